This is an optimization exercise on Yosys and OpenROAD, whose aim is small area and a short achievable clock period, not a production implementation.
Where RTL was checked, it was by simulation tests only, not by an equivalence proof against the original.
Order is by start time. A run may have started before the one above it ended, and the first run may already hold edits.
Some runs may be left out. An edit can pass the tests and still lose a function that they never use.
The RTL of runs 2 to 5 was laid out without a check of its function.
Power is estimated from default activity; no workload was simulated.

==> flow/design.v <==
`default_nettype none
package sprite_pkg;
	localparam int COORD_W = 9;  
	localparam int WORD_W  = 32;  
	localparam int INDEX_W = 5;  
	localparam int OFFSET_LSB = 0;
	localparam int Y_LSB      = 9;
	localparam int X_LSB      = 18;
	localparam int ATTR_W     = 3 * COORD_W;  
	localparam logic [WORD_W-1:0] NO_HIT_WORD = 32'h0000_0001;
	typedef enum logic [1:0] {
		FIELD_OFFSET = 2'd0,
		FIELD_Y      = 2'd1,
		FIELD_X      = 2'd2  
	} field_sel_e;
	typedef struct packed {
		logic [COORD_W-1:0] x;  
		logic [COORD_W-1:0] y;  
		logic [COORD_W-1:0] offset;  
	} sprite_attr_t;
	typedef struct packed {
		logic [COORD_W-1:0] x;
		logic [COORD_W-1:0] y;
	} check_t;
	typedef struct packed {
		logic [INDEX_W-1:0] index;  
		field_sel_e         field;
		logic [WORD_W-1:0]  data;  
	} wr_req_t;
endpackage
`default_nettype wire
`timescale 1ns/1ns
`default_nettype none
module sprite_write_ctrl #(
	parameter int NUM_SPRITES = 32
) (
	input  wire                          clk,
	input  wire                          rst_n,
	input  wire                          write,
	input  wire sprite_pkg::wr_req_t     wr_req,
	output logic [NUM_SPRITES-1:0]       entry_we,
	output sprite_pkg::field_sel_e       wr_field,
	output logic [sprite_pkg::COORD_W-1:0] wr_value,
	output logic                         success,
	output logic                         lookup_en
);
	logic idx_ok;
	logic field_ok;
	logic accept;
	assign idx_ok = (wr_req.index != '0) && (32'(wr_req.index) < NUM_SPRITES);
	assign field_ok = (wr_req.field == sprite_pkg::FIELD_OFFSET)
		|| (wr_req.field == sprite_pkg::FIELD_Y) || (wr_req.field == sprite_pkg::FIELD_X);
	assign accept = write && idx_ok && field_ok;
	always_comb begin
		entry_we = '0;
		if (accept) begin
			entry_we[wr_req.index] = 1'b1;  
		end
	end
	assign wr_field = wr_req.field;
	always_comb begin
		case (wr_req.field)
			sprite_pkg::FIELD_OFFSET: wr_value = wr_req.data[sprite_pkg::OFFSET_LSB +: sprite_pkg::COORD_W];
			sprite_pkg::FIELD_Y:      wr_value = wr_req.data[sprite_pkg::Y_LSB +: sprite_pkg::COORD_W];
			sprite_pkg::FIELD_X:      wr_value = wr_req.data[sprite_pkg::X_LSB +: sprite_pkg::COORD_W];
			default:                  wr_value = '0;  
		endcase
	end
	always_ff @(posedge clk) begin
		if (!rst_n) begin
			success <= 1'b0;
		end else begin
			success <= accept;  
		end
	end
	assign lookup_en = !write;  
endmodule
`default_nettype wire
`timescale 1ns/1ns
`default_nettype none
module sprite_reg_bank #(
	parameter int NUM_SPRITES = 32
) (
	input  wire                                     clk,
	input  wire                                     rst_n,
	input  wire [NUM_SPRITES-1:0]                   entry_we,
	input  wire sprite_pkg::field_sel_e             wr_field,
	input  wire [sprite_pkg::COORD_W-1:0]           wr_value,
	output logic [NUM_SPRITES*sprite_pkg::ATTR_W-1:0] entries,  
	output logic [NUM_SPRITES-1:0]                  valid
);
	always_ff @(posedge clk) begin
		if (!rst_n) begin
			entries <= '0;
			valid   <= '0;  
		end else begin
			for (int i = 0; i < NUM_SPRITES; i++) begin
				if (entry_we[i]) begin
					case (wr_field)
						sprite_pkg::FIELD_OFFSET: entries[i*sprite_pkg::ATTR_W + sprite_pkg::OFFSET_LSB +: sprite_pkg::COORD_W] <= wr_value;
						sprite_pkg::FIELD_Y:      entries[i*sprite_pkg::ATTR_W + sprite_pkg::Y_LSB +: sprite_pkg::COORD_W] <= wr_value;
						sprite_pkg::FIELD_X:      entries[i*sprite_pkg::ATTR_W + sprite_pkg::X_LSB +: sprite_pkg::COORD_W] <= wr_value;
						default:                  ;  
					endcase
					valid[i] <= 1'b1;  
				end
			end
		end
	end
endmodule
`default_nettype wire
`timescale 1ns/1ns
`default_nettype none
module sprite_hit_detect #(
	parameter int NUM_SPRITES = 32,
	parameter int SPRITE_LINE = 20
) (
	input  wire [NUM_SPRITES*sprite_pkg::ATTR_W-1:0]        entries,  
	input  wire [NUM_SPRITES-1:0]                           valid,
	input  wire sprite_pkg::check_t                         check,
	output logic [NUM_SPRITES-1:0]                          hit
);
	localparam int Y_EXT_W = sprite_pkg::COORD_W + 1;
	logic [Y_EXT_W-1:0] chk_y;
	assign chk_y = {1'b0, check.y};
	for (genvar i = 0; i < NUM_SPRITES; i++) begin : g_cmp
		logic [Y_EXT_W-1:0] y_top;
		logic [Y_EXT_W-1:0] y_bot;
		logic               x_eq;
		logic               y_in;
		sprite_pkg::sprite_attr_t ent;
		assign ent   = entries[i*sprite_pkg::ATTR_W +: sprite_pkg::ATTR_W];
		assign y_top = {1'b0, ent.y};
		assign y_bot = y_top + Y_EXT_W'(SPRITE_LINE - 1);  
		assign x_eq  = (ent.x == check.x);
		assign y_in  = (chk_y >= y_top) && (chk_y <= y_bot);
		assign hit[i] = valid[i] && x_eq && y_in;
	end
endmodule
`default_nettype wire
`timescale 1ns/1ns
`default_nettype none
module sprite_priority_sel #(
	parameter int NUM_SPRITES = 32
) (
	input  wire                                     clk,
	input  wire                                     rst_n,
	input  wire                                     lookup_en,
	input  wire [NUM_SPRITES-1:0]                   hit,
	input  wire [NUM_SPRITES*sprite_pkg::ATTR_W-1:0] entries,  
	output logic [sprite_pkg::WORD_W-1:0]           read_data
);
	logic                     found;
	sprite_pkg::sprite_attr_t sel_entry;
	always_comb begin
		found     = 1'b0;
		sel_entry = '0;
		for (int i = 0; i < NUM_SPRITES; i++) begin
			if (hit[i] && !found) begin
				found     = 1'b1;
				sel_entry = entries[i*sprite_pkg::ATTR_W +: sprite_pkg::ATTR_W];
			end
		end
	end
	always_ff @(posedge clk) begin
		if (!rst_n) begin
			read_data <= sprite_pkg::NO_HIT_WORD;
		end else if (lookup_en && found) begin
			read_data <= sprite_pkg::WORD_W'(sel_entry);  
		end else begin
			read_data <= sprite_pkg::NO_HIT_WORD;  
		end
	end
endmodule
`default_nettype wire
`timescale 1ns/1ns
`default_nettype none
module sprite_table_top #(
	parameter int NUM_SPRITES = 32,
	parameter int SPRITE_LINE = 20
) (
	input  wire                           clk,
	input  wire                           rst_n,
	input  wire                           write,
	input  wire [38:0]                    wr_req,  
	input  wire [17:0]                    check,  
	output logic [sprite_pkg::WORD_W-1:0] read_data,
	output logic                          success
);
	logic [NUM_SPRITES-1:0]                     entry_we;
	sprite_pkg::field_sel_e                     wr_field;
	logic [sprite_pkg::COORD_W-1:0]             wr_value;
	logic                                       lookup_en;
	logic [NUM_SPRITES*sprite_pkg::ATTR_W-1:0]  entries;
	logic [NUM_SPRITES-1:0]                     valid;
	logic [NUM_SPRITES-1:0]                     hit;
	sprite_write_ctrl #(
		.NUM_SPRITES(NUM_SPRITES)
	) write_ctrl_i (
		.clk      (clk),
		.rst_n    (rst_n),
		.write    (write),
		.wr_req   (sprite_pkg::wr_req_t'(wr_req)),
		.entry_we (entry_we),
		.wr_field (wr_field),
		.wr_value (wr_value),
		.success  (success),
		.lookup_en(lookup_en)
	);
	sprite_reg_bank #(
		.NUM_SPRITES(NUM_SPRITES)
	) reg_bank_i (
		.clk     (clk),
		.rst_n   (rst_n),
		.entry_we(entry_we),
		.wr_field(wr_field),
		.wr_value(wr_value),
		.entries (entries),
		.valid   (valid)
	);
	sprite_hit_detect #(
		.NUM_SPRITES(NUM_SPRITES),
		.SPRITE_LINE(SPRITE_LINE)
	) hit_detect_i (
		.entries(entries),
		.valid  (valid),
		.check  (sprite_pkg::check_t'(check)),
		.hit    (hit)
	);
	sprite_priority_sel #(
		.NUM_SPRITES(NUM_SPRITES)
	) priority_sel_i (
		.clk      (clk),
		.rst_n    (rst_n),
		.lookup_en(lookup_en),
		.hit      (hit),
		.entries  (entries),
		.read_data(read_data)
	);
endmodule
`default_nettype wire
==> flow/run.sh <==
#!/bin/bash
# synth_recipe.tcl (not shown) runs the flow's synth.tcl, then flattens the netlist and writes it again
# the make line also repeats each setting of config.mk as NAME=value (left out here)
make -C /OpenROAD-flow-scripts/flow DESIGN_CONFIG=/design/flow/config.mk WORK_HOME=/design/flow/orfs CLKGATE_MAP_FILE= SYNTH_SCRIPT=/design/flow/synth_recipe.tcl finish
==> flow/config.mk <==
export PLATFORM = sky130hd
export DESIGN_NAME = sprite_table_top
export DESIGN_NICKNAME = sprite_table_top
export VERILOG_FILES = /design/flow/design.v
export SDC_FILE = /design/flow/constraint.sdc
export NUM_CORES = 4
export LEC_CHECK = 0
export CAP_MARGIN = 20
export CORE_MARGIN = 2
export CORE_UTILIZATION = 40
export SETUP_SLACK_MARGIN = 0.2
export SLEW_MARGIN = 20
==> flow/constraint.sdc <==
create_clock -name core_clock -period 7.0 [get_ports {clk}]
set_input_delay 1.4000 -clock core_clock [delete_from_list [all_inputs] [get_ports {clk}]]
set_output_delay 1.4000 -clock core_clock [all_outputs]
set_load 0.01 [all_outputs]
==> results of run 1 <==
==> path summary, 6_finish.rpt <==
path | from | endpoint | slack [ps] | depth (start not counted)
worst min register to register | reg_bank_i.entries[844] | priority_sel_i.read_data[7] | 440 | 2
worst max-delay path | reg_bank_i.entries[118] | priority_sel_i.read_data[23] | 340 | 26
worst min-delay path | reg_bank_i.entries[844] | priority_sel_i.read_data[7] | 440 | 2
worst max register to register | reg_bank_i.entries[118] | priority_sel_i.read_data[23] | 340 | 26
==> placed cells by master, fill, tap and decap left out, drive strengths merged, types with 25 or more instances in the layout <==
cell type	instances
o22ai	36
o211ai	63
clkbuf	147
dfxtp	924
a2111oi	47
buf	458
nand2	1251
nor3	150
a21oi	158
ha	617
o21ai	1126
nand2b	41
a222oi	42
o21a	100
a22o	25
a31oi	38
o221ai	29
a21o	46
clkdlybuf4s50	64
o2111ai	29
a211oi	65
nand3	111
xnor2	336
a22oi	61
and3	34
or3	44
nor2	271
and2	889
a221oi	62
nor2b	37
inv	361
xor2	170
nand4	119
nor4	83
==> through the flow <==
stage,utilization (%),hold slack (ps)
4_1_cts,46.2,443
6_report,46.2,443
3_5_place_dp,43.9,434
2_1_floorplan,-,423
3_3_place_gp,43.9,436
5_1_grt,46.2,466
==> power by group through the flow <==
stage	sequential, W	combinational, W	clock (W)
3_3_place_gp	0.00540	0.00132	0
3_5_place_dp	0.00540	0.00134	0
4_1_cts	0.00528	0.00134	0.00592
5_1_grt	0.00528	0.00146	0.00613
2_1_floorplan	0.00540	0.000698	0
6_report	0.00528	0.00138	0.00588
==> routing by layer <==
layer / wire length [µm] / up-vias / part of all wire [%]
li1: - / 29000 / -
met1: 108000 / 28900 / 43
met2: 111000 / 2694 / 44
met3: 22400 / 553 / 8.8
met4: 12000 / 2 / 4.7
met5: 14 / - / 0.0055
==> tightest hold or removal path, stage by stage (launching register included) <==
cell     delay, ps
dfxtp_1        310
nand2_1         50
nand2_1         40
==> cell families (layout without fill, tap and decap cells) <==
kind of cell / after synthesis / count (layout) / synth area share (%)
mux: 8 / 8 / 0.133
fa+ha+maj: 617 / 617 / 12.2
flops: 924 / 924 / 29.2
compound gates: 2128 / 2128 / 21.1
simple gates: 3154 / 3154 / 25.2
buf+inv: 799 / 1071 / 5.04
xor+xnor: 506 / 506 / 7.02
other cells: 1 / 12 / 0.00593
==> cell type report <==
class                      instances  area share [%]
tap                             2058            3.56
timing repair buffer             522            6.16
sequential                       924            25.6
clock buffer                     147            4.07
inverter                         356            1.85
clock inverter                    46           0.869
antenna                            7          0.0242
multi-input combinational       6418            57.9
==> registers in the layout, summed over array words and instances (netlist names) <==
signal and count:
priority_sel_i.read_data 27, reg_bank_i.valid 32, reg_bank_i.entries 864, write_ctrl_i.success 1
==> repair_timing <==
action,4_1_cts,5_1_grt
setup buffers,0,1
gates resized for setup,0,5
endpoints found under the setup margin,0,6
hold endpoints to repair,0,0
==> flow_summary.ini, run 1 <==
[floorplanning]
fp.dieW_um = 402
ios = 93
core-area_um2 = 157000
die_area_um2 = 161000
fp.dieH_um = 402
rows = 145
initial_utilization_pct = 40.4

[setup_path]
crit_path_max_incr_delay_ps = 530
end_kind = register
required_ps = 7600
critPathKind = reg -> reg
critPathTopFamily = simple AND/OR/NAND/NOR gates
crit_path_frequent_cell = buf_4
crit_fanout = 7
critPathBufInv = 6
crit_arrival_ps = 7260
critPathSlowestCell = or4_1
cp-start-kind = register

[global_routing]
grtUsageMet1_pct = 40.8
grt_pass1_vias = 57700
gr-usage-met3_pct = 4.66
grt_pass1_wl_um = 374000
grt_antenna_before_repair = 11
grt_max_degree = 285
grt_util_all_layers_pct = 30.3
met2_usage_pct = 47.7
overflow = 0
busiest_layer = met2

[place]
placed_area_um2 = 68700
placed_cells = 10300
place_congestion = 0.999
dp_hpwl_um = 183000
preCtsSetupSlack_ps = -235
portBuffers = 82

[route]
drt_iter0_drc = 6597
routed_wl_um = 253000
antenna_left = 0
firstDrtPassIters = 8
viasPerCell = 5.84
drcViolationCount = 0
vias = 61100
avgRoutedWirePerCell_um = 24.2

[power]
p_seq_share_pct = 42.1
swShare_pct = 27.7
clockPowerShare_pct = 46.9
power.density_nw_per_um2 = 173
p_int_w = 0.00907
power_leakage_nw = 27.3
max-vdd-ir-drop_uv = 197
p_switching_w = 0.00348
p_total_w = 0.0125
combPwrFrac_pct = 11.0

[finish]
drive_above_1_share_pct = 8.67
stdcell_count = 10500
syn_to_final_growth_pct = 14.3
regArea_um2 = 18500
fin_area_um2 = 72300
nets = 9003
nFillCells = 15400
multi_input_area_um2 = 41900

[logic_synthesis]
syn_area_per_cell_um2 = 7.77
synthArstFlopShare_pct = 0
yosysTopAreaCell = dfxtp_1
synth.most_common_cell = nand2_1
synth_warnings = 3
synth.area.top_cells = dfxtp_1 29%, ha_1 12%, and2_1 8.8%, o21ai_0 8.7%, nand2_1 7.4%
ys_seq_elements = 924
ys_top_cells_by_count = 1,249 x nand2_1, 1,103 x o21ai_0, 924 x dfxtp_1
syn_area_um2 = 63300
synth_top_area_share_pct = 29.2
netlist-cell-type-count = 112
synth_ff_type = dfxtp_1
synth_cells = 8137
synth_enable_flop_cells = 0
synth-seq-area-share_pct = 29.2

[sta]
final_hold_viol_count = 0
setup_viol = 0
timing.final.ws_setup_ps = 339
max_slew.worst_pin.slew_ps = 1390
fmax_mhz = 150
finClkSkew_ps = 20.0
rsz0062_at_grt = yes
max_slew_margin_pct = 7.19
setup_tns_ps = 0
period_share_pct = 95.2
slew_violations = 0
post-route-min-period_ps = 6660

[clock_tree]
cts_max_level = 3
cts_tree = built
clock-sinks = 924
cts_hold_buf = 0
cts-buffers-inserted = 104
worstSkewPairLatency_ps = 730
cts_buffer_depth = 3
clock_tree.root_cell = clkbuf_16
clk_pin_slew_ps = 70

[worst_hold_path]
hp-class = reg -> reg

[outcome]
run_status = timing/DRC/antenna clean

[run]
drv_cap = 0
==> run 2: changes to the inputs <==
==> flow/design.v (replaced) <==
`default_nettype none
package sprite_pkg;
	localparam int COORD_W = 9;  
	localparam int WORD_W  = 32;  
	localparam int INDEX_W = 5;  
	localparam int OFFSET_LSB = 0;
	localparam int Y_LSB      = 9;
	localparam int X_LSB      = 18;
	localparam int ATTR_W     = 3 * COORD_W;  
	localparam logic [WORD_W-1:0] NO_HIT_WORD = 32'h0000_0001;
	typedef enum logic [1:0] {
		FIELD_OFFSET = 2'd0,
		FIELD_Y      = 2'd1,
		FIELD_X      = 2'd2  
	} field_sel_e;
	typedef struct packed {
		logic [COORD_W-1:0] x;  
		logic [COORD_W-1:0] y;  
		logic [COORD_W-1:0] offset;  
	} sprite_attr_t;
	typedef struct packed {
		logic [COORD_W-1:0] x;
		logic [COORD_W-1:0] y;
	} check_t;
	typedef struct packed {
		logic [INDEX_W-1:0] index;  
		field_sel_e         field;
		logic [WORD_W-1:0]  data;  
	} wr_req_t;
endpackage
`default_nettype wire
`timescale 1ns/1ns
`default_nettype none
module sprite_table_top (
	input  wire        clk,
	input  wire        rst_n,
	input  wire        write,
	input  wire [38:0] wr_req,  
	input  wire [17:0] check,  
	output logic [31:0] read_data,
	output logic        success
);
	localparam int N = 31;  
	wire [4:0] idx = wr_req[38:34];
	wire [1:0] fld = wr_req[33:32];
	wire [8:0] cx  = check[17:9];
	wire [8:0] cy  = check[8:0];
	logic [8:0] ex [1:N];
	logic [8:0] ey [1:N];
	logic [8:0] eo [1:N];
	logic [N:1] valid;
	wire [8:0] dx = wr_req[26:18] & {9{rst_n}};
	wire [8:0] dy = wr_req[17:9]  & {9{rst_n}};
	wire [8:0] doff = wr_req[8:0] & {9{rst_n}};
	always_ff @(posedge clk) begin
		for (int i = 1; i <= N; i++) begin
			if (!rst_n || (write && idx == 5'(i) && fld == 2'd2)) ex[i] <= dx;
			if (!rst_n || (write && idx == 5'(i) && fld == 2'd1)) ey[i] <= dy;
			if (!rst_n || (write && idx == 5'(i) && fld == 2'd0)) eo[i] <= doff;
			valid[i] <= rst_n && (valid[i] || (write && idx == 5'(i) && fld != 2'd3));
		end
	end
	always_ff @(posedge clk) begin
		success <= rst_n && write && idx != 5'd0 && fld != 2'd3;
	end
	wire       lk = rst_n && !write;
	wire [9:0] cym = {1'b0, cy} - 10'd19;
	wire [8:0] lo = cym[9] ? 9'd0 : cym[8:0];
	function automatic logic le9(input logic [8:0] a, input logic [8:0] b);
		logic gt;
		logic eq;
		gt = 1'b0;
		eq = 1'b1;
		for (int k = 8; k >= 0; k--) begin
			gt = gt || (eq && a[k] && !b[k]);
			eq = eq && (a[k] == b[k]);
		end
		le9 = !gt;
	endfunction
	logic [N:1] hit;
	always_comb begin
		for (int i = 1; i <= N; i++)
			hit[i] = lk && valid[i] && (ex[i] == cx) && le9(ey[i], cy) && le9(lo, ey[i]);
	end
	logic [N:1] sel;
	logic       seen;
	logic [13:0] word;
	always_comb begin
		seen = 1'b0;
		word = '0;
		for (int i = 1; i <= N; i++) begin
			sel[i] = hit[i] && !seen;
			seen   = seen || hit[i];
			word   = word | ({14{sel[i]}} & {ey[i][4:0], eo[i]});
		end
	end
	wire [4:0] wyl = word[13:9];
	wire [3:0] wyh = (wyl <= cy[4:0]) ? cy[8:5] : lo[8:5];
	wire [8:0] rx  = cx & {9{seen}};
	wire [3:0] ryh = wyh & {4{seen}};
	always_ff @(posedge clk) begin
		read_data <= {5'b0, rx, ryh, wyl, word[8:1], word[0] | !seen};
	end
endmodule
`default_nettype wire
==> run 2 against run 1 <==
Still clean. Clock power shrank 11%. Hold slack gained 19 ps. Register-to-register slack gained 1300 ps. Utilization grew 3.1 points. Sequential share of layout area grew 22 points. Critical path depth grew 2. Combinational power grew 29%. Sequential power grew 24%. Routed wire length shrank 39%. Worst setup slack gained 55 ps. Via count shrank 42%. Largest power group is now registers.
==> flow_summary.ini, run 2 <==
[outcome]
run_status = timing/DRC/antenna clean

[route]
viasPerCell = 5.92
antenna_left = 0
routed_wl_um = 155000
vias = 35200
drt_iter0_drc = 4296
drcViolationCount = 0
firstDrtPassIters = 6
avgRoutedWirePerCell_um = 26.1

[logic_synthesis]
synthArstFlopShare_pct = 0
syn_area_um2 = 45200
ys_seq_elements = 896
synth_ff_type = edfxtp_1
synth_cells = 3804
ys_top_cells_by_count = 837 x edfxtp_1, 277 x o21ai_0, 258 x nand2_1
synth_enable_flop_cells = 837
netlist-cell-type-count = 101
synth-seq-area-share_pct = 58.2
synth.most_common_cell = edfxtp_1
synth_warnings = 4
synth.area.top_cells = edfxtp_1 56%, xnor2_1 4.8%, o21ai_0 3.1%, dfxtp_1 2.6%, maj3_1 2.2%
synth_top_area_share_pct = 55.5
syn_area_per_cell_um2 = 11.9
yosysTopAreaCell = edfxtp_1

[global_routing]
grt_pass1_wl_um = 226000
grt_antenna_before_repair = 2
grt_util_all_layers_pct = 26.3
grt_pass1_vias = 34100
overflow = 0
grt_max_degree = 141

[setup_path]
cp-start-kind = primary input
critPathKind = in -> reg
end_kind = register
required_ps = 7570
crit_fanout = 16
crit_arrival_ps = 7180
r2r_setup_slack_ps = 1610

[clock_tree]
clk_pin_slew_ps = 60
worstSkewPairLatency_ps = 690
cts_buffer_depth = 3
cts_tree = built
cts_max_level = 3
cts-buffers-inserted = 96
cts_hold_buf = 0
clock-sinks = 896
clock_tree.root_cell = clkbuf_16

[sta]
fmax_mhz = 151
slew_violations = 0
post-route-min-period_ps = 6610
hold_slack_ps = 462
period_share_pct = 94.4
final_hold_viol_count = 0
max_slew.worst_pin.slew_ps = 943
max_slew_margin_pct = 37.2
finClkSkew_ps = 31.1
setup_viol = 0
rsz0062_at_grt = no

[power]
swShare_pct = 25.6
power.density_nw_per_um2 = 246
p_switching_w = 0.00349
p_int_w = 0.0101
power_leakage_nw = 19.7
p_total_w = 0.0136
combPwrFrac_pct = 13.1
max-vdd-ir-drop_uv = 200
clockPowerShare_pct = 38.6
p_seq_share_pct = 48.3

[finish]
layout_common_cells = 837 x edfxtp_1, 579 x buf_4, 263 x o21ai_0, 258 x nand2_1, 246 x xnor2_1
syn_to_final_growth_pct = 22.3
stdcell_count = 5937
nets = 4483
top_regs = eo x279, ex x279, ey x279
final_common_cell = edfxtp_1
drive_above_1_share_pct = 20.1

[place]
place_congestion = 0.982
dp_hpwl_um = 113000
placed_cells = 5749
portBuffers = 82

[floorplanning]
ios = 93
initial_utilization_pct = 40.3
rows = 123
die_area_um2 = 116000
fp.dieW_um = 340
core-area_um2 = 112000
fp.dieH_um = 340

[worst_hold_path]
hp-class = reg -> reg

[run]
drv_cap = 0
run 2: cell types whose count changed after synthesis, sizes merged, moves of 56 or more:
cell and change:
xor2 -67, inv -212, maj3 +100, clkbuf -246, nand2 -993, and2 -845, edfxtp +837, nor2 -112
xnor2 -88, ha -549, dfxtp -865, o21ai -844, nor3 -56
run 2: per-stage QoR:
step / TNS, ps / util [%] / area [µm²] / setup slack [ps]
5_1_grt: 0 / 49.3 / 55300 / 157
3_5_place_dp: -3600 / 46.0 / 51700 / -902
2_1_floorplan: 0 / - / 45300 / 208
3_3_place_gp: -3220 / 46.0 / 51700 / -835
6_report: 0 / 49.3 / 55300 / 394
4_1_cts: 0 / 49.0 / 55100 / 216
run 2: power groups by stage:
stage          registers, W  clock network, W  logic [W]
3_5_place_dp        0.00668                 0    0.00174
6_report            0.00657           0.00526    0.00178
2_1_floorplan       0.00660                 0   0.000998
4_1_cts             0.00657           0.00532    0.00175
5_1_grt             0.00662           0.00553    0.00191
3_3_place_gp        0.00666                 0    0.00171
run 2: layout make-up:
cell class	count	area (µm²)
Multi-Input combinational cell	2522	17700
Tap cell	1500	1880
Clock buffer	128	2640
Sequential cell	896	26300
Inverter	148	556
Antenna cell	2	5.00
Timing Repair Buffer	691	5650
Fill cell	10000	57000
Clock inverter	50	611
run 2: worst max-delay path, stage by stage:
cell and delay [ps]:
clkdlybuf4s50_1 460, buf_4 140, buf_6 220, a211oi_1 80
buf_4 180, buf_4 150, nor2_1 230, nor2_4 120
buf_4 170, maj3_1 360, a31oi_1 170, o211ai_1 280
a211oi_4 680, o2111ai_1 380, o311ai_0 190, a21oi_1 120
buf_4 180, o2111ai_2 290, a21oi_1 80, ha_1 190
nor2b_1 110, o21a_1 130, o21ai_0 80, nand2b_1 90
a21oi_2 60, a31oi_4 310, mux2i_1 230, nor2_1 60
run 2: per-layer routing:
metal | part of all wire (%) | global-route usage, % | vias up
met2 | 47 | 42.3 | 1538
met1 | 41 | 36.0 | 17600
met3 | 7.8 | 3.92 | 270
met5 | 0 | 0 | -
met4 | 4.2 | 10.1 | 0
li1 | - | - | 15700
run 2: path summary, 6_finish.rpt:
path             start       endpoint  cells past startpoint
max reg2reg  ey[11][0]  read_data[17]                     25
max           check[3]  read_data[17]                     28
min          valid[11]      valid[11]                      1
min reg2reg  valid[11]      valid[11]                      1
run 2: kinds of logic (layout without fill, tap and decap cells):
kind of cell / count (synthesis) / count (layout) / synth area share, %
and+or+nand+nor: 989 / 989 / 11.4
buffers and inverters: 390 / 1017 / 3.71
other: 1 / 7 / 0.00829
DFF: 896 / 896 / 58.2
xor gates and xnor gates: 351 / 351 / 6.81
muxes: 22 / 22 / 0.517
adders and majority gates: 168 / 168 / 4.10
AOI/OAI and AO/OA: 987 / 987 / 15.3
run 2: repair_timing:
item / 4_1_cts / 5_1_grt
gates cloned: 0 / 0
pin swaps: 4 / 30
resized for setup: 14 / 54
setup buffers: 3 / 5
setup endpoints to repair: 4 / 4
==> run 3: changes to the inputs <==
--- a/flow/config.mk
+++ b/flow/config.mk
@@ -10,3 +10,3 @@
 export CORE_UTILIZATION = 40
-export SETUP_SLACK_MARGIN = 0.2
+export SETUP_SLACK_MARGIN = 3.2
 export SLEW_MARGIN = 20
==> run 3 against run 2 <==
Utilization rose by 1.2 points. Die area stayed put. Critical endpoint is now read_data[15]. Worst setup slack better by 240 ps. Synthesized cell count did not move. Critical path type unchanged. Sequential power barely moved. First-iteration DRC count up 1.4%. Hold slack improved by 6.7 ps. Non-clock buffer count rose by 56.
==> flow_summary.ini, run 3 <==
[outcome]
run_status = timing/DRC/antenna clean

[global_routing]
overflow = 0
grt_antenna_before_repair = 0
grt_pass1_wl_um = 231000
grt_pass1_vias = 33800
grt_util_all_layers_pct = 26.7
grt_max_degree = 75

[power]
power.density_nw_per_um2 = 244
max-vdd-ir-drop_uv = 185
swShare_pct = 26.2
p_switching_w = 0.00362
clockPowerShare_pct = 39.2
combPwrFrac_pct = 13.2
p_total_w = 0.0138
power_leakage_nw = 20.2
p_seq_share_pct = 47.6
p_int_w = 0.0102

[clock_tree]
cts_max_level = 3
cts-buffers-inserted = 99
cts_buffer_depth = 3
clock_tree.root_cell = clkbuf_16
worstSkewPairLatency_ps = 700
clk_pin_slew_ps = 60
cts_tree = built
clock-sinks = 896

[place]
dp_hpwl_um = 116000
placed_cells = 5765
placed_area_um2 = 51900
place_congestion = 0.971
portBuffers = 82

[floorplanning]
initial_utilization_pct = 40.3
fp.dieH_um = 340
core-area_um2 = 112000
fp.dieW_um = 340
die_area_um2 = 116000
ios = 93
rows = 123

[sta]
hold_slack_ps = 469
max_slew_margin_pct = 29.2
rsz0062_at_grt = yes
post-route-min-period_ps = 6370
setup_viol = 0
slew_violations = 0
fmax_mhz = 157
final_hold_viol_count = 0
finClkSkew_ps = 38.9
period_share_pct = 91.0
max_slew.worst_pin.slew_ps = 1060

[route]
antenna_left = 0
firstDrtPassIters = 8
drt_iter0_drc = 4355
drcViolationCount = 0
routed_wl_um = 158000
avgRoutedWirePerCell_um = 26.4
viasPerCell = 5.86
vias = 35200

[logic_synthesis]
synth.area.top_cells = edfxtp_1 56%, xnor2_1 4.8%, o21ai_0 3.1%, dfxtp_1 2.6%, maj3_1 2.2%
synthArstFlopShare_pct = 0
ys_top_cells_by_count = 837 x edfxtp_1, 277 x o21ai_0, 258 x nand2_1
synth_cells = 3804
synth_enable_flop_cells = 837
synth.most_common_cell = edfxtp_1
netlist-cell-type-count = 101
syn_area_um2 = 45200
synth-seq-area-share_pct = 58.2
synth_warnings = 4
syn_area_per_cell_um2 = 11.9
synth_top_area_share_pct = 55.5
synth_ff_type = edfxtp_1
yosysTopAreaCell = edfxtp_1
ys_seq_elements = 896

[finish]
regArea_um2 = 26300
syn_to_final_growth_pct = 25.3
top_regs = eo x279, ex x279, ey x279
fin_util_pct = 50.4
multi_input_area_um2 = 18300
fin_area_um2 = 56700
nFillCells = 9763
stdcell_count = 5995
final_common_cell = edfxtp_1
num_antenna_cells = 0
nets = 4542
drive_above_1_share_pct = 23.3
layout_common_cells = 837 x edfxtp_1, 595 x buf_4, 259 x o21ai_0, 255 x nand2_1, 246 x xnor2_1

[setup_path]
r2r_setup_slack_ps = 1610
critPathBufInv = 6
required_ps = 7560
crit_path_max_incr_delay_ps = 510
end_kind = register
critPathKind = in -> reg
crit_fanout = 7
cp-start-kind = primary input
crit_arrival_ps = 6930
critPathTopFamily = simple AND/OR/NAND/NOR gates
crit_path_frequent_cell = buf_4
critPathSlowestCell = or4_4

[run]
drv_cap = 0

[worst_hold_path]
hp-class = reg -> reg
-- run 3: cell types whose count changed in the layout (fill, tap and decap cells not counted), moves of 9 or more --
| cell | change |
|---|---|
| nor3_2 | +9 |
| clkinvlp_4 | +10 |
| buf_6 | +41 |
| buf_4 | +16 |
| nor3_1 | -13 |
| ha_1 | -9 |
| a2111oi_0 | -12 |
-- run 3: per-stage QoR --
stage          setup TNS [ps]  setup slack, ps
3_3_place_gp            -2650             -643
5_1_grt                     0              504
6_report                    0              633
3_5_place_dp            -3180             -761
4_1_cts                     0              792
2_1_floorplan               0              592
-- run 3: power by group through the flow --
stage          Clock [W]  Combinational [W]  Sequential [W]
2_1_floorplan          0            0.00101         0.00660
3_3_place_gp           0            0.00171         0.00666
3_5_place_dp           0            0.00173         0.00667
4_1_cts          0.00549            0.00178         0.00656
5_1_grt          0.00569            0.00195         0.00662
6_report         0.00542            0.00183         0.00657
-- run 3: worst paths after layout --
check | from | end | cells past startpoint
hold reg to reg | valid[26] | valid[26] | 1
setup reg to reg | ey[10][0] | read_data[15] | 24
setup / recovery | check[0] | read_data[15] | 31
hold / removal | valid[26] | valid[26] | 1
-- run 3: per-layer routing --
| metal | share of wire [%] | vias up | global-route usage [%] | wire length (µm) |
|---|---|---|---|---|
| met1 | 43 | 17400 | 38.3 | 68500 |
| met4 | 3.8 | 0 | 9.88 | 5990 |
| li1 | - | 15800 | - | - |
| met5 | 0 | - | 0 | 0 |
| met3 | 7.7 | 305 | 3.14 | 12200 |
| met2 | 45 | 1581 | 41.8 | 71300 |
-- run 3: cell families after synthesis --
kind of cell / count (synthesis) / synth area share, %
AOI/OAI and AO/OA: 987 / 15.3
xor gates and xnor gates: 351 / 6.81
adders and majority gates: 168 / 4.10
buffers and inverters: 390 / 3.71
DFF: 896 / 58.2
muxes: 22 / 0.517
other: 1 / 0.00829
and+or+nand+nor: 989 / 11.4
-- run 3: repair_timing --
| item | in CTS | in global routing |
|---|---|---|
| pin swaps | 82 | 20 |
| cloned | 0 | 0 |
| setup buffers | 38 | 10 |
| hold buffers | 0 | 0 |
| setup endpoints to repair | 27 | 36 |
| resized for setup | 186 | 50 |
-- run 3: area by class of cell --
type                       count  share of cell area [%]
sequential                   896                    46.4
clock buffer                 121                    4.66
inverter                     148                   0.991
tap                         1500                    3.31
multi-input combinational   2522                    32.4
timing repair buffer         747                    11.0
clock inverter                61                    1.25
==> run 4: changes to the inputs <==
--- a/flow/design.v
+++ b/flow/design.v
@@ -65,20 +65,23 @@
 	end
-	wire       lk = rst_n && !write;
-	wire [9:0] cym = {1'b0, cy} - 10'd19;
-	wire [8:0] lo = cym[9] ? 9'd0 : cym[8:0];
-	function automatic logic le9(input logic [8:0] a, input logic [8:0] b);
-		logic gt;
-		logic eq;
-		gt = 1'b0;
-		eq = 1'b1;
-		for (int k = 8; k >= 0; k--) begin
-			gt = gt || (eq && a[k] && !b[k]);
-			eq = eq && (a[k] == b[k]);
+	wire       lk  = rst_n && !write;
+	wire [3:0] ch  = cy[8:5];
+	wire [4:0] cl  = cy[4:0];
+	wire       c_hi = (cl >= 5'd19);  
+	wire       c_z  = (ch == 4'd0);  
+	wire       s_one = c_hi || c_z;  
+	wire [3:0] loh = s_one ? ch : ch - 4'd1;
+	wire [4:0] lol = c_hi ? cl - 5'd19 : (c_z ? 5'd0 : cl + 5'd13);
+	logic [N:1] hit;
+	logic [N:1] inh;  
+	always_comb begin
+		for (int i = 1; i <= N; i++) begin
+			logic xeq, e1, e0, le, ge;
+			xeq = (ex[i] == cx);
+			e1  = (ey[i][8:5] == ch);
+			e0  = (ey[i][8:5] == loh);
+			le  = (ey[i][4:0] <= cl);
+			ge  = (ey[i][4:0] >= lol);
+			inh[i] = e1;
+			hit[i] = lk && valid[i] && xeq && ((e1 && le && (ge || !s_one)) || (e0 && ge && !s_one));
 		end
-		le9 = !gt;
-	endfunction
-	logic [N:1] hit;
-	always_comb begin
-		for (int i = 1; i <= N; i++)
-			hit[i] = lk && valid[i] && (ex[i] == cx) && le9(ey[i], cy) && le9(lo, ey[i]);
 	end
@@ -86,3 +89,3 @@
 	logic       seen;
-	logic [13:0] word;
+	logic [14:0] word;
 	always_comb begin
@@ -93,7 +96,6 @@
 			seen   = seen || hit[i];
-			word   = word | ({14{sel[i]}} & {ey[i][4:0], eo[i]});
+			word   = word | ({15{sel[i]}} & {inh[i], ey[i][4:0], eo[i]});
 		end
 	end
-	wire [4:0] wyl = word[13:9];
-	wire [3:0] wyh = (wyl <= cy[4:0]) ? cy[8:5] : lo[8:5];
+	wire [3:0] wyh = word[14] ? ch : loh;
 	wire [8:0] rx  = cx & {9{seen}};
@@ -101,3 +103,3 @@
 	always_ff @(posedge clk) begin
-		read_data <= {5'b0, rx, ryh, wyl, word[8:1], word[0] | !seen};
+		read_data <= {5'b0, rx, ryh, word[13:1], word[0] | !seen};
 	end
--- a/flow/config.mk
+++ b/flow/config.mk
@@ -9,4 +9,4 @@
 export CORE_MARGIN = 2
-export CORE_UTILIZATION = 40
-export SETUP_SLACK_MARGIN = 3.2
+export CORE_UTILIZATION = 60
+export SETUP_SLACK_MARGIN = 3.5
 export SLEW_MARGIN = 20
==> run 4 against run 3 <==
Sequential power is 0.6% lower. Cell area down 4.9%. Final cell count is 19% lower. Critical endpoint is now read_data[10]. First-iteration DRC count shrank 20%. Critical path type unchanged. Still clean.
==> flow_summary.ini, run 4 <==
[outcome]
run_status = timing/DRC/antenna clean

[clock_tree]
clock-sinks = 896
cts_buffer_depth = 3
cts_hold_buf = 0
cts-buffers-inserted = 95
clock_tree.root_cell = clkbuf_16
worstSkewPairLatency_ps = 670
cts_max_level = 3
cts_tree = built
clk_pin_slew_ps = 60

[global_routing]
grt_pass1_vias = 30900
grt_antenna_before_repair = 2
grt_max_degree = 91
grt_util_all_layers_pct = 33.9
grt_pass1_wl_um = 194000
overflow = 0

[setup_path]
crit_fanout = 5
ff2ff_path_depth = 14
crit_end = read_data[10]
r2r_setup_slack_ps = 2580
end_kind = register
startpoint = check[1]
critPathBufInv = 7
required_ps = 7510
cp.depth = 21
critPathTopFamily = compound AO/OA/AOI/OAI gates
critPathSlowestCell = a2111oi_4
critPathKind = in -> reg
crit_chain = buf_8 > buf_6 > a2111o_1 > a21boi_4 > buf_12 > nor2_4 > buf_6 > ha_4 > nor2b_1 > o21ai_1 > a31oi_2 > buf_4 > a2111oi_4 > a211oi_2 > clkdlybuf4s15_2 > a222oi_1 > nor2_1 > a2111oi_0 > buf_4 > o2111a_1 > nand4_1
cp-start-kind = primary input
timing.rr.start = ex[1][7]
crit_arrival_ps = 6040
r2r_end = read_data[9]
crit_path_max_incr_delay_ps = 610

[logic_synthesis]
synth.area.top_cells = edfxtp_1 55%, ha_1 8.6%, xnor2_1 5.8%, xor2_1 3.7%, dfxtp_1 2.6%
netlist-cell-type-count = 105
synth_top_area_share_pct = 55.3
ys_top_cells_by_count = 837 x edfxtp_1, 311 x ha_1, 299 x xnor2_1
synth_ff_type = edfxtp_1
synth_warnings = 4
synth.most_common_cell = edfxtp_1
ys_seq_elements = 896
synth_cells = 3488
syn_area_per_cell_um2 = 13.0
synth_enable_flop_cells = 837
synth-seq-area-share_pct = 57.9
yosysTopAreaCell = edfxtp_1
synthArstFlopShare_pct = 0
syn_area_um2 = 45400

[sta]
rsz0062_at_grt = yes
timing.final.ws_setup_ps = 1470
final_hold_viol_count = 0
finClkSkew_ps = 30.3
fmax_mhz = 181
setup_viol = 0
max_slew.worst_pin.slew_ps = 1120
max_slew_margin_pct = 24.7
setup_tns_ps = 0
period_share_pct = 79.0
post-route-min-period_ps = 5530
slew_violations = 0

[place]
preCtsSetupSlack_ps = -110
dp_hpwl_um = 88000
place_congestion = 0.914
portBuffers = 82

[route]
vias = 31600
routed_wl_um = 135000
antenna_left = 0
avgRoutedWirePerCell_um = 27.8
firstDrtPassIters = 7
drt_iter0_drc = 3495
drcViolationCount = 0
viasPerCell = 6.52

[floorplanning]
fp.dieW_um = 279
initial_utilization_pct = 60.8
core-area_um2 = 74700
die_area_um2 = 77900
rows = 100
fp.dieH_um = 279
ios = 93

[finish]
multi_input_area_um2 = 19300
syn_to_final_growth_pct = 18.6
regArea_um2 = 26300
nFillCells = 4997
drive_above_1_share_pct = 18.5
final_common_cell = edfxtp_1
nets = 4167
layout_common_cells = 837 x edfxtp_1, 297 x xnor2_1, 291 x ha_1, 232 x buf_4, 190 x xor2_1
top_regs = eo x279, ex x279, ey x279

[run]
drv_cap = 0

[power]
max-vdd-ir-drop_uv = 288
p_total_w = 0.0138
power.density_nw_per_um2 = 256
power_leakage_nw = 19.6

[worst_hold_path]
hold_start = valid[9]
hp-class = reg -> reg
-- run 4: cell families (layout without fill, tap and decap cells) --
| logic type | Yosys count | after routing | share of synthesized area (%) |
|---|---|---|---|
| AO/OA/AOI/OAI | 691 | 691 | 11.0 |
| XOR/XNOR | 490 | 490 | 9.49 |
| adder cells (fa/ha/maj) | 311 | 311 | 8.57 |
| buffers and inverters | 250 | 631 | 2.84 |
| flip-flops | 896 | 896 | 57.9 |
| multiplexers | 11 | 11 | 0.248 |
| other | 1 | 6 | 0.00826 |
| AND/OR/NAND/NOR | 838 | 841 | 9.94 |
-- run 4: area by class of cell --
class,instances,share of cell area [%]
sequential,896,48.8
multi-input combinational,2349,35.8
clock inverter,62,1.64
timing repair buffer,367,6.17
inverter,87,0.625
tap,969,2.25
clock buffer,115,4.67
antenna,1,0.00465
-- run 4: metal layers --
| metal | up-vias | global-route usage [%] | part of all wire, % | wire length, µm |
|---|---|---|---|---|
| met5 | - | 0 | 0.013 | 17 |
| met4 | 2 | 13.8 | 4.4 | 5990 |
| met3 | 365 | 5.71 | 9.2 | 12500 |
| met2 | 1541 | 54.3 | 46 | 62300 |
| met1 | 15700 | 46.4 | 40 | 54100 |
| li1 | 14000 | - | - | - |
-- run 4: timing repair --
action,4_1_cts,5_1_grt
gates cloned,5,4
pin swaps,82,106
gates resized for setup,199,143
endpoints found under the setup margin,207,150
setup buffers,59,46
-- run 4: stage by stage --
step / instance area, µm² / hold WS [ps] / instances / utilization [%]
2_1_floorplan: 45600 / 440 / 3492 / -
5_1_grt: 53900 / 477 / 4846 / 72.1
4_1_cts: 52700 / 467 / 4794 / 70.6
3_5_place_dp: 48000 / 457 / 4553 / 64.2
3_3_place_gp: 48000 / 447 / 4552 / 64.2
6_report: 53900 / 466 / 4846 / 72.1
-- run 4: where the power goes --
| group | internal, W | switching [W] |
|---|---|---|
| combinational | 0.000756 | 0.00113 |
| sequential | 0.00632 | 0.000207 |
| clock | 0.00325 | 0.00215 |
-- run 4: worst min path at each step --
stage / end / slack [ps] / cells past startpoint
2_1_floorplan: valid[30] / 440 / 1
3_3_place_gp: valid[31] / 450 / 1
3_5_place_dp: valid[23] / 460 / 1
4_1_cts: valid[9] / 470 / 1
5_1_grt: valid[9] / 480 / 1
6_report: valid[9] / 470 / 1
==> run 5: changes to the inputs <==
--- a/flow/config.mk
+++ b/flow/config.mk
@@ -10,3 +10,3 @@
 export CORE_UTILIZATION = 60
-export SETUP_SLACK_MARGIN = 3.5
+export SETUP_SLACK_MARGIN = 0.2
 export SLEW_MARGIN = 20
==> run 5 against run 4 <==
Die area did not move. Flip-flop and latch count is the same. Largest power group unchanged. Global-route usage down 0.092 points. First-iteration DRC count grew 7.6%. Critical path depth is 1 lower. Largest cell class unchanged. Utilization shrank 3.4 points. Highest routed layer is now met4. Clock skew decreased by 12 ps.
==> flow_summary.ini, run 5 <==
[finish]
top_regs = eo x279, ex x279, ey x279
nFillCells = 5273
num_antenna_cells = 0
drive_above_1_share_pct = 11.8
layout_common_cells = 837 x edfxtp_1, 310 x ha_1, 299 x xnor2_1, 190 x xor2_1, 189 x buf_4
syn_to_final_growth_pct = 13.1
nets = 4075
final_common_cell = edfxtp_1
regArea_um2 = 26300
multi_input_area_um2 = 17900

[floorplanning]
rows = 100
core-area_um2 = 74700
fp.dieH_um = 279
ios = 93
initial_utilization_pct = 60.8
die_area_um2 = 77900
fp.dieW_um = 279

[logic_synthesis]
synth.area.top_cells = edfxtp_1 55%, ha_1 8.6%, xnor2_1 5.8%, xor2_1 3.7%, dfxtp_1 2.6%
synth_top_area_share_pct = 55.3
synth_cells = 3488
netlist-cell-type-count = 105
yosysTopAreaCell = edfxtp_1
synthArstFlopShare_pct = 0
ys_seq_elements = 896
synth.most_common_cell = edfxtp_1
ys_top_cells_by_count = 837 x edfxtp_1, 311 x ha_1, 299 x xnor2_1
synth_warnings = 4
synth_ff_type = edfxtp_1
syn_area_per_cell_um2 = 13.0
synth_enable_flop_cells = 837
synth-seq-area-share_pct = 57.9
syn_area_um2 = 45400

[setup_path]
crit_arrival_ps = 7110
crit_path_frequent_cell = buf_4
critPathBufInv = 4
critPathTopFamily = compound AO/OA/AOI/OAI gates
crit_chain = clkdlybuf4s50_1 > ha_1 > a2111o_1 > a21boi_0 > buf_4 > nor2_4 > ha_1 > nor2b_1 > o21ai_0 > a31oi_1 > a2111oi_0 > a21o_2 > a21boi_1 > buf_4 > a222oi_1 > nor2_1 > a2111oi_0 > buf_4 > o2111a_1 > nand4_1
crit_path_max_incr_delay_ps = 900
critPathKind = in -> reg
crit_fanout = 10
critPathSlowestCell = a2111oi_0
cp-start-kind = primary input
required_ps = 7510
end_kind = register

[place]
portBuffers = 82
place_congestion = 0.944
dp_hpwl_um = 91400
preCtsSetupSlack_ps = -112

[sta]
period_share_pct = 94.3
final_hold_viol_count = 0
setup_tns_ps = 0
slew_violations = 0
max_slew_margin_pct = 22.2
setup_viol = 0
finClkSkew_ps = 18.7
timing.final.ws_setup_ps = 397
max_slew.worst_pin.slew_ps = 1150
rsz0062_at_grt = no
post-route-min-period_ps = 6600
fmax_mhz = 151

[clock_tree]
clock-sinks = 896
cts_tree = built
ctsResizeCount = 0
cts_setup_buffers = 0
cts_max_level = 3
clock_tree.root_cell = clkbuf_16
clk_pin_slew_ps = 60
cts-buffers-inserted = 94
cts_hold_buf = 0
cts_buffer_depth = 3
worstSkewPairLatency_ps = 660

[route]
vias = 30800
viasPerCell = 6.48
firstDrtPassIters = 8
drcViolationCount = 0
avgRoutedWirePerCell_um = 27.7
drt_iter0_drc = 3760
antenna_left = 0
routed_wl_um = 132000

[global_routing]
met2_usage_pct = 53.6
busiest_layer = met2
grtUsageMet1_pct = 47.5
grt_pass1_wl_um = 193000
grt_max_degree = 55
gr-usage-met3_pct = 6.02
grt_antenna_before_repair = 0
grt_pass1_vias = 30600
overflow = 0
grt_util_all_layers_pct = 33.9

[outcome]
run_status = timing/DRC/antenna clean

[power]
p_total_w = 0.0134
power.density_nw_per_um2 = 262
max-vdd-ir-drop_uv = 257
power_leakage_nw = 18.8

[worst_hold_path]
hp-class = reg -> reg

[run]
drv_cap = 0
run 5: final timing paths:
path | endpoint | startpoint | slack [ps] | cells past startpoint
max | read_data[8] | check[1] | 400 | 20
min | valid[7] | valid[7] | 470 | 1
max reg2reg | read_data[8] | ey[8][2] | 2340 | 14
min reg2reg | valid[7] | valid[7] | 470 | 1
run 5: per-layer routing:
layer / wire (µm) / share of wire (%)
met4: 4280 / 3.2
met1: 54000 / 41
met2: 60600 / 46
met3: 13000 / 9.9
met5: 0 / 0
run 5: cell type report:
class | count | share of cell area (%)
inverters | 87 | 0.636
flip-flops and latches | 896 | 51.3
multi-input cells | 2346 | 34.8
clock inverters | 63 | 1.42
clock buffers | 114 | 4.95
well taps | 969 | 2.36
repair buffers | 279 | 4.55
run 5: worst reg2reg max path, delay by kind of cell, from the launching register on:
kind / cells / cell delay, ps
flip-flops: 1 / 450
AO/OA/AOI/OAI: 8 / 3020
adder cells (fa/ha/maj): 1 / 330
AND/OR/NAND/NOR: 3 / 190
buffers and inverters: 2 / 540
run 5: cells by family after synthesis:
family / Yosys count / synth area share (%)
AO/OA/AOI/OAI: 691 / 11.0
XOR/XNOR: 490 / 9.49
adder cells (fa/ha/maj): 311 / 8.57
buffers and inverters: 250 / 2.84
flip-flops: 896 / 57.9
multiplexers: 11 / 0.248
other: 1 / 0.00826
AND/OR/NAND/NOR: 838 / 9.94
run 5: power breakdown:
part / internal (W) / total (W) / switching [W] / leakage [nW]
clock network: 0.00309 / 0.00524 / 0.00215 / 1.60
registers: 0.00632 / 0.00653 / 0.000208 / 8.55
logic: 0.000636 / 0.00167 / 0.00103 / 8.66
total: 0.0100 / 0.0134 / 0.00339 / 18.8
run 5: through the flow:
step	instance area [µm²]	std cells	util [%]	hold WS [ps]
final	51300	4754	68.7	469
after global routing	51300	4754	68.7	485
after CTS	51300	4754	68.7	471
after detailed placement	48100	4577	64.4	455
after global placement	48100	4576	64.3	446
after floorplan	45400	3492	-	440
==> run 6: changes to the inputs <==
--- a/flow/design.v
+++ b/flow/design.v
@@ -65,10 +65,27 @@
 	end
-	wire       lk  = rst_n && !write;
-	wire [3:0] ch  = cy[8:5];
-	wire [4:0] cl  = cy[4:0];
-	wire       c_hi = (cl >= 5'd19);  
-	wire       c_z  = (ch == 4'd0);  
-	wire       s_one = c_hi || c_z;  
-	wire [3:0] loh = s_one ? ch : ch - 4'd1;
-	wire [4:0] lol = c_hi ? cl - 5'd19 : (c_z ? 5'd0 : cl + 5'd13);
+	wire [3:0] ch = cy[8:5];
+	wire [4:0] cl = cy[4:0];
+	logic [3:0] chm1;  
+	logic [4:0] lol;  
+	logic       c_hi;  
+	always_comb begin
+		chm1 = '0;
+		for (int v = 0; v < 16; v++)
+			if (ch == 4'(v)) chm1 = 4'(v - 1);
+		lol  = '0;
+		c_hi = 1'b0;
+		for (int v = 0; v < 32; v++)
+			if (cl == 5'(v)) begin
+				lol  = 5'(v + 13);
+				c_hi = (v >= 19);
+			end
+	end
+	wire chnz = |ch;
+	function automatic logic le5(input logic [4:0] a, input logic [4:0] b);
+		logic c;
+		c = 1'b1;
+		for (int k = 0; k < 5; k++)
+			c = b[k] ? (!a[k] || c) : (!a[k] && c);
+		le5 = c;
+	endfunction
 	logic [N:1] hit;
@@ -77,29 +94,48 @@
 		for (int i = 1; i <= N; i++) begin
-			logic xeq, e1, e0, le, ge;
-			xeq = (ex[i] == cx);
+			logic xe, e1, e0, le, ge;
+			xe  = (ex[i] == cx);
 			e1  = (ey[i][8:5] == ch);
-			e0  = (ey[i][8:5] == loh);
-			le  = (ey[i][4:0] <= cl);
-			ge  = (ey[i][4:0] >= lol);
+			e0  = (ey[i][8:5] == chm1) && chnz;
+			le  = le5(ey[i][4:0], cl);
+			ge  = le5(lol, ey[i][4:0]);
 			inh[i] = e1;
-			hit[i] = lk && valid[i] && xeq && ((e1 && le && (ge || !s_one)) || (e0 && ge && !s_one));
+			hit[i] = valid[i] && xe && ((e1 && le && (ge || !c_hi)) || (e0 && ge && !c_hi));
 		end
 	end
-	logic [N:1] sel;
-	logic       seen;
+	localparam int G = 8;
+	logic [G-1:0]  gany;
+	logic [14:0]   gword [G];
+	always_comb begin
+		for (int g = 0; g < G; g++) begin
+			logic seen;
+			seen     = 1'b0;
+			gword[g] = '0;
+			for (int k = 0; k < 4; k++) begin
+				int i;
+				i = 4 * g + k;
+				if (i >= 1 && i <= N) begin
+					if (hit[i] && !seen)
+						gword[g] = gword[g] | {inh[i], ey[i][4:0], eo[i]};
+					seen = seen || hit[i];
+				end
+			end
+			gany[g] = seen;
+		end
+	end
+	logic        found;
 	logic [14:0] word;
 	always_comb begin
-		seen = 1'b0;
-		word = '0;
-		for (int i = 1; i <= N; i++) begin
-			sel[i] = hit[i] && !seen;
-			seen   = seen || hit[i];
-			word   = word | ({15{sel[i]}} & {inh[i], ey[i][4:0], eo[i]});
+		found = 1'b0;
+		word  = '0;
+		for (int g = 0; g < G; g++) begin
+			if (gany[g] && !found)
+				word = word | gword[g];
+			found = found || gany[g];
 		end
 	end
-	wire [3:0] wyh = word[14] ? ch : loh;
-	wire [8:0] rx  = cx & {9{seen}};
-	wire [3:0] ryh = wyh & {4{seen}};
+	wire       lk  = rst_n && !write;
+	wire       hv  = lk && found;
+	wire [3:0] wyh = word[14] ? ch : chm1;
 	always_ff @(posedge clk) begin
-		read_data <= {5'b0, rx, ryh, word[13:1], word[0] | !seen};
+		read_data <= {5'b0, cx & {9{hv}}, wyh & {4{hv}}, word[13:1] & {13{hv}}, (word[0] && lk) || !hv};
 	end
--- a/flow/config.mk
+++ b/flow/config.mk
@@ -10,3 +10,3 @@
 export CORE_UTILIZATION = 60
-export SETUP_SLACK_MARGIN = 0.2
+export SETUP_SLACK_MARGIN = 3.5
 export SLEW_MARGIN = 20
==> run 6 against run 5 <==
First-iteration DRC count is 30% higher. Sequential share of layout area fell by 4.5 points. Utilization increased by 5.4 points. Final cell count rose by 13%. Critical path type unchanged. Critical endpoint is now read_data[12]. Highest routed layer is now met5.
==> flow_summary.ini, run 6 <==
[outcome]
run_status = timing/DRC/antenna clean

[worst_hold_path]
hp-class = reg -> reg
whs_path_depth = 2

[sta]
post-route-min-period_ps = 4610
max_slew.worst_pin.slew_ps = 1130
final_hold_viol_count = 0
finClkSkew_ps = 43.7
slew_violations = 0
fmax_mhz = 217
period_share_pct = 65.8
setup_viol = 0
rsz0062_at_grt = yes
setup_tns_ps = 0
hold_slack_ps = 457
max_slew_margin_pct = 24.2

[logic_synthesis]
ys_top_cells_by_count = 837 x edfxtp_1, 321 x nand2_1, 276 x xnor2_1
synth_cells = 3919
synthArstFlopShare_pct = 0
yosysTopAreaCell = edfxtp_1
syn_area_per_cell_um2 = 11.8
syn_area_um2 = 46100
synth_warnings = 5
synth_top_area_share_pct = 54.6
synth_enable_flop_cells = 837
netlist-cell-type-count = 116
ys_seq_elements = 896
synth-seq-area-share_pct = 57.1
synth.most_common_cell = edfxtp_1
synth.area.top_cells = edfxtp_1 55%, xnor2_1 5.2%, nand2_1 2.6%, dfxtp_1 2.6%, o21ai_0 2.5%
synth_ff_type = edfxtp_1

[global_routing]
grt_antenna_before_repair = 9
grt_max_degree = 76
grt_util_all_layers_pct = 43.0
overflow = 0
grt_pass1_wl_um = 244000
grt_pass1_vias = 36300

[route]
drcViolationCount = 0
drt_iter0_drc = 4903
routed_wl_um = 174000
vias = 37800
viasPerCell = 7.04
avgRoutedWirePerCell_um = 32.3
antenna_left = 0
firstDrtPassIters = 8

[setup_path]
cp-start-kind = primary input
crit_arrival_ps = 5170
crit_chain = buf_4 > buf_12 > xnor2_1 > nand4_1 > nor3_2 > nand2_1 > nor4b_4 > nor2_4 > and4b_4 > o2bb2ai_1 > o2bb2ai_4 > or4_4 > o21a_1
critPathKind = in -> reg
ff2ff_path_depth = 12
required_ps = 7560
crit_fanout = 13
crit_path_max_incr_delay_ps = 650
end_kind = register
r2r_setup_slack_ps = 3060
critPathSlowestCell = nor3_2

[clock_tree]
clock_tree.root_cell = clkbuf_16
clock-sinks = 896
clk_pin_slew_ps = 60
worstSkewPairLatency_ps = 680
cts_tree = built
cts_buffer_depth = 3
cts_max_level = 3
cts-buffers-inserted = 92

[place]
place_congestion = 1.05
placed_cells = 4988
placed_area_um2 = 49000
portBuffers = 82
dp_hpwl_um = 110000

[finish]
layout_common_cells = 837 x edfxtp_1, 321 x buf_4, 310 x nand2_1, 268 x xnor2_1, 175 x o21ai_0
drive_above_1_share_pct = 22.1
top_regs = eo x279, ex x279, ey x279
final_common_cell = edfxtp_1
fin_area_um2 = 56300
stdcell_count = 5371
fin_util_pct = 74.2
nFillCells = 4920
nets = 4321
syn_to_final_growth_pct = 22.3
regArea_um2 = 26300
multi_input_area_um2 = 20200

[floorplanning]
initial_utilization_pct = 60.7
rows = 101
fp.dieW_um = 281
core-area_um2 = 75900
die_area_um2 = 79000
fp.dieH_um = 281
ios = 93

[power]
power.density_nw_per_um2 = 236
max-vdd-ir-drop_uv = 254
power_leakage_nw = 19.0

[run]
drv_cap = 0
==> run 6: cell types whose count changed after synthesis, moves of 33 or more <==
cell / before / now
ha_1: 311 / 0
a21oi_1: 78 / 134
o21a_1: 48 / 15
maj3_1: 0 / 38
a22o_1: 47 / 8
xor2_1: 190 / 132
nor3_1: 57 / 98
buf_2: 41 / 91
a222oi_1: 40 / 5
a221o_1: 2 / 37
nand2_1: 147 / 321
a211oi_1: 15 / 48
o21ai_0: 173 / 231
==> run 6: critical path: cells and delay by family <==
kind | cells | cell delay [ps]
AND/OR/NAND/NOR | 7 | 2470
AO/OA/AOI/OAI | 3 | 590
buffers and inverters | 2 | 520
XOR/XNOR | 1 | 160
==> run 6: per-layer routing <==
layer  GRT usage [%]  part of all wire [%]  vias to the layer above
li1                -                     -                    15800
met4            28.8                   8.4                       12
met5               0                  0.16                        -
met1            52.7                    35                    18400
met3            13.3                    13                      794
met2            65.6                    44                     2815
==> run 6: final cells by class <==
cell class	count	share of cell area, %
sequential	896	46.7
multi-input combinational	2673	35.9
timing repair buffer	498	8.96
clock buffer	115	4.29
tap	1030	2.29
clock inverter	56	1.08
inverter	100	0.695
antenna	3	0.0133
==> run 6: repair_timing <==
item | CTS | global route
setup endpoints to repair | 275 | 170
pin swaps | 78 | 74
hold buffers | 0 | 0
endpoints found under the hold margin | 0 | 0
cloned | 12 | 5
gates resized for setup | 341 | 143
setup buffers | 127 | 64
==> run 6: path summary, 6_finish.rpt <==
path,end,from
max,read_data[12],check[13]
min reg2reg,valid[1],valid[1]
max reg2reg,read_data[12],ey[6][0]
min,valid[1],valid[1]
==> run 6: power breakdown <==
part           leakage (nW)  switching [W]  internal, W
clock                  1.48        0.00214      0.00283
combinational          8.95        0.00109     0.000666
sequential             8.55       0.000261      0.00632
total                  19.0        0.00349      0.00982
==> run 6: logic make-up after synthesis <==
kind of cell               Yosys count  share of synthesized area [%]
AOI/OAI and AO/OA                 1028                           16.4
buffers and inverters              356                           3.62
other                                1                        0.00814
adders and majority gates           56                           1.27
xor gates and xnor gates           410                           7.83
DFF                                896                           57.1
and+or+nand+nor                   1142                           13.1
muxes                               30                          0.665
==> run 6: stage by stage <==
| stage | total power [W] | worst slack (ps) |
|---|---|---|
| finish | 0.0133 | 2390 |
| global route | 0.0136 | 2360 |
| CTS | 0.0132 | 2520 |
| detailed placement | 0.00813 | 564 |
| global placement | 0.00805 | 682 |
| floorplan | 0.00760 | 2560 |
==> run 7: changes to the inputs <==
--- a/flow/design.v
+++ b/flow/design.v
@@ -67,24 +67,13 @@
 	wire [4:0] cl = cy[4:0];
-	logic [3:0] chm1;  
-	logic [4:0] lol;  
-	logic       c_hi;  
-	always_comb begin
-		chm1 = '0;
-		for (int v = 0; v < 16; v++)
-			if (ch == 4'(v)) chm1 = 4'(v - 1);
-		lol  = '0;
-		c_hi = 1'b0;
-		for (int v = 0; v < 32; v++)
-			if (cl == 5'(v)) begin
-				lol  = 5'(v + 13);
-				c_hi = (v >= 19);
-			end
-	end
-	wire chnz = |ch;
+	wire c_hi = (cl >= 5'd19);
 	function automatic logic le5(input logic [4:0] a, input logic [4:0] b);
-		logic c;
-		c = 1'b1;
-		for (int k = 0; k < 5; k++)
-			c = b[k] ? (!a[k] || c) : (!a[k] && c);
-		le5 = c;
+		logic gt;
+		logic eqh;
+		gt  = 1'b0;
+		eqh = 1'b1;
+		for (int k = 4; k >= 0; k--) begin
+			gt  = gt | (eqh & a[k] & ~b[k]);
+			eqh = eqh & ~(a[k] ^ b[k]);
+		end
+		le5 = ~gt;
 	endfunction
@@ -95,7 +84,11 @@
 			logic xe, e1, e0, le, ge;
+			logic [4:0] yhp;
+			logic [5:0] w;
 			xe  = (ex[i] == cx);
 			e1  = (ey[i][8:5] == ch);
-			e0  = (ey[i][8:5] == chm1) && chnz;
+			yhp = {1'b0, ey[i][8:5]} + 5'd1;
+			w   = {1'b0, ey[i][4:0]} + 6'd19;
+			e0  = (yhp == {1'b0, ch});
 			le  = le5(ey[i][4:0], cl);
-			ge  = le5(lol, ey[i][4:0]);
+			ge  = c_hi ? (w[5] || le5(cl, w[4:0])) : (w[5] && le5(cl, w[4:0]));
 			inh[i] = e1;
@@ -137,3 +130,3 @@
 	wire       hv  = lk && found;
-	wire [3:0] wyh = word[14] ? ch : chm1;
+	wire [3:0] wyh = word[14] ? ch : ch - 4'd1;
 	always_ff @(posedge clk) begin
--- a/flow/config.mk
+++ b/flow/config.mk
@@ -9,4 +9,6 @@
 export CORE_MARGIN = 2
-export CORE_UTILIZATION = 60
-export SETUP_SLACK_MARGIN = 3.5
+export CORE_UTILIZATION = 70
+export CTS_BUF_LIST = sky130_fd_sc_hd__clkbuf_8
+export CTS_CLUSTER_SIZE = 20
+export SETUP_SLACK_MARGIN = 3.0
 export SLEW_MARGIN = 20
==> run 7 against run 6 <==
Still clean on timing, DRC and antenna. Total power down 5.2%. Cell area decreased by 3.8%. Count of clock-buffer cells in the layout is 44 higher. Global-route usage down 0.29 points. Clock power fell by 15%. Utilization grew 8.3 points. Final cell count shrank 4.5%. Fmax grew 5.5%. Die area is 13% lower. Hold slack better by 5.7 ps. Flip-flop and latch count unchanged. Critical path type unchanged.
==> flow_summary.ini, run 7 <==
[logic_synthesis]
synth.area.top_cells = edfxtp_1 54%, xnor2_1 6.7%, xor2_1 4.4%, ha_1 3.4%, o21ai_0 2.6%
synth-seq-area-share_pct = 56.6
syn_area_um2 = 46500
yosysTopAreaCell = edfxtp_1
synth_top_area_share_pct = 54.0
synth_warnings = 5
ys_top_cells_by_count = 837 x edfxtp_1, 357 x xnor2_1, 241 x nand2_1
synth.most_common_cell = edfxtp_1
synth_enable_flop_cells = 837
syn_area_per_cell_um2 = 12.1
synth_cells = 3859
synth_ff_type = edfxtp_1
ys_seq_elements = 896
netlist-cell-type-count = 102
synthArstFlopShare_pct = 0

[global_routing]
overflow = 0
grt_util_all_layers_pct = 42.7
busiest_layer = met2
met2_usage_pct = 66.1
grt_antenna_before_repair = 4
grt_pass1_wl_um = 212000
grtUsageMet1_pct = 53.5
grt_pass1_vias = 35400
grt_max_degree = 67
gr-usage-met3_pct = 11.7

[clock_tree]
cts-buffers-inserted = 143
clk_pin_slew_ps = 60
cts_max_level = 4
clock_tree.root_cell = clkbuf_8
clock-sinks = 896
cts_tree = built
worstSkewPairLatency_ps = 790
cts_buffer_depth = 3

[outcome]
run_status = timing/DRC/antenna clean

[sta]
rsz0062_at_grt = yes
max_slew.worst_pin.slew_ps = 1050
final_hold_viol_count = 0
fmax_mhz = 229
post-route-min-period_ps = 4370
finClkSkew_ps = 32.5
period_share_pct = 62.4
setup_viol = 0
slew_violations = 0
setup_tns_ps = 0
max_slew_margin_pct = 30.0

[floorplanning]
fp.dieW_um = 262
die_area_um2 = 68500
rows = 94
core-area_um2 = 65700
initial_utilization_pct = 70.8
ios = 93
fp.dieH_um = 262

[setup_path]
crit_chain = buf_4 > buf_6 > a211o_1 > nand2_2 > buf_4 > o2111ai_1 > a2bb2oi_1 > o32a_1 > nor2_1 > buf_4 > nor3_1 > and2_1 > a221oi_1 > o221ai_2 > o31a_1
ff2ff_path_depth = 16
crit_fanout = 18
end_kind = register
critPathSlowestCell = a221oi_1
cp.depth = 15
critPathKind = in -> reg
critPathTopFamily = compound AO/OA/AOI/OAI gates
crit_path_max_incr_delay_ps = 610
crit_arrival_ps = 5040
critPathBufInv = 4
crit_path_frequent_cell = buf_4
cp-start-kind = primary input
required_ps = 7670

[run]
drv_cap = 0

[worst_hold_path]
whs_path_depth = 2
hp-class = reg -> reg

[finish]
nets = 4339
top_regs = eo x279, ex x279, ey x279
final_common_cell = edfxtp_1
drive_above_1_share_pct = 16.9
layout_common_cells = 837 x edfxtp_1, 353 x xnor2_1, 234 x nand2_1, 233 x xor2_1, 190 x buf_4
fin_util_pct = 82.4
syn_to_final_growth_pct = 16.5

[route]
drcViolationCount = 0
avgRoutedWirePerCell_um = 29.1
antenna_left = 0
firstDrtPassIters = 9
routed_wl_um = 150000
vias = 36000
drt_iter0_drc = 5901
viasPerCell = 7.01

[power]
p_total_w = 0.0126
max-vdd-ir-drop_uv = 263
power.density_nw_per_um2 = 233
power_leakage_nw = 19.0

[place]
place_congestion = 0.960
portBuffers = 82
dp_hpwl_um = 91400
run 7: cell types whose count changed after synthesis, moves of 40 or more:
cell / before / now
nor3_1: 98 / 49
xnor2_1: 276 / 357
a221oi_1: 29 / 69
ha_1: 0 / 125
nand2_1: 321 / 241
xor2_1: 132 / 233
run 7: timing repair:
item                                    in CTS  in global routing
gates cloned                                16                  6
pin swaps                                   53                 49
resized for setup                          264                122
hold buffers                                 0                  0
endpoints found under the setup margin      45                 36
setup buffers                               69                 46
run 7: final timing paths:
check	start	endpoint	slack [ps]
setup / recovery	check[3]	read_data[6]	2630
hold / removal	valid[26]	valid[26]	460
setup reg to reg	ey[20][0]	read_data[15]	2650
hold reg to reg	valid[26]	valid[26]	460
run 7: final cells by class:
class | instances | area (µm²)
Clock buffer | 159 | 2190
Timing Repair Buffer | 347 | 3700
Fill cell | 3533 | 11500
Clock inverter | 95 | 479
Antenna cell | 3 | 7.51
Inverter | 120 | 474
Multi-Input combinational cell | 2646 | 19900
Sequential cell | 896 | 26300
Tap cell | 864 | 1080
run 7: cell families after synthesis:
group	Yosys count	synth area share, %
adder cells (fa/ha/maj)	188	4.75
buffers and inverters	328	3.39
multiplexers	26	0.578
AND/OR/NAND/NOR	968	10.8
other	1	0.00806
XOR/XNOR	590	11.1
AO/OA/AOI/OAI	862	12.8
flip-flops	896	56.6
run 7: per-layer routing:
layer	vias up	routed length [µm]
met2	2805	67500
met1	17300	51800
met4	0	10200
met3	704	20000
li1	15200	-
met5	-	0
run 7: worst min-delay path: cells and delay by family, from the launching register on:
kind             cells  cell delay, ps
AO/OA/AOI/OAI        1              50
AND/OR/NAND/NOR      1              50
flip-flops           1             330
run 7: per-stage QoR:
stage	setup WS [ps]	hold slack [ps]	cell area [µm²]	instances
2_1_floorplan	2220	420	46600	3863
3_3_place_gp	993	433	48400	4736
3_5_place_dp	770	450	48400	4736
4_1_cts	2840	464	53100	5075
5_1_grt	2580	485	54200	5128
6_report	2630	463	54200	5130
run 7: report_power, final:
part           internal, W  switching, W
clock network      0.00216       0.00209
registers          0.00633      0.000281
logic             0.000709       0.00106
==> run 8: changes to the inputs <==
==> flow/design.v (replaced) <==
`default_nettype none
package sprite_pkg;
	localparam int COORD_W = 9;  
	localparam int WORD_W  = 32;  
	localparam int INDEX_W = 5;  
	localparam int OFFSET_LSB = 0;
	localparam int Y_LSB      = 9;
	localparam int X_LSB      = 18;
	localparam int ATTR_W     = 3 * COORD_W;  
	localparam logic [WORD_W-1:0] NO_HIT_WORD = 32'h0000_0001;
	typedef enum logic [1:0] {
		FIELD_OFFSET = 2'd0,
		FIELD_Y      = 2'd1,
		FIELD_X      = 2'd2  
	} field_sel_e;
	typedef struct packed {
		logic [COORD_W-1:0] x;  
		logic [COORD_W-1:0] y;  
		logic [COORD_W-1:0] offset;  
	} sprite_attr_t;
	typedef struct packed {
		logic [COORD_W-1:0] x;
		logic [COORD_W-1:0] y;
	} check_t;
	typedef struct packed {
		logic [INDEX_W-1:0] index;  
		field_sel_e         field;
		logic [WORD_W-1:0]  data;  
	} wr_req_t;
endpackage
`default_nettype wire
`timescale 1ns/1ns
`default_nettype none
module sprite_hit_detect (
	input  wire       valid,
	input  wire [8:0] ex,
	input  wire [8:0] ey,
	input  wire [8:0] cx,
	input  wire [3:0] ch,
	input  wire [4:0] cl,
	input  wire       c_hi,  
	output logic      hit,
	output logic      inh  
);
	function automatic logic le5(input logic [4:0] a, input logic [4:0] b);
		logic gt;
		logic eqh;
		gt  = 1'b0;
		eqh = 1'b1;
		for (int k = 4; k >= 0; k--) begin
			gt  = gt | (eqh & a[k] & ~b[k]);
			eqh = eqh & ~(a[k] ^ b[k]);
		end
		le5 = ~gt;
	endfunction
	wire [4:0] yhp = {1'b0, ey[8:5]} + 5'd1;
	wire [5:0] w   = {1'b0, ey[4:0]} + 6'd19;
	wire xe = (ex == cx);
	wire e1 = (ey[8:5] == ch);
	wire e0 = (yhp == {1'b0, ch});
	wire le = le5(ey[4:0], cl);
	wire gc = le5(cl, w[4:0]);
	wire ge = c_hi ? (w[5] || gc) : (w[5] && gc);
	assign inh = e1;
	assign hit = valid && xe && ((e1 && le && (ge || !c_hi)) || (e0 && ge && !c_hi));
endmodule
`default_nettype wire
`timescale 1ns/1ns
`default_nettype none
module sprite_priority_sel #(
	parameter int N = 31,  
	parameter int W = 15
) (
	input  wire [N:1]     hit,
	input  wire [N*W-1:0] data,  
	output logic          found,
	output logic [W-1:0]  word
);
	localparam int G = (N + 1 + 3) / 4;
	logic [G-1:0] gany;
	logic [W-1:0] gword [G];
	always_comb begin
		for (int g = 0; g < G; g++) begin
			logic seen;
			seen     = 1'b0;
			gword[g] = '0;
			for (int k = 0; k < 4; k++) begin
				int i;
				i = 4 * g + k;
				if (i >= 1 && i <= N) begin
					if (hit[i] && !seen)
						gword[g] = gword[g] | data[(i-1)*W +: W];
					seen = seen || hit[i];
				end
			end
			gany[g] = seen;
		end
	end
	always_comb begin
		found = 1'b0;
		word  = '0;
		for (int g = 0; g < G; g++) begin
			if (gany[g] && !found)
				word = word | gword[g];
			found = found || gany[g];
		end
	end
endmodule
`default_nettype wire
`timescale 1ns/1ns
`default_nettype none
module sprite_table_top (
	input  wire        clk,
	input  wire        rst_n,
	input  wire        write,
	input  wire [38:0] wr_req,  
	input  wire [17:0] check,  
	output logic [31:0] read_data,
	output logic        success
);
	localparam int N = 31;  
	wire [4:0] idx = wr_req[38:34];
	wire [1:0] fld = wr_req[33:32];
	wire [8:0] cx  = check[17:9];
	wire [8:0] cy  = check[8:0];
	logic [8:0] ex [1:N];
	logic [8:0] ey [1:N];
	logic [8:0] eo [1:N];
	logic [N:1] valid;
	wire [8:0] dx = wr_req[26:18] & {9{rst_n}};
	wire [8:0] dy = wr_req[17:9]  & {9{rst_n}};
	wire [8:0] doff = wr_req[8:0] & {9{rst_n}};
	always_ff @(posedge clk) begin
		for (int i = 1; i <= N; i++) begin
			if (!rst_n || (write && idx == 5'(i) && fld == 2'd2)) ex[i] <= dx;
			if (!rst_n || (write && idx == 5'(i) && fld == 2'd1)) ey[i] <= dy;
			if (!rst_n || (write && idx == 5'(i) && fld == 2'd0)) eo[i] <= doff;
			valid[i] <= rst_n && (valid[i] || (write && idx == 5'(i) && fld != 2'd3));
		end
	end
	always_ff @(posedge clk) begin
		success <= rst_n && write && idx != 5'd0 && fld != 2'd3;
	end
	wire [3:0] ch   = cy[8:5];
	wire [4:0] cl   = cy[4:0];
	wire       c_hi = (cl >= 5'd19);
	logic [N:1]      hit;
	logic [N:1]      inh;
	logic [N*18-1:0] data;
	wire             lk = rst_n && !write;  
	for (genvar i = 1; i <= N; i++) begin : g_ent
		sprite_hit_detect hit_i (
			.valid(valid[i] && lk),
			.ex   (ex[i]),
			.ey   (ey[i]),
			.cx   (cx),
			.ch   (ch),
			.cl   (cl),
			.c_hi (c_hi),
			.hit  (hit[i]),
			.inh  (inh[i])
		);
		assign data[(i-1)*18 +: 18] = {ey[i], eo[i]};
	end
	logic        found;
	logic [17:0] word;
	sprite_priority_sel #(
		.N(N),
		.W(18)
	) priority_sel_i (
		.hit  (hit),
		.data (data),
		.found(found),
		.word (word)
	);
	always_ff @(posedge clk) begin
		read_data <= {5'b0, cx & {9{found}}, word[17:1], word[0] || !found};
	end
endmodule
`default_nettype wire
--- a/flow/config.mk
+++ b/flow/config.mk
@@ -7,2 +7,3 @@
 export LEC_CHECK = 0
+export ABC_AREA = 1
 export CAP_MARGIN = 20
@@ -12,3 +13,3 @@
 export CTS_CLUSTER_SIZE = 20
-export SETUP_SLACK_MARGIN = 3.0
+export SETUP_SLACK_MARGIN = 3.5
 export SLEW_MARGIN = 20
==> run 8 against run 7 <==
Sequential share of layout area decreased by 2.7 points. Worst setup slack gained 730 ps. Count of clock-buffer cells in the layout is 6 lower. Fmax increased by 20%. Clock skew up 11 ps. Largest cell class unchanged. Flip-flop and latch count is the same. First-iteration DRC count grew 13%. Still clean.
==> flow_summary.ini, run 8 <==
[logic_synthesis]
netlist-cell-type-count = 62
yosysTopAreaCell = edfxtp_1
synth_enable_flop_cells = 837
syn_area_um2 = 49400
syn_area_per_cell_um2 = 9.12
synth_ff_type = edfxtp_1
ys_seq_elements = 896
synthArstFlopShare_pct = 0
synth.most_common_cell = nand2_1
synth_cells = 5418
synth.area.top_cells = edfxtp_1 51%, nand2_1 11%, nand3_1 5.5%, inv_1 3.7%, ha_1 3.1%
ys_top_cells_by_count = 1,477 x nand2_1, 837 x edfxtp_1, 540 x nand3_1
synth-seq-area-share_pct = 53.3
synth_top_area_share_pct = 50.9
synth_warnings = 10

[run]
drv_cap = 0

[setup_path]
crit_fanout = 10
required_ps = 7630
cp.depth = 16
critPathKind = in -> reg
critPathTopFamily = simple AND/OR/NAND/NOR gates
crit_end = read_data[7]
timing.rr.start = ey[4][0]
crit_path_max_incr_delay_ps = 290
startpoint = check[9]
ff2ff_path_depth = 25
end_kind = register
critPathSlowestCell = nor3_4
r2r_setup_slack_ps = 3530
crit_arrival_ps = 4270
r2r_end = read_data[0]
cp-start-kind = primary input
critPathBufInv = 5
crit_chain = clkdlybuf4s15_1 > buf_12 > buf_8 > buf_4 > o21ai_0 > a211oi_1 > nand3_2 > a21oi_1 > nand2_2 > nand3_4 > buf_12 > nor3_1 > nor2_1 > nor2_1 > nor3_4 > nand4_1

[sta]
fmax_mhz = 275
period_share_pct = 52.0
post-route-min-period_ps = 3640
slew_violations = 0
finClkSkew_ps = 43.1
rsz0062_at_grt = yes
max_slew_margin_pct = 24.1
timing.final.ws_setup_ps = 3360
setup_viol = 0
max_slew.worst_pin.slew_ps = 1140
setup_tns_ps = 0
final_hold_viol_count = 0

[global_routing]
grt_util_all_layers_pct = 41.2
grt_pass1_vias = 39000
grt_max_degree = 86
busiest_layer = met2
met2_usage_pct = 65.2
gr-usage-met3_pct = 8.77
overflow = 0
grt_pass1_wl_um = 225000
grt_antenna_before_repair = 3
grtUsageMet1_pct = 53.5

[route]
drcViolationCount = 0
avgRoutedWirePerCell_um = 23.6
routed_wl_um = 160000
drt_iter0_drc = 6686
viasPerCell = 6.32
antenna_left = 0
vias = 42900
firstDrtPassIters = 9

[place]
placed_cells = 6347
portBuffers = 82
place_congestion = 0.976
preCtsSetupSlack_ps = 975
dp_hpwl_um = 96100

[finish]
drive_above_1_share_pct = 14.0
stdcell_count = 6784
syn_to_final_growth_pct = 16.1
top_regs = eo x279, ex x279, ey x279
nets = 5905
layout_common_cells = 1,436 x nand2_1, 837 x edfxtp_1, 530 x inv_1, 503 x nand3_1, 293 x nor2_1
fin_util_pct = 82.1
final_common_cell = nand2_1

[floorplanning]
ios = 93
core-area_um2 = 69900
rows = 97
fp.dieH_um = 270
die_area_um2 = 72700
initial_utilization_pct = 70.7
fp.dieW_um = 270

[power]
power.density_nw_per_um2 = 224
max-vdd-ir-drop_uv = 276
power_leakage_nw = 23.9

[worst_hold_path]
hp-class = reg -> reg
hold_start = valid[20]

[clock_tree]
cts-buffers-inserted = 145
worstSkewPairLatency_ps = 840
clock_tree.root_cell = clkbuf_8
clock-sinks = 896
cts_buffer_depth = 3
clk_pin_slew_ps = 60
cts_hold_buf = 0
cts_max_level = 4
cts_tree = built

[outcome]
run_status = timing/DRC/antenna clean
run 8: changes by cell type in the layout (fill, tap and decap cells not counted), moves of 61 or more:
cell	delta
a21oi_1	-72
xnor2_1	-219
nand3_1	+415
o21ai_0	+94
inv_1	+363
xor2_1	-91
o22ai_1	+61
nor2_1	+117
nand2_1	+1202
nand4_1	+88
run 8: cell type report:
class,instances,area [µm²]
Antenna cell,3,7.51
Clock buffer,153,2110
Clock inverter,114,716
Fill cell,4313,12500
Inverter,521,2240
Multi-Input combinational cell,3776,21000
Sequential cell,896,26300
Tap cell,940,1180
Timing Repair Buffer,375,3790
Timing Repair inverter,6,53.8
run 8: power by group:
part | leakage (nW) | internal [W] | switching, W
clock network | 1.66 | 0.00223 | 0.00221
registers | 8.55 | 0.00632 | 0.000256
logic | 13.7 | 0.000650 | 0.00118
total | 23.9 | 0.00920 | 0.00365
run 8: metal layers:
metal | part of all wire (%) | routed length (µm) | vias up
met5 | 0 | 0 | -
met4 | 6.7 | 10800 | 0
met3 | 14 | 22600 | 734
met2 | 45 | 71600 | 3248
met1 | 34 | 55000 | 19700
li1 | - | - | 19200
run 8: cells by family (layout without fill, tap and decap cells):
group           after synthesis  in the layout  share of synthesized area, %
fa+ha+maj                   124            124                          3.14
xor+xnor                    278            278                          4.93
simple gates               2718           2730                          24.2
other cells                   1              8                       0.00759
buf+inv                     763           1169                          6.95
flops                       896            896                          53.3
compound gates              638            639                          7.52
run 8: what timing repair did:
| action | in CTS | in global routing |
|---|---|---|
| setup buffers | 53 | 84 |
| resized for setup | 272 | 236 |
| hold endpoints to repair | 0 | 0 |
| gates cloned | 10 | 18 |
| endpoints found under the setup margin | 108 | 93 |
| pin swaps | 47 | 99 |
run 8: worst min-delay path, cell delays in order (launching register included):
cell     delay (ps)
dfxtp_1         330
nand2_1          50
o21ai_0          50
run 8: stage by stage:
stage | power [W] | hold WS (ps) | cell area (µm²)
final | 0.0128 | 461 | 57400
after global routing | 0.0133 | 492 | 57400
after CTS | 0.0127 | 462 | 55300
after detailed placement | 0.00828 | 448 | 51000
after global placement | 0.00821 | 437 | 51000
after floorplan | 0.00778 | 425 | 49400
run 8: worst min path at each step:
stage	slack, ps	to	cells past startpoint
after global placement	440	valid[19]	2
final	460	valid[20]	2
after floorplan	430	valid[4]	2
after CTS	460	valid[24]	2
after global routing	490	valid[20]	2
after detailed placement	450	valid[4]	2
==> run 9: changes to the inputs <==
--- a/flow/design.v
+++ b/flow/design.v
@@ -39,2 +39,4 @@
 	input  wire [3:0] ch,
+	input  wire [3:0] chm1,  
+	input  wire       chnz,  
 	input  wire [4:0] cl,
@@ -55,3 +57,2 @@
 	endfunction
-	wire [4:0] yhp = {1'b0, ey[8:5]} + 5'd1;
 	wire [5:0] w   = {1'b0, ey[4:0]} + 6'd19;
@@ -59,3 +60,3 @@
 	wire e1 = (ey[8:5] == ch);
-	wire e0 = (yhp == {1'b0, ch});
+	wire e0 = (ey[8:5] == chm1) && chnz;
 	wire le = le5(ey[4:0], cl);
@@ -146,2 +147,4 @@
 	wire       c_hi = (cl >= 5'd19);
+	wire [3:0] chm1 = ch - 4'd1;
+	wire       chnz = |ch;
 	logic [N:1]      hit;
@@ -157,2 +160,4 @@
 			.ch   (ch),
+			.chm1 (chm1),
+			.chnz (chnz),
 			.cl   (cl),
--- a/flow/config.mk
+++ b/flow/config.mk
@@ -13,3 +13,3 @@
 export CTS_CLUSTER_SIZE = 20
-export SETUP_SLACK_MARGIN = 3.5
+export SETUP_SLACK_MARGIN = 4.0
 export SLEW_MARGIN = 20
==> run 9 against run 8 <==
Non-clock buffer count rose by 60. Count of clock-buffer cells in the layout is 3 higher. Clock skew rose by 14 ps. Fmax shrank 4.0%. Synthesized area decreased by 2.4%. Still clean on timing, DRC and antenna. Sequential share of layout area decreased by 0.20 points. Hold slack gained 1.2 ps. Highest routed layer is now met5. Cell area increased by 0.43%. Critical path depth rose by 3. Largest power group unchanged.
==> flow_summary.ini, run 9 <==
[outcome]
run_status = timing/DRC/antenna clean

[finish]
top_regs = eo x279, ex x279, ey x279
layout_common_cells = 1,340 x nand2_1, 837 x edfxtp_1, 424 x inv_1, 387 x nand3_1, 243 x nor2_1
drive_above_1_share_pct = 18.4
nFillCells = 3777
fin_area_um2 = 57600
final_common_cell = nand2_1
syn_to_final_growth_pct = 19.5
nets = 5630

[clock_tree]
cts-buffers-inserted = 145
clock-sinks = 896
clk_pin_slew_ps = 60
clock_tree.root_cell = clkbuf_8
cts_hold_buf = 0
cts_max_level = 4
cts_buffer_depth = 3
worstSkewPairLatency_ps = 860
cts_tree = built

[route]
avgRoutedWirePerCell_um = 26.3
routed_wl_um = 170000
firstDrtPassIters = 12
drcViolationCount = 0
viasPerCell = 6.62
antenna_left = 0
drt_iter0_drc = 6639
vias = 42900

[place]
placed_area_um2 = 49500
preCtsSetupSlack_ps = 1140
place_congestion = 0.966
dp_hpwl_um = 93200
portBuffers = 82

[logic_synthesis]
synth_ff_type = edfxtp_1
synth_enable_flop_cells = 837
synth_cells = 5105
syn_area_um2 = 48200
ys_top_cells_by_count = 1,384 x nand2_1, 837 x edfxtp_1, 426 x nand3_1
synth.most_common_cell = nand2_1
ys_seq_elements = 896
synth.area.top_cells = edfxtp_1 52%, nand2_1 11%, nand3_1 4.4%, o21ai_0 3.3%, inv_1 3.1%
synth_warnings = 10
netlist-cell-type-count = 67
syn_area_per_cell_um2 = 9.44
yosysTopAreaCell = edfxtp_1
synthArstFlopShare_pct = 0
synth_top_area_share_pct = 52.1
synth-seq-area-share_pct = 54.6

[floorplanning]
fp.dieW_um = 266
ios = 93
core-area_um2 = 68300
fp.dieH_um = 266
initial_utilization_pct = 70.5
die_area_um2 = 71000
rows = 96

[setup_path]
crit_arrival_ps = 4490
cp-start-kind = primary input
ff2ff_path_depth = 22
critPathSlowestCell = clkbuf_8
required_ps = 7700
crit_fanout = 49
end_kind = register
critPathKind = in -> reg
crit_chain = buf_2 > clkbuf_8 > o22ai_1 > inv_1 > nand2_1 > nand2_1 > nand2_1 > a21oi_4 > nand2_8 > nand3_4 > buf_12 > buf_12 > nor2_1 > nor2_1 > nand2_1 > a21oi_2 > nand3_2 > nor2_4 > nand4_1
crit_path_max_incr_delay_ps = 400
crit_path_frequent_cell = nand2_1

[power]
max-vdd-ir-drop_uv = 303
swShare_pct = 28.6
p_switching_w = 0.00367
p_int_w = 0.00917
power_leakage_nw = 24.0
clockPowerShare_pct = 33.6
power.density_nw_per_um2 = 223
combPwrFrac_pct = 15.3
p_total_w = 0.0128
p_seq_share_pct = 51.1

[global_routing]
overflow = 0
grt_max_degree = 78
grt_util_all_layers_pct = 46.4
grt_antenna_before_repair = 8
grt_pass1_vias = 39900
grt_pass1_wl_um = 239000

[sta]
timing.final.ws_setup_ps = 3210
rsz0062_at_grt = yes
fmax_mhz = 264
slew_violations = 0
setup_viol = 0
max_slew.worst_pin.slew_ps = 1190
finClkSkew_ps = 56.9
period_share_pct = 54.1
post-route-min-period_ps = 3790
setup_tns_ps = 0
max_slew_margin_pct = 20.6
final_hold_viol_count = 0

[worst_hold_path]
hp-class = reg -> reg
whs_path_depth = 2

[run]
drv_cap = 0
[run 9: cell families (layout without fill, tap and decap cells)]
group / Yosys count / count (layout) / synth area share [%]
AOI/OAI and AO/OA: 708 / 708 / 8.63
xor gates and xnor gates: 285 / 285 / 5.49
adders and majority gates: 95 / 95 / 2.47
buffers and inverters: 666 / 1132 / 6.31
DFF: 896 / 896 / 54.6
other: 1 / 10 / 0.00778
and+or+nand+nor: 2454 / 2464 / 22.5
[run 9: power by group through the flow]
stage	clock, W	combinational (W)	sequential, W
global route	0.00451	0.00208	0.00660
detailed placement	0	0.00153	0.00665
global placement	0	0.00149	0.00664
floorplan	0	0.00113	0.00659
finish	0.00432	0.00196	0.00656
CTS	0.00426	0.00178	0.00654
[run 9: final timing paths]
kind | end | start | slack (ps)
max reg2reg | read_data[11] | ey[4][1] | 3300
min reg2reg | valid[21] | valid[21] | 460
max | read_data[15] | check[3] | 3210
min | valid[21] | valid[21] | 460
[run 9: metal layers]
| layer | up-vias | GRT usage, % | share of wire [%] |
|---|---|---|---|
| met5 | - | 0 | 0.023 |
| met4 | 6 | 34.6 | 8.9 |
| met3 | 1055 | 14.0 | 16 |
| met2 | 3598 | 69.4 | 43 |
| met1 | 19800 | 57.4 | 32 |
| li1 | 18400 | - | - |
[run 9: per-stage QoR]
| step | std cells | hold WS (ps) | utilization [%] |
|---|---|---|---|
| after detailed placement | 5940 | 448 | 72.5 |
| after global routing | 6470 | 483 | 84.3 |
| final | 6472 | 462 | 84.3 |
| after floorplan | 5109 | 425 | - |
| after global placement | 5938 | 435 | 72.4 |
| after CTS | 6429 | 461 | 82.8 |
[run 9: repair_timing]
action	4_1_cts	5_1_grt
setup buffers	196	35
pin swaps	133	119
cloned	36	2
endpoints found under the setup margin	641	662
gates resized for setup	554	179
[run 9: layout make-up]
class / instances / area [µm²] / share of cell area [%]
clock buffers: 156 / 2150 / 3.73
repair inverters: 8 / 72.6 / 0.126
flip-flops and latches: 896 / 26300 / 45.7
repair buffers: 435 / 4890 / 8.50
multi-input cells: 3557 / 20600 / 35.8
inverters: 432 / 1890 / 3.28
diodes: 5 / 12.5 / 0.0217
well taps: 882 / 1100 / 1.92
clock inverters: 101 / 543 / 0.943
[run 9: critical path: cells and delay by family]
kind	cells	cell delay, ps
simple gates	11	1500
buf+inv	5	860
compound gates	3	670
==> run 10: changes to the inputs <==
--- a/flow/design.v
+++ b/flow/design.v
@@ -39,4 +39,2 @@
 	input  wire [3:0] ch,
-	input  wire [3:0] chm1,  
-	input  wire       chnz,  
 	input  wire [4:0] cl,
@@ -57,2 +55,3 @@
 	endfunction
+	wire [4:0] yhp = {1'b0, ey[8:5]} + 5'd1;
 	wire [5:0] w   = {1'b0, ey[4:0]} + 6'd19;
@@ -60,3 +59,3 @@
 	wire e1 = (ey[8:5] == ch);
-	wire e0 = (ey[8:5] == chm1) && chnz;
+	wire e0 = (yhp == {1'b0, ch});
 	wire le = le5(ey[4:0], cl);
@@ -147,4 +146,2 @@
 	wire       c_hi = (cl >= 5'd19);
-	wire [3:0] chm1 = ch - 4'd1;
-	wire       chnz = |ch;
 	logic [N:1]      hit;
@@ -160,4 +157,2 @@
 			.ch   (ch),
-			.chm1 (chm1),
-			.chnz (chnz),
 			.cl   (cl),
==> run 10 against run 9 <==
Sequential power is essentially flat. Clock skew shrank 12 ps. Register-to-register slack lost 50 ps. Synthesized area grew 2.5%. Critical path type unchanged.
==> flow_summary.ini, run 10 <==
[logic_synthesis]
synth_cells = 5418
ys_seq_elements = 896
synth_enable_flop_cells = 837
synth.most_common_cell = nand2_1
synth.area.top_cells = edfxtp_1 51%, nand2_1 11%, nand3_1 5.5%, inv_1 3.7%, ha_1 3.1%
synth-seq-area-share_pct = 53.3
synth_ff_type = edfxtp_1
synth_warnings = 10
synthArstFlopShare_pct = 0
syn_area_um2 = 49400
syn_area_per_cell_um2 = 9.12
synth_top_area_share_pct = 50.9
ys_top_cells_by_count = 1,477 x nand2_1, 837 x edfxtp_1, 540 x nand3_1
yosysTopAreaCell = edfxtp_1
netlist-cell-type-count = 62

[sta]
fmax_mhz = 259
finClkSkew_ps = 44.9
max_slew.worst_pin.slew_ps = 1070
setup_viol = 0
setup_tns_ps = 0
hold_slack_ps = 459
slew_violations = 0
post-route-min-period_ps = 3850
rsz0062_at_grt = yes
max_slew_margin_pct = 28.6
timing.final.ws_setup_ps = 3150
final_hold_viol_count = 0
period_share_pct = 55.1

[clock_tree]
cts-buffers-inserted = 144
cts_tree = built
cts_buffer_depth = 3
clock_tree.root_cell = clkbuf_8
clock-sinks = 896
cts_hold_buf = 0
worstSkewPairLatency_ps = 860
clk_pin_slew_ps = 70
cts_max_level = 4

[outcome]
run_status = timing/DRC/antenna clean

[power]
power.density_nw_per_um2 = 219
max-vdd-ir-drop_uv = 264
swShare_pct = 29.3
p_int_w = 0.00920
clockPowerShare_pct = 33.6
p_seq_share_pct = 50.6
combPwrFrac_pct = 15.8
p_switching_w = 0.00382
power_leakage_nw = 24.9

[setup_path]
crit_fanout = 13
critPathKind = in -> reg
cp-start-kind = primary input
r2r_setup_slack_ps = 3250
required_ps = 7710
end_kind = register
crit_arrival_ps = 4560

[global_routing]
grt_util_all_layers_pct = 45.1
grt_pass1_vias = 41500
overflow = 0
grt_max_degree = 82
grt_antenna_before_repair = 7
grt_pass1_wl_um = 244000

[place]
place_congestion = 1.00
dp_hpwl_um = 96600
placed_cells = 6308
portBuffers = 82
preCtsSetupSlack_ps = 888

[floorplanning]
rows = 97
fp.dieW_um = 270
ios = 93
fp.dieH_um = 270
core-area_um2 = 69900
initial_utilization_pct = 70.7
die_area_um2 = 72700

[run]
drv_cap = 0

[route]
firstDrtPassIters = 15
drcViolationCount = 0
routed_wl_um = 179000
avgRoutedWirePerCell_um = 26.1
viasPerCell = 6.65
antenna_left = 0
vias = 45700
drt_iter0_drc = 8190

[finish]
syn_to_final_growth_pct = 20.7
final_common_cell = nand2_1
nFillCells = 3743
nets = 5990
layout_common_cells = 1,387 x nand2_1, 837 x edfxtp_1, 492 x inv_1, 485 x nand3_1, 267 x nor2_1
drive_above_1_share_pct = 18.2
top_regs = eo x279, ex x279, ey x279
stdcell_count = 6868

[worst_hold_path]
hp-class = reg -> reg
[run 10: cell count changes after synthesis, moves of 17 or more]
cell	previous run	this run
a21oi_1	124	93
o21ai_0	314	295
nor3_1	44	77
ha_1	95	124
inv_1	399	486
nand2_1	1384	1477
nand3_1	426	540
xor2_1	167	142
o21ai_1	16	33
xnor2_1	104	136
nand4_1	129	168
[run 10: logic make-up after synthesis]
group / Yosys count / synth area share (%)
and+or+nand+nor: 2718 / 24.2
DFF: 896 / 53.3
buffers and inverters: 763 / 6.95
AOI/OAI and AO/OA: 638 / 7.52
xor gates and xnor gates: 278 / 4.93
adders and majority gates: 124 / 3.14
other: 1 / 0.00759
[run 10: repair_timing]
item	CTS	global route
gates cloned	41	8
setup buffers	141	97
setup endpoints to repair	510	603
resized for setup	617	277
pin swaps	138	145
[run 10: worst paths after layout]
kind         startpoint             to  cells past startpoint
max            check[4]  read_data[16]                     19
min reg2reg   valid[24]      valid[24]                      2
min           valid[24]      valid[24]                      2
max reg2reg   ey[10][1]  read_data[16]                     24
[run 10: stage by stage]
step	utilization (%)	power, W	cell area [µm²]
floorplan	-	0.00778	49400
global placement	72.5	0.00820	50700
detailed placement	72.5	0.00827	50700
CTS	82.2	0.0127	57500
global route	85.3	0.0134	59600
finish	85.3	0.0130	59600
[run 10: power by group through the flow]
stage | Clock (W) | Sequential [W] | Combinational, W
final | 0.00438 | 0.00659 | 0.00206
after floorplan | 0 | 0.00660 | 0.00118
after global placement | 0 | 0.00666 | 0.00155
after CTS | 0.00430 | 0.00656 | 0.00181
after detailed placement | 0 | 0.00667 | 0.00160
after global routing | 0.00455 | 0.00662 | 0.00220
[run 10: final cells by class]
| type | count | area, µm² | area share (%) |
|---|---|---|---|
| sequential | 896 | 26300 | 44.1 |
| multi-input combinational | 3782 | 21900 | 36.8 |
| timing repair buffer | 452 | 5110 | 8.58 |
| inverter | 521 | 2290 | 3.85 |
| clock buffer | 153 | 2110 | 3.53 |
| tap | 940 | 1180 | 1.97 |
| clock inverter | 111 | 617 | 1.03 |
| timing repair inverter | 9 | 65.1 | 0.109 |
| antenna | 4 | 10.0 | 0.0168 |
[run 10: routing by layer]
| layer | global-route usage (%) | wire length, µm |
|---|---|---|
| met3 | 10.8 | 27500 |
| met4 | 30.9 | 15900 |
| met2 | 69.9 | 78100 |
| met5 | 0 | 65 |
| met1 | 56.5 | 57800 |
[run 10: worst max-delay path, stage by stage]
cell      delay (ps)
buf_16           120
inv_12            70
buf_16           170
ha_1             190
a21oi_1          140
o21ai_0          130
nor3_1           280
nand2_1          140
nand2_1          120
nand2_2           90
a21oi_4          180
buf_4            140
nor2_1            90
nand2_2          210
clkinv_4         140
nand2_1          140
nand3_2          280
nor3_4           390
nand4_1          120
==> run 11: changes to the inputs <==
--- a/flow/config.mk
+++ b/flow/config.mk
@@ -10,6 +10,6 @@
 export CORE_MARGIN = 2
-export CORE_UTILIZATION = 70
+export CORE_UTILIZATION = 60
 export CTS_BUF_LIST = sky130_fd_sc_hd__clkbuf_8
 export CTS_CLUSTER_SIZE = 20
-export SETUP_SLACK_MARGIN = 4.0
+export SETUP_SLACK_MARGIN = 3.5
 export SLEW_MARGIN = 20
==> run 11 against run 10 <==
First-iteration DRC count is 42% lower. Non-clock buffer count is 59 lower. Via count is 9.5% lower. Flip-flop and latch count stayed put. Routed wire length is 9.7% lower. Synthesized area stayed put.
==> flow_summary.ini, run 11 <==
[sta]
max_slew_margin_pct = 27.2
slew_violations = 0
max_slew.worst_pin.slew_ps = 1090
period_share_pct = 50.2
final_hold_viol_count = 0
fmax_mhz = 284
setup_tns_ps = 0
post-route-min-period_ps = 3520
rsz0062_at_grt = yes
finClkSkew_ps = 58.2
hold_slack_ps = 458
setup_viol = 0

[finish]
top_regs = eo x279, ex x279, ey x279
fin_area_um2 = 58000
nFillCells = 6243
nets = 5932
layout_common_cells = 1,434 x nand2_1, 837 x edfxtp_1, 520 x inv_1, 501 x nand3_1, 290 x nor2_1
regArea_um2 = 26300
drive_above_1_share_pct = 14.8
final_common_cell = nand2_1
syn_to_final_growth_pct = 17.5
multi_input_area_um2 = 21100

[logic_synthesis]
synthArstFlopShare_pct = 0
yosysTopAreaCell = edfxtp_1
synth_cells = 5418
synth.area.top_cells = edfxtp_1 51%, nand2_1 11%, nand3_1 5.5%, inv_1 3.7%, ha_1 3.1%
synth_top_area_share_pct = 50.9
synth_warnings = 10
ys_seq_elements = 896
syn_area_um2 = 49400
synth_ff_type = edfxtp_1
ys_top_cells_by_count = 1,477 x nand2_1, 837 x edfxtp_1, 540 x nand3_1
netlist-cell-type-count = 62
synth_enable_flop_cells = 837
syn_area_per_cell_um2 = 9.12
synth.most_common_cell = nand2_1
synth-seq-area-share_pct = 53.3

[floorplanning]
die_area_um2 = 84600
ios = 93
rows = 105
core-area_um2 = 81800
fp.dieH_um = 291
fp.dieW_um = 291
initial_utilization_pct = 60.4

[power]
power_leakage_nw = 24.2
swShare_pct = 28.0
max-vdd-ir-drop_uv = 260
power.density_nw_per_um2 = 225
combPwrFrac_pct = 14.1
p_int_w = 0.00940
p_seq_share_pct = 50.3
p_switching_w = 0.00365
clockPowerShare_pct = 35.6

[clock_tree]
cts_max_level = 4
cts_hold_buf = 0
cts_buffer_depth = 3
cts_tree = built
worstSkewPairLatency_ps = 830
clk_pin_slew_ps = 60
clock-sinks = 896
cts-buffers-inserted = 150
clock_tree.root_cell = clkbuf_8

[route]
avgRoutedWirePerCell_um = 23.3
routed_wl_um = 162000
drt_iter0_drc = 4756
antenna_left = 0
firstDrtPassIters = 8
viasPerCell = 5.95
drcViolationCount = 0
vias = 41300

[place]
placed_area_um2 = 51200
dp_hpwl_um = 98900
portBuffers = 82
place_congestion = 0.974

[setup_path]
cp-start-kind = primary input
crit_fanout = 9
end_kind = register
required_ps = 7670
crit_arrival_ps = 4190
critPathKind = in -> reg

[global_routing]
overflow = 0
grt_antenna_before_repair = 1
grt_max_degree = 90
grt_pass1_wl_um = 234000
grt_pass1_vias = 38400
grt_util_all_layers_pct = 37.3

[outcome]
run_status = timing/DRC/antenna clean

[worst_hold_path]
hp-class = reg -> reg

[run]
drv_cap = 0
-- run 11: cell counts after synthesis --
No cell type changed its count.
-- run 11: cell families (layout without fill, tap and decap cells) --
| family | Yosys count | in the layout | share of synthesized area (%) |
|---|---|---|---|
| DFF | 896 | 896 | 53.3 |
| AOI/OAI and AO/OA | 638 | 638 | 7.52 |
| buffers and inverters | 763 | 1200 | 6.95 |
| and+or+nand+nor | 2718 | 2734 | 24.2 |
| xor gates and xnor gates | 278 | 278 | 4.93 |
| adders and majority gates | 124 | 124 | 3.14 |
| other | 1 | 7 | 0.00759 |
-- run 11: layer usage --
layer	vias up	share of wire, %	GRT usage, %
met5	-	0	0
li1	19300	-	-
met1	19300	38	48.8
met4	0	5.9	20.0
met2	2209	46	59.7
met3	506	10	6.61
-- run 11: cell type report --
cell class,instances,share of cell area [%]
flip-flops and latches,896,45.4
multi-input cells,3779,36.3
repair buffers,393,6.94
clock buffers,169,4.01
inverters,521,3.81
well taps,1070,2.31
clock inverters,110,1.19
repair inverters,7,0.101
diodes,2,0.00863
-- run 11: power by group through the flow --
stage	Clock, W	Sequential (W)	Combinational (W)
after floorplan	0	0.00661	0.00117
after global placement	0	0.00666	0.00159
after detailed placement	0	0.00667	0.00162
after CTS	0.00467	0.00656	0.00175
after global routing	0.00492	0.00661	0.00204
final	0.00464	0.00657	0.00184
-- run 11: critical path: stages --
cell and delay [ps]:
dlygate4sd2_1 270, inv_2 110, nand2_8 110, buf_8 160
nor2_2 90, nand2_2 80, nor3_4 220, nand3_4 200
a21oi_4 260, nand2_8 110, nand2_4 110, inv_4 60
nand2_4 60, nor2_4 60, buf_4 150, nand4_4 150
nor2_1 90, nor3_2 340, nand4_1 140
-- run 11: what timing repair did --
action | 4_1_cts | 5_1_grt
hold endpoints to repair | 0 | 0
gates resized for setup | 306 | 197
setup endpoints to repair | 63 | 45
gates cloned | 24 | 11
pin swaps | 69 | 101
setup buffers | 88 | 61
-- run 11: final timing paths --
path / startpoint / end / slack (ps) / cells after the start
worst max-delay path: write / read_data[6] / 3480 / 19
worst min register to register: valid[13] / valid[13] / 460 / 2
worst max register to register: ey[4][0] / read_data[17] / 3640 / 24
worst min-delay path: valid[13] / valid[13] / 460 / 2
-- run 11: through the flow --
step | worst slack [ps] | std cells | utilization (%) | power, W
after global placement | 843 | 6476 | 62.5 | 0.00825
after CTS | 3460 | 6872 | 69.2 | 0.0130
after floorplan | 3180 | 5422 | - | 0.00778
after global routing | 3460 | 6946 | 70.9 | 0.0136
final | 3480 | 6947 | 70.9 | 0.0131
after detailed placement | 769 | 6481 | 62.6 | 0.00829
==> run 12: changes to the inputs <==
--- a/flow/design.v
+++ b/flow/design.v
@@ -39,2 +39,4 @@
 	input  wire [3:0] ch,
+	input  wire [3:0] chm1,  
+	input  wire       chnz,  
 	input  wire [4:0] cl,
@@ -55,3 +57,2 @@
 	endfunction
-	wire [4:0] yhp = {1'b0, ey[8:5]} + 5'd1;
 	wire [5:0] w   = {1'b0, ey[4:0]} + 6'd19;
@@ -59,3 +60,3 @@
 	wire e1 = (ey[8:5] == ch);
-	wire e0 = (yhp == {1'b0, ch});
+	wire e0 = (ey[8:5] == chm1) && chnz;
 	wire le = le5(ey[4:0], cl);
@@ -146,2 +147,4 @@
 	wire       c_hi = (cl >= 5'd19);
+	wire [3:0] chm1 = ch - 4'd1;
+	wire       chnz = |ch;
 	logic [N:1]      hit;
@@ -157,2 +160,4 @@
 			.ch   (ch),
+			.chm1 (chm1),
+			.chnz (chnz),
 			.cl   (cl),
--- a/flow/config.mk
+++ b/flow/config.mk
@@ -10,3 +10,3 @@
 export CORE_MARGIN = 2
-export CORE_UTILIZATION = 60
+export CORE_UTILIZATION = 70
 export CTS_BUF_LIST = sky130_fd_sc_hd__clkbuf_8
==> run 12 against run 11 <==
Count of clock-buffer cells in the layout down 11. Clock skew down 4.5 ps. Via count down 0.11%. Fmax down 4.1%. Synthesized cell count down 5.8%. Cell area down 2.9%. Synthesized area down 2.4%. Flip-flop and latch count unchanged. Still clean. First-iteration DRC count up 29%.
==> flow_summary.ini, run 12 <==
[sta]
setup_tns_ps = 0
max_slew.worst_pin.slew_ps = 1140
final_hold_viol_count = 0
max_slew_margin_pct = 24.1
post-route-min-period_ps = 3670
finClkSkew_ps = 53.7
fmax_mhz = 273
rsz0062_at_grt = yes
timing.final.ws_setup_ps = 3330
slew_violations = 0
period_share_pct = 52.4
setup_viol = 0

[setup_path]
end_kind = register
crit_path_frequent_cell = nor2_1
cp-start-kind = primary input
critPathSlowestCell = buf_4
crit_chain = buf_6 > inv_8 > buf_4 > nor2_1 > or2_2 > a211oi_2 > nand2_1 > nand2_2 > nand2_4 > buf_4 > nand4_1 > nand3_1 > nor2_1 > nor2_1 > nor3_4 > nand4_1
crit_path_max_incr_delay_ps = 470
critPathTopFamily = simple AND/OR/NAND/NOR gates
required_ps = 7690
crit_arrival_ps = 4360
critPathBufInv = 4
crit_fanout = 25
critPathKind = in -> reg

[finish]
nFillCells = 4047
final_common_cell = nand2_1
syn_to_final_growth_pct = 16.8
stdcell_count = 6424
layout_common_cells = 1,360 x nand2_1, 837 x edfxtp_1, 427 x inv_1, 391 x nand3_1, 274 x nor2_1
drive_above_1_share_pct = 15.4
top_regs = eo x279, ex x279, ey x279
nets = 5574

[logic_synthesis]
synthMuxAreaShare_pct = 0
ys_top_cells_by_count = 1,384 x nand2_1, 837 x edfxtp_1, 426 x nand3_1
synth_enable_flop_cells = 837
yosysTopAreaCell = edfxtp_1
synth_comb_area_leader = simple AND/OR/NAND/NOR gates
synth_warnings = 10
synth_xor_area_share_pct = 5.49
synth_ff_type = edfxtp_1
syn_area_per_cell_um2 = 9.44
netlist-cell-type-count = 67
ys_seq_elements = 896
synth.area.top_cells = edfxtp_1 52%, nand2_1 11%, nand3_1 4.4%, o21ai_0 3.3%, inv_1 3.1%
yosys.area_share.simple_pct = 22.5
synthArstFlopShare_pct = 0
synth.most_common_cell = nand2_1
synth-seq-area-share_pct = 54.6
synth_compound_area_share_pct = 8.63
synth_cells = 5105
synthAdderAreaFrac_pct = 2.47
synth_top_area_share_pct = 52.1
syn_area_um2 = 48200

[route]
viasPerCell = 6.43
routed_wl_um = 161000
drt_iter0_drc = 6133
vias = 41300
drcViolationCount = 0
firstDrtPassIters = 8
avgRoutedWirePerCell_um = 25.1
antenna_left = 0

[power]
power.density_nw_per_um2 = 227
p_total_w = 0.0128
power_leakage_nw = 23.3
max-vdd-ir-drop_uv = 259

[place]
portBuffers = 82
preCtsSetupSlack_ps = 1100
dp_hpwl_um = 94300
placed_cells = 5972
place_congestion = 0.988

[global_routing]
grt_max_degree = 73
grt_pass1_vias = 38200
overflow = 0
grt_pass1_wl_um = 227000
grt_antenna_before_repair = 6
grt_util_all_layers_pct = 43.7

[clock_tree]
clock-sinks = 896
cts_max_level = 4
clock_tree.root_cell = clkbuf_8
clk_pin_slew_ps = 60
cts_buffer_depth = 3
cts-buffers-inserted = 144
worstSkewPairLatency_ps = 840
cts_tree = built
cts_hold_buf = 0

[worst_hold_path]
hp-class = reg -> reg

[floorplanning]
fp.dieH_um = 266
rows = 96
initial_utilization_pct = 70.5
core-area_um2 = 68300
fp.dieW_um = 266
die_area_um2 = 71000
ios = 93

[outcome]
run_status = timing/DRC/antenna clean

[run]
drv_cap = 0
[run 12: power by group]
part           total [W]  internal, W  switching [W]
clock            0.00437      0.00216        0.00221
combinational    0.00184     0.000658        0.00119
sequential       0.00656      0.00632       0.000234
[run 12: logic make-up after synthesis]
| kind of cell | Yosys count |
|---|---|
| compound gates | 708 |
| xor+xnor | 285 |
| fa+ha+maj | 95 |
| buf+inv | 666 |
| flops | 896 |
| other cells | 1 |
| simple gates | 2454 |
[run 12: cell type report]
type,instances,area [µm²],area share [%]
well taps,882,1100,1.96
clock inverters,110,603,1.07
flip-flops and latches,896,26300,46.7
repair buffers,378,4210,7.47
multi-input cells,3560,20000,35.5
inverters,432,1870,3.31
clock buffers,158,2170,3.86
diodes,1,2.50,0.00444
repair inverters,7,62.6,0.111
[run 12: path summary, 6_finish.rpt]
path | slack (ps) | depth (start not counted) | startpoint | endpoint
min reg2reg | 460 | 2 | valid[25] | valid[25]
max reg2reg | 3500 | 22 | ey[4][0] | read_data[14]
min | 460 | 2 | valid[25] | valid[25]
max | 3330 | 16 | check[7] | read_data[11]
[run 12: worst min-delay path, stage by stage, from the launching register on]
cell	delay (ps)
dfxtp_1	330
nand2_1	50
o21ai_0	50
[run 12: per-stage QoR]
step | hold slack, ps | util [%] | area [µm²]
after floorplan | 425 | - | 48400
after global placement | 433 | 72.8 | 49800
after detailed placement | 444 | 72.9 | 49800
after CTS | 464 | 80.6 | 55100
after global routing | 484 | 82.4 | 56300
final | 462 | 82.4 | 56300
[run 12: routing by layer]
layer | GRT usage, % | vias to the layer above | wire, µm
li1 | - | 18200 | -
met3 | 12.3 | 767 | 23200
met5 | 0 | - | 23
met4 | 29.2 | 4 | 12700
met1 | 54.4 | 19200 | 54500
met2 | 67.2 | 3114 | 70500
[run 12: what timing repair did]
item	CTS	global route
setup endpoints to repair	137	61
cloned	23	9
setup buffers	99	49
gates resized for setup	297	165
endpoints found under the hold margin	0	0
pin swaps	84	87
==> run 13: changes to the inputs <==
--- a/flow/config.mk
+++ b/flow/config.mk
@@ -10,3 +10,3 @@
 export CORE_MARGIN = 2
-export CORE_UTILIZATION = 70
+export CORE_UTILIZATION = 60
 export CTS_BUF_LIST = sky130_fd_sc_hd__clkbuf_8
==> run 13 against run 12 <==
Still clean on timing, DRC and antenna. First-iteration DRC count is 17% lower. Non-clock buffer count is 47 higher. Combinational power hardly changed. Final cell count is 3.3% higher. Via count is 2.1% lower. Largest power group unchanged.
==> flow_summary.ini, run 13 <==
[sta]
post-route-min-period_ps = 3600
fmax_mhz = 278
period_share_pct = 51.4
finClkSkew_ps = 56.6
rsz0062_at_grt = yes
slew_violations = 0
max_slew.worst_pin.slew_ps = 1100
max_slew_margin_pct = 25.9
setup_viol = 0
setup_tns_ps = 0
final_hold_viol_count = 0

[route]
routed_wl_um = 163000
firstDrtPassIters = 8
vias = 40400
viasPerCell = 6.09
avgRoutedWirePerCell_um = 24.6
drcViolationCount = 0
drt_iter0_drc = 5097
antenna_left = 0

[setup_path]
end_kind = register
required_ps = 7680
crit_arrival_ps = 4280
critPathKind = in -> reg
cp-start-kind = primary input
crit_fanout = 13

[power]
p_seq_share_pct = 49.3
p_switching_w = 0.00364
power.density_nw_per_um2 = 231
clockPowerShare_pct = 36.8
power_leakage_nw = 23.6
p_total_w = 0.0133
swShare_pct = 27.4
combPwrFrac_pct = 13.9
max-vdd-ir-drop_uv = 185
p_int_w = 0.00964

[floorplanning]
die_area_um2 = 82600
ios = 93
fp.dieH_um = 287
initial_utilization_pct = 60.8
core-area_um2 = 79300
fp.dieW_um = 287
rows = 103

[logic_synthesis]
syn_area_um2 = 48200
yosysTopAreaCell = edfxtp_1
synth-seq-area-share_pct = 54.6
synth.most_common_cell = nand2_1
netlist-cell-type-count = 67
ys_seq_elements = 896
ys_top_cells_by_count = 1,384 x nand2_1, 837 x edfxtp_1, 426 x nand3_1
synth_ff_type = edfxtp_1
syn_area_per_cell_um2 = 9.44
synth.area.top_cells = edfxtp_1 52%, nand2_1 11%, nand3_1 4.4%, o21ai_0 3.3%, inv_1 3.1%
synth_warnings = 10
synth_top_area_share_pct = 52.1
synth_cells = 5105
synthArstFlopShare_pct = 0
synth_enable_flop_cells = 837

[global_routing]
grt_max_degree = 74
grt_pass1_wl_um = 229000
grt_antenna_before_repair = 1
overflow = 0
grt_util_all_layers_pct = 38.1
grt_pass1_vias = 36800

[clock_tree]
cts_tree = built
cts_buffer_depth = 3
worstSkewPairLatency_ps = 830
cts_max_level = 4
clk_pin_slew_ps = 60
cts-buffers-inserted = 150
clock_tree.root_cell = clkbuf_8
clock-sinks = 896

[finish]
fin_area_um2 = 57500
regArea_um2 = 26300
syn_to_final_growth_pct = 19.3
layout_common_cells = 1,333 x nand2_1, 837 x edfxtp_1, 413 x inv_1, 391 x nand3_1, 275 x o21ai_0
top_regs = eo x279, ex x279, ey x279
nets = 5624
drive_above_1_share_pct = 17.3
stdcell_count = 6637
multi_input_area_um2 = 20200
final_common_cell = nand2_1
nFillCells = 5839

[worst_hold_path]
hp-class = reg -> reg

[place]
portBuffers = 82
place_congestion = 0.977
dp_hpwl_um = 97700
placed_area_um2 = 50000
placed_cells = 6146

[outcome]
run_status = timing/DRC/antenna clean

[run]
drv_cap = 0
run 13: cell count changes in the layout (fill, tap and decap cells not counted), moves of 5 or more:
cell	change
clkbuf_8	+5
nand2_2	+28
bufinv_16	+12
a21boi_0	-6
nand2_4	-7
buf_4	+48
nand2_1	-27
nor2_2	+9
inv_1	-14
nor2_1	-10
a21boi_2	+6
clkinv_2	-7
run 13: final timing paths:
path              from            end  slack (ps)  cells past startpoint
min           valid[7]       valid[7]         460                      2
max reg2reg   ey[3][1]  read_data[13]        3570                     20
min reg2reg   valid[7]       valid[7]         460                      2
max          check[14]  read_data[13]        3400                     16
run 13: power groups by stage:
stage | Combinational (W) | Sequential (W) | Clock [W]
after floorplan | 0.00113 | 0.00659 | 0
after global placement | 0.00154 | 0.00664 | 0
after detailed placement | 0.00157 | 0.00665 | 0
after CTS | 0.00170 | 0.00654 | 0.00491
after global routing | 0.00200 | 0.00659 | 0.00516
final | 0.00184 | 0.00655 | 0.00489
run 13: critical path, cell delays in order:
cell and delay (ps):
clkbuf_4 250, buf_12 240, xor2_1 170, nor2_1 170, nor3b_2 240, nand3_2 200, a21oi_2 170, nand2_2 90
nand3_4 140, inv_4 70, nand2_8 90, clkinvlp_4 250, a21oi_2 250, nand3_2 150, nor2_4 200, nand4_1 170
run 13: kinds of logic after synthesis:
group	Yosys count	synth area share, %
AOI/OAI and AO/OA	708	8.63
xor gates and xnor gates	285	5.49
adders and majority gates	95	2.47
buffers and inverters	666	6.31
DFF	896	54.6
other	1	0.00778
and+or+nand+nor	2454	22.5
run 13: repair_timing:
item,CTS,global route
endpoints found under the setup margin,89,27
setup buffers,99,91
pin swaps,68,142
cloned,22,9
hold buffers,0,0
resized for setup,321,249
run 13: per-layer routing:
layer  track usage, %  routed length, µm  up-vias
met2             59.5              73200     2436
met4             18.6               9290        0
met5                0                  0        -
li1                 -                  -    18300
met1             51.4              61900    19100
met3             7.19              18700      528
run 13: through the flow:
| stage | util [%] | hold slack [ps] | setup slack (ps) |
|---|---|---|---|
| final | 72.6 | 457 | 3400 |
| after floorplan | - | 425 | 3130 |
| after global placement | 63.1 | 435 | 1110 |
| after global routing | 72.6 | 487 | 3380 |
| after CTS | 70.2 | 459 | 3490 |
| after detailed placement | 63.1 | 445 | 1060 |
run 13: final cells by class:
cell class	count	area share, %
Tap cell	1050	2.28
Timing Repair inverter	7	0.0979
Inverter	432	3.37
Timing Repair Buffer	425	7.98
Clock inverter	103	1.51
Clock buffer	164	3.92
Multi-Input combinational cell	3557	35.1
Sequential cell	896	45.7
Antenna cell	3	0.0130

==> what the ideal ports hide <==
No port has a modelled driver above. Below, the same layouts with a new extraction and two added sets of constraints. Step 1 assumes that a clkbuf_16 drives the clock port and a buf_2 every other input. Step 2 adds t to the input delays and takes it off the output delays; t is the mean of the earliest and latest rising clock arrival at the registers after step 1. Input paths then give back, and output paths get back, about the clock's delay inside the block. Three values: ideal ports, drivers, drivers and shift; two values: the first two.
| run | t (ns) | slack for setup (ns) | worst hold slack (ns) | worst data-port slew with drivers (ns) |
|---|---|---|---|---|
| run 1 | 0.802 | 0.339 / 0.339 / -0.243 | 0.443 / 0.443 / 0.443 | 0.10 |
| run 2 | 0.740 | 0.394 / 0.438 / -0.302 | 0.462 / 0.462 / 0.462 | 0.08 |
| run 3 | 0.752 | 0.633 / 0.638 / -0.114 | 0.469 / 0.469 / 0.469 | 0.11 |
| run 4 | 0.728 | 1.469 / 1.481 / 0.753 | 0.466 / 0.466 / 0.466 | 0.10 |
| run 5 | 0.720 | 0.397 / 0.444 / -0.276 | 0.469 / 0.469 / 0.469 | 0.16 |
| run 6 | 0.736 | 2.391 / 2.380 / 1.644 | 0.457 / 0.457 / 0.457 | 0.18 |
| run 7 | 0.847 | 2.630 / 2.589 / 1.741 | 0.463 / 0.463 / 0.463 | 0.22 |
| run 8 | 0.885 | 3.363 / 3.390 / 2.505 | 0.461 / 0.461 / 0.461 | 0.25 |
| run 9 | 0.888 | 3.213 / 3.089 / 2.201 | 0.462 / 0.462 / 0.462 | 0.27 |
| run 10 | 0.891 | 3.146 / 3.065 / 2.175 | 0.459 / 0.459 / 0.459 | 0.31 |
| run 11 | 0.876 | 3.484 / 3.417 / 2.541 | 0.458 / 0.458 / 0.458 | 0.28 |
| run 12 | 0.875 | 3.335 / 3.220 / 2.345 | 0.462 / 0.462 / 0.462 | 0.29 |
| run 13 | 0.867 | 3.401 / 3.442 / 2.575 | 0.457 / 0.457 / 0.457 | 0.07 |
Met with ideal ports but missed after step 2: setup timing in run 1, run 2, run 3 and run 5. For run 9, which loses most, drivers alone change the setup slack by -0.124 ns; drivers and shift together by -1.012 ns.
